Context: an optimization exercise on an open-source flow, tuned for small area, a short achievable clock period and few clock cycles per item. The choices shown serve that exercise and are no tape-out recipe. Only simulation tests tie the RTL to the original design; equivalence was not proved. The runs stand in the order in which they began. Some may have run side by side, so a run need not build on the results above it, and the first need not be the original design. The series may have gaps, and a smaller design here may also do less where the tests do not look. Power and IR drop assume default switching activity.

`constraint.sdc`:
```
create_clock -name core_clock -period 7.0 [get_ports {clk_i}]
set_input_delay 1.4000 -clock core_clock [delete_from_list [all_inputs] [get_ports {clk_i}]]
set_output_delay 1.4000 -clock core_clock [all_outputs]
set_load 0.01 [all_outputs]
```
`design.v`:
```
package swrl_pkg;
  localparam int unsigned MIN_W      = 6;
  localparam int unsigned LIM_W      = 33;
  localparam int unsigned WIN_W      = 6;
  localparam int unsigned STEP_W     = 32;
  localparam int unsigned TOT_W      = 64;
  localparam int unsigned CFG_IDX_W  = 3;
  localparam int unsigned CFG_DATA_W = 33;
  localparam int unsigned IN_DATA_W  = 8;
  localparam int unsigned OUT_DATA_W = 8;
  localparam int unsigned RES_W      = 3;
  typedef enum logic [CFG_IDX_W-1:0] {
    CFG_LIMITING_ON  = 3'd0,
    CFG_RECORD_LIMIT = 3'd1,
    CFG_RECORD_WIN   = 3'd2,
    CFG_RECORD_STEP  = 3'd3,
    CFG_BYTE_LIMIT   = 3'd4,
    CFG_BYTE_WIN     = 3'd5,
    CFG_BYTE_STEP    = 3'd6
  } cfg_reg_e;
  typedef enum logic [2:0] {
    ST_IDLE,
    ST_REDUCE,
    ST_SCAN,
    ST_FIN,
    ST_CRD,
    ST_CWR,
    ST_SWEEP
  } state_e;
  typedef struct packed {
    logic in_rdy;
    logic load_in;
    logic reduce;
    logic start_walk;
    logic rd_en;
    logic advance;
    logic commit_wr;
    logic sweep_clr;
    logic fin_load;
  } cmd_t;
  typedef struct packed {
    logic req_commit;
    logic cur_big;
    logic scan_done;
    logic sweep_last;
    logic out_free;
  } status_t;
endpackage
module swrl_ctrl (
  input  logic              clk_i,
  input  logic              rst_ni,
  input  logic              s_tvalid_i,
  input  swrl_pkg::status_t status_i,
  output swrl_pkg::cmd_t    cmd_o
);
  swrl_pkg::state_e state_q, state_d;
  always_ff @(posedge clk_i or negedge rst_ni) begin
    if (!rst_ni) begin
      state_q <= swrl_pkg::ST_IDLE;
    end else begin
      state_q <= state_d;
    end
  end
  always_comb begin
    state_d = state_q;
    case (state_q)
      swrl_pkg::ST_IDLE: begin
        if (s_tvalid_i) state_d = swrl_pkg::ST_REDUCE;
      end
      swrl_pkg::ST_REDUCE: begin
        if (!status_i.cur_big) begin
          state_d = status_i.req_commit ? swrl_pkg::ST_CRD : swrl_pkg::ST_SCAN;
        end
      end
      swrl_pkg::ST_SCAN: begin
        if (status_i.scan_done) state_d = swrl_pkg::ST_FIN;
      end
      swrl_pkg::ST_FIN: begin
        if (status_i.out_free) state_d = swrl_pkg::ST_IDLE;
      end
      swrl_pkg::ST_CRD:   state_d = swrl_pkg::ST_CWR;
      swrl_pkg::ST_CWR:   state_d = swrl_pkg::ST_SWEEP;
      swrl_pkg::ST_SWEEP: begin
        if (status_i.sweep_last) state_d = swrl_pkg::ST_IDLE;
      end
      default: state_d = swrl_pkg::ST_IDLE;
    endcase
  end
  always_comb begin
    cmd_o = '0;
    case (state_q)
      swrl_pkg::ST_IDLE: begin
        cmd_o.in_rdy  = 1'b1;
        cmd_o.load_in = s_tvalid_i;
      end
      swrl_pkg::ST_REDUCE: begin
        cmd_o.reduce     = status_i.cur_big;
        cmd_o.start_walk = ~status_i.cur_big;
      end
      swrl_pkg::ST_SCAN: begin
        cmd_o.rd_en   = ~status_i.scan_done;
        cmd_o.advance = ~status_i.scan_done;
      end
      swrl_pkg::ST_FIN: begin
        cmd_o.fin_load = status_i.out_free;
      end
      swrl_pkg::ST_CRD: begin
        cmd_o.rd_en = 1'b1;
      end
      swrl_pkg::ST_CWR: begin
        cmd_o.commit_wr = 1'b1;
        cmd_o.advance   = 1'b1;
      end
      swrl_pkg::ST_SWEEP: begin
        cmd_o.sweep_clr = 1'b1;
        cmd_o.advance   = 1'b1;
      end
      default: cmd_o = '0;
    endcase
  end
endmodule
module swrl_dp #(
  parameter int unsigned SLOT_COUNT  = 60,
  parameter int unsigned COUNT_WIDTH = 32
) (
  input  logic                                clk_i,
  input  logic                                rst_ni,
  input  logic                                cfg_we_i,
  input  logic [swrl_pkg::CFG_IDX_W-1:0]      cfg_addr_i,
  input  logic [swrl_pkg::CFG_DATA_W-1:0]     cfg_wdata_i,
  input  logic [swrl_pkg::IN_DATA_W-1:0]      s_tdata_i,
  input  logic                                s_tuser_i,
  input  logic                                m_tready_i,
  input  swrl_pkg::cmd_t                      cmd_i,
  output swrl_pkg::status_t                   status_o,
  output logic                                m_tvalid_o,
  output logic [swrl_pkg::OUT_DATA_W-1:0]     m_tdata_o
);
  localparam int unsigned IDX_W = $clog2(SLOT_COUNT);
  localparam int unsigned CNT_W = $clog2(SLOT_COUNT + 1);
  localparam int unsigned EXT_W =
    ((COUNT_WIDTH > swrl_pkg::STEP_W) ? COUNT_WIDTH : swrl_pkg::STEP_W) + 1;
  localparam int unsigned TW = swrl_pkg::TOT_W;
  localparam int unsigned SW = swrl_pkg::TOT_W + 1;
  localparam int unsigned MW = swrl_pkg::MIN_W;
  localparam logic [COUNT_WIDTH-1:0] SLOT_MAX = {COUNT_WIDTH{1'b1}};
  function automatic logic [CNT_W-1:0] clamp_win(input logic [swrl_pkg::WIN_W-1:0] win);
    if (win == '0) clamp_win = CNT_W'(1);
    else if (int'(win) > SLOT_COUNT) clamp_win = CNT_W'(SLOT_COUNT);
    else clamp_win = CNT_W'(win);
  endfunction
  logic                          on_q;
  logic [swrl_pkg::LIM_W-1:0]    rec_lim_q, byt_lim_q;
  logic [swrl_pkg::WIN_W-1:0]    rec_win_q, byt_win_q;
  logic [swrl_pkg::STEP_W-1:0]   rec_step_q, byt_step_q;
  logic                          req_commit_q;
  logic [MW-1:0]                 cur_q;
  logic [IDX_W-1:0]              cur_idx_q, idx_q;
  logic [CNT_W-1:0]              k_q, k_rd_q;
  logic                          acc_vld_q;
  logic [TW-1:0]                 rec_tot_q, byt_tot_q;
  logic                          rec_fail_q, byt_fail_q;
  logic [SLOT_COUNT-1:0]         rec_vld_q, byt_vld_q;
  logic                          rec_rdv_q, byt_rdv_q;
  logic [COUNT_WIDTH-1:0]        rec_rd_q, byt_rd_q;
  logic                          out_vld_q;
  logic [swrl_pkg::RES_W-1:0]    out_data_q;
  logic [COUNT_WIDTH-1:0]        rec_mem [SLOT_COUNT];
  logic [COUNT_WIDTH-1:0]        byt_mem [SLOT_COUNT];
  logic                          rec_en, byt_en;
  logic [CNT_W-1:0]              rec_w, byt_w, w_max;
  logic [COUNT_WIDTH-1:0]        rec_v, byt_v, rec_new, byt_new;
  logic                          rec_ovf, byt_ovf;
  logic [SW-1:0]                 rec_sum, byt_sum, rec_fsum, byt_fsum;
  logic [TW-1:0]                 rec_sat, byt_sat, rec_ftot, byt_ftot;
  logic                          rec_ok, byt_ok, send_ok;
  always_comb begin
    rec_en   = ~rec_lim_q[swrl_pkg::LIM_W-1];
    byt_en   = ~byt_lim_q[swrl_pkg::LIM_W-1];
    rec_w    = clamp_win(rec_win_q);
    byt_w    = clamp_win(byt_win_q);
    w_max    = (rec_w > byt_w) ? rec_w : byt_w;
    rec_v    = rec_rdv_q ? rec_rd_q : '0;
    byt_v    = byt_rdv_q ? byt_rd_q : '0;
    rec_ovf  = (EXT_W'(rec_step_q) + EXT_W'(rec_v)) >= EXT_W'(SLOT_MAX);
    byt_ovf  = (EXT_W'(byt_step_q) + EXT_W'(byt_v)) >= EXT_W'(SLOT_MAX);
    rec_new  = rec_ovf ? SLOT_MAX : rec_v + COUNT_WIDTH'(rec_step_q);
    byt_new  = byt_ovf ? SLOT_MAX : byt_v + COUNT_WIDTH'(byt_step_q);
    rec_sum  = {1'b0, rec_tot_q} + SW'(rec_v);
    byt_sum  = {1'b0, byt_tot_q} + SW'(byt_v);
    rec_sat  = rec_sum[SW-1] ? '1 : rec_sum[TW-1:0];
    byt_sat  = byt_sum[SW-1] ? '1 : byt_sum[TW-1:0];
    rec_fsum = {1'b0, rec_tot_q} + SW'(rec_step_q);
    byt_fsum = {1'b0, byt_tot_q} + SW'(byt_step_q);
    rec_ftot = rec_fsum[SW-1] ? '1 : rec_fsum[TW-1:0];
    byt_ftot = byt_fsum[SW-1] ? '1 : byt_fsum[TW-1:0];
    rec_ok   = ~(on_q & rec_en) | (~rec_fail_q & (rec_ftot <= TW'(rec_lim_q)));
    byt_ok   = ~(on_q & byt_en) | (~byt_fail_q & (byt_ftot <= TW'(byt_lim_q)));
    send_ok  = ~on_q | (rec_ok & byt_ok);
  end
  always_comb begin
    status_o.req_commit = req_commit_q;
    status_o.cur_big    = int'(cur_q) >= SLOT_COUNT;
    status_o.scan_done  = (k_q == w_max);
    status_o.sweep_last = (k_q == CNT_W'(SLOT_COUNT - 1));
    status_o.out_free   = ~out_vld_q | m_tready_i;
  end
  always_ff @(posedge clk_i or negedge rst_ni) begin
    if (!rst_ni) begin
      on_q       <= 1'b0;
      rec_lim_q  <= '1;
      rec_win_q  <= swrl_pkg::WIN_W'(1);
      rec_step_q <= swrl_pkg::STEP_W'(1);
      byt_lim_q  <= '1;
      byt_win_q  <= swrl_pkg::WIN_W'(1);
      byt_step_q <= swrl_pkg::STEP_W'(1);
    end else if (cfg_we_i) begin
      case (cfg_addr_i)
        swrl_pkg::CFG_LIMITING_ON:  on_q       <= cfg_wdata_i[0];
        swrl_pkg::CFG_RECORD_LIMIT: rec_lim_q  <= cfg_wdata_i;
        swrl_pkg::CFG_RECORD_WIN:   rec_win_q  <= cfg_wdata_i[swrl_pkg::WIN_W-1:0];
        swrl_pkg::CFG_RECORD_STEP:  rec_step_q <= cfg_wdata_i[swrl_pkg::STEP_W-1:0];
        swrl_pkg::CFG_BYTE_LIMIT:   byt_lim_q  <= cfg_wdata_i;
        swrl_pkg::CFG_BYTE_WIN:     byt_win_q  <= cfg_wdata_i[swrl_pkg::WIN_W-1:0];
        swrl_pkg::CFG_BYTE_STEP:    byt_step_q <= cfg_wdata_i[swrl_pkg::STEP_W-1:0];
        default: ;
      endcase
    end
  end
  always_ff @(posedge clk_i or negedge rst_ni) begin
    if (!rst_ni) begin
      req_commit_q <= 1'b0;
      cur_q        <= '0;
      cur_idx_q    <= '0;
      idx_q        <= '0;
      k_q          <= '0;
      k_rd_q       <= '0;
      acc_vld_q    <= 1'b0;
      rec_tot_q    <= '0;
      byt_tot_q    <= '0;
      rec_fail_q   <= 1'b0;
      byt_fail_q   <= 1'b0;
      rec_rdv_q    <= 1'b0;
      byt_rdv_q    <= 1'b0;
    end else begin
      acc_vld_q <= cmd_i.rd_en & ~req_commit_q;
      if (cmd_i.load_in) begin
        req_commit_q <= s_tuser_i;
        cur_q        <= s_tdata_i[MW-1:0];
      end
      if (cmd_i.reduce) begin
        cur_q <= cur_q - MW'(SLOT_COUNT);
      end
      if (cmd_i.start_walk) begin
        cur_idx_q  <= IDX_W'(cur_q);
        idx_q      <= IDX_W'(cur_q);
        k_q        <= '0;
        rec_tot_q  <= '0;
        byt_tot_q  <= '0;
        rec_fail_q <= 1'b0;
        byt_fail_q <= 1'b0;
      end else begin
        if (cmd_i.advance) begin
          idx_q <= (idx_q == '0) ? IDX_W'(SLOT_COUNT - 1) : idx_q - 1'b1;
          k_q   <= k_q + 1'b1;
        end
        if (acc_vld_q && (k_rd_q < rec_w)) begin
          rec_tot_q <= rec_sat;
          if (rec_ovf) rec_fail_q <= 1'b1;
        end
        if (acc_vld_q && (k_rd_q < byt_w)) begin
          byt_tot_q <= byt_sat;
          if (byt_ovf) byt_fail_q <= 1'b1;
        end
      end
      if (cmd_i.rd_en) begin
        k_rd_q    <= k_q;
        rec_rdv_q <= rec_vld_q[idx_q];
        byt_rdv_q <= byt_vld_q[idx_q];
      end
    end
  end
  always_ff @(posedge clk_i or negedge rst_ni) begin
    if (!rst_ni) begin
      rec_vld_q <= '0;
      byt_vld_q <= '0;
    end else begin
      if (cmd_i.commit_wr) begin
        if (rec_en) rec_vld_q[cur_idx_q] <= 1'b1;
        if (byt_en) byt_vld_q[cur_idx_q] <= 1'b1;
      end
      if (cmd_i.sweep_clr) begin
        if (rec_en && (k_q >= rec_w)) rec_vld_q[idx_q] <= 1'b0;
        if (byt_en && (k_q >= byt_w)) byt_vld_q[idx_q] <= 1'b0;
      end
    end
  end
  always_ff @(posedge clk_i) begin
    if (cmd_i.commit_wr && rec_en) rec_mem[cur_idx_q] <= rec_new;
    if (cmd_i.rd_en) rec_rd_q <= rec_mem[idx_q];
  end
  always_ff @(posedge clk_i) begin
    if (cmd_i.commit_wr && byt_en) byt_mem[cur_idx_q] <= byt_new;
    if (cmd_i.rd_en) byt_rd_q <= byt_mem[idx_q];
  end
  always_ff @(posedge clk_i or negedge rst_ni) begin
    if (!rst_ni) begin
      out_vld_q <= 1'b0;
    end else if (cmd_i.fin_load) begin
      out_vld_q <= 1'b1;
    end else if (m_tready_i) begin
      out_vld_q <= 1'b0;
    end
  end
  always_ff @(posedge clk_i) begin
    if (cmd_i.fin_load) out_data_q <= {send_ok, byt_ok, rec_ok};
  end
  assign m_tvalid_o = out_vld_q;
  assign m_tdata_o  = swrl_pkg::OUT_DATA_W'(out_data_q);
endmodule
module sliding_window_rate_limiter_top #(
  parameter int unsigned SLOT_COUNT  = 60,
  parameter int unsigned COUNT_WIDTH = 32
) (
  input  logic                                clk_i,
  input  logic                                rst_ni,
  input  logic                                cfg_we_i,
  input  logic [swrl_pkg::CFG_IDX_W-1:0]      cfg_addr_i,
  input  logic [swrl_pkg::CFG_DATA_W-1:0]     cfg_wdata_i,
  input  logic                                s_axis_tvalid,
  output logic                                s_axis_tready,
  input  logic [swrl_pkg::IN_DATA_W-1:0]      s_axis_tdata,    
  input  logic                                s_axis_tuser,    
  output logic                                m_axis_tvalid,
  input  logic                                m_axis_tready,
  output logic [swrl_pkg::OUT_DATA_W-1:0]     m_axis_tdata
);
  swrl_pkg::cmd_t    cmd;
  swrl_pkg::status_t status;
  swrl_ctrl u_ctrl (
    .clk_i      (clk_i),
    .rst_ni     (rst_ni),
    .s_tvalid_i (s_axis_tvalid),
    .status_i   (status),
    .cmd_o      (cmd)
  );
  swrl_dp #(
    .SLOT_COUNT  (SLOT_COUNT),
    .COUNT_WIDTH (COUNT_WIDTH)
  ) u_dp (
    .clk_i       (clk_i),
    .rst_ni      (rst_ni),
    .cfg_we_i    (cfg_we_i),
    .cfg_addr_i  (cfg_addr_i),
    .cfg_wdata_i (cfg_wdata_i),
    .s_tdata_i   (s_axis_tdata),
    .s_tuser_i   (s_axis_tuser),
    .m_tready_i  (m_axis_tready),
    .cmd_i       (cmd),
    .status_o    (status),
    .m_tvalid_o  (m_axis_tvalid),
    .m_tdata_o   (m_axis_tdata)
  );
  assign s_axis_tready = cmd.in_rdy;
endmodule
```
`run.sh`:
```
#!/bin/bash
# synth_recipe.tcl (not shown) runs the flow's synth.tcl, then flattens the netlist and writes it again
# the make line also repeats each setting of config.mk as NAME=value (left out here)
make -C /OpenROAD-flow-scripts/flow DESIGN_CONFIG=/design/flow/config.mk WORK_HOME=/design/flow/orfs CLKGATE_MAP_FILE= SYNTH_SCRIPT=/design/flow/synth_recipe.tcl finish
```
`config.mk`:
```
export PLATFORM = sky130hd
export DESIGN_NAME = sliding_window_rate_limiter_top
export DESIGN_NICKNAME = sliding_window_rate_limiter_top
export VERILOG_FILES = /design/flow/design.v
export SDC_FILE = /design/flow/constraint.sdc
export NUM_CORES = 4
export LEC_CHECK = 0
export CAP_MARGIN = 20
export CORE_MARGIN = 2
export CORE_UTILIZATION = 45
export SLEW_MARGIN = 20
```
==> results of run 1 <==
metrics by stage:
step | hold slack [ns] | setup slack, ns | area (µm²)
4_1_cts | 0.379 | 0.394 | 206000
6_report | 0.402 | 0.393 | 206000
2_1_floorplan | 0.444 | 0.350 | 183000
5_1_grt | 0.447 | 0.0310 | 206000
3_3_place_gp | 0.497 | 0.314 | 192000
3_5_place_dp | 0.501 | 0.433 | 192000
layout make-up:
type                            instances  area, µm²  share of cell area
Clock inverter                        258       2450              0.0119
Tap cell                             5428       6790              0.0330
Antenna cell                           15       37.5            0.000182
Inverter                              156        586             0.00284
Clock buffer                          531      11400              0.0552
Timing Repair Buffer                  372       3360              0.0163
Sequential cell                      4338     128000               0.623
Multi-Input combinational cell       5086      53100               0.258
layout by cell type, fill, tap and decap left out, types with 92 or more instances in the layout:
cell	instances
and2_1	95
a31oi_1	122
dfrtp_1	355
nor2_4	118
xnor2_1	104
mux2_2	99
o21ai_0	367
a21oi_1	525
inv_1	155
xor2_1	102
nand2_1	515
nor2_1	251
clkbuf_16	440
buf_4	287
edfxtp_1	3907
mux4_2	1188
ha_1	296
a211oi_1	94
clkinv_2	92
registers in the layout, indices dropped and copies added, names as in the netlist, 32 cells and up:
register and cells:
u_dp.rec_step_q 32, u_dp.rec_tot_q 64, u_dp.rec_lim_q 33, u_dp.byt_tot_q 64, u_dp.rec_vld_q 60, u_dp.byt_rd_q 32
u_dp.byt_vld_q 60, u_dp.byt_mem 1920, u_dp.rec_mem 1920, u_dp.byt_step_q 32, u_dp.byt_lim_q 33, u_dp.rec_rd_q 32
worst max-delay path: cells and delay by family (launching register included):
family | cells | cell delay [ns]
flops | 1 | 0.40
simple gates | 7 | 1.35
fa+ha+maj | 3 | 1.00
buf+inv | 2 | 0.39
compound gates | 14 | 3.12
xor+xnor | 1 | 0.17
worst paths after layout:
check	from	end	slack, ns
worst max-delay path	u_dp.rec_tot_q[0]	u_dp.out_data_q[2]	0.39
worst min-delay path	rst_ni	u_dp.rec_win_q[4]	0.40
worst max register to register	u_dp.rec_tot_q[0]	u_dp.out_data_q[2]	0.39
worst min register to register	u_dp.byt_lim_q[22]	u_dp.byt_lim_q[22]	0.50
max in group asynchronous	rst_ni	u_dp.rec_vld_q[31]	5.24
min in group core_clock	u_dp.byt_lim_q[22]	u_dp.byt_lim_q[22]	0.50
cells by family after synthesis:
group / synth area share
XOR/XNOR: 0.00987
flip-flops: 0.702
adder cells (fa/ha/maj): 0.0209
buffers and inverters: 0.0151
AND/OR/NAND/NOR: 0.0441
other: 0.0000205
AO/OA/AOI/OAI: 0.0511
multiplexers: 0.157
routing by layer:
| layer | GRT usage | wire, µm | vias to the layer above |
|---|---|---|---|
| met3 | 0.0368 | 40900 | 765 |
| met4 | 0.0778 | 17500 | 0 |
| met5 | 0 | 0 | - |
| li1 | - | - | 41703 |
| met1 | 0.355 | 213000 | 53499 |
| met2 | 0.378 | 235000 | 4462 |
power breakdown:
group          total [W]  switching, W  leakage, nW  internal [W]
registers         0.0354       0.00104         40.7        0.0344
logic             0.0319        0.0206         20.3        0.0113
clock network     0.0229       0.00980         6.77        0.0131
==> key figures, run 1 <==
Status
  – Status: finished clean

Final layout
  – Synthesis-to-finish area growth: 12.7%
  – Share of cells above drive strength 1: 0.238
  – Final core occ: 0.508
  – NumNets Final: 10737
  – Fillers: 32537
  – Final cell count without fillers: 16184

Global routing
  – Vias in the first global route: 99940
  – Largest net degree at the start of global routing: 171
  – Antenna violations before repair: 30
  – Total global routing overflow: 0
  – First-pass GRT wire length: 721000 µm
  – Total track usage: 0.243

Critical path
  – Max incr delay on CP: 0.51 ns
  – WP data required: 7.83 ns
  – Crit Path Class: flip-flop to flip-flop
  – Setup crit start kind: flip-flop
  – Worst Path Max Fanout: 3
  – Most frequent CP cell: a31oi_1
  – CP Data Arrival Time: 7.43 ns
  – R2r worst-path depth: 27
  – Worst path slowest cell: nor4_1
  – Crit end category: flip-flop

Logic synthesis
  – Distinct cells, synth: 93
  – Post-synth ARST share: 0.0994
  – Top post-synthesis cells by area: edfxtp_1 (64%), mux4_2 (15%), dfrtp_1 (4.9%)
  – Most common cell in the netlist: edfxtp_1
  – Post-synthesis sequential area ratio: 0.702
  – Post-synthesis instance total: 10142
  – Post-synth top area share: 0.642
  – Leading area contributor after synthesis: edfxtp_1
  – Post-synth EDFFs: 3907
  – Post-synthesis cell area: 0.183 mm²
  – Synth cell count leaders: edfxtp_1 (3907), mux4_2 (1188), nand2_1 (569)
  – Yosys Warn Count: 2
  – #FFs+latches synth: 4338
  – Avg Synthesized Cell Area: 18.0 µm²
  – Ys flop type: edfxtp_1

Timing
  – Final Hold Viols: 0
  – Final worst-path cycle share: 0.944
  – Worst-margin pin slew: 1.25 ns
  – Setup TNS: 0 ns
  – Max-slew violation count: 0
  – Worst Clk Skew: 0.0615 ns
  – Final min period: 6.61 ns
  – Final setup vio count: 0
  – Peak Freq: 0.151 GHz
  – RSZ-0062 raised after global routing: no
  – Slew Limit Headroom: 0.165

Place
  – Post-Place Cells: 15376
  – HPWL after detailed placement: 305000 µm
  – Placer Congestion: 0.922
  – Port bufs: 52

CTS
  – Post-CTS Resized: 0
  – CTS tree: done
  – Clock-pin slew on the worst setup and hold paths: 0.06 ns
  – Worst skew pair latency: 0.99 ns
  – CTS H-Tree Depth: 5
  – Root buf cell: clkbuf_16
  – Total CTS buffers: 431
  – CTS hold repair buffers: 0
  – Post-CTS Setup Bufs: 0
  – Clock sink total: 4338
  – CTS max path bufs: 4

Floorplan
  – IO Count: 60
  – Die Span Y: 641 µm
  – Initial Util: 0.451
  – Placement row count: 234
  – Die X: 641 µm
  – Die area: 0.411 mm²
  – Core area: 0.405 mm²

Power
  – Leak pwr: 67.7 nW
  – Pwr/cell area: 438 mW/mm²
  – Final total power: 0.0902 W
  – Max IR drop VDD: 349 µV

Route
  – DRC errors left: 0
  – Pre-Repair DR Iteration Count: 6
  – Average wire per standard cell: 31.2 µm
  – DR vias/cell: 6.21
  – Total routed wirelength: 506000 µm
  – DRT antenna net count: 0
  – Vias: 100429
  – Initial DRC count: 12144

Run
  – Max-cap violations: 0

Min path
  – Hold WC Path Type: primary input to asynchronous set/reset pin
Testbench counts, summed over its fixed seeds: cycles 413,571, items 8,226.
==> run 2, diff against run 1 <==
==> design.v (replaced) <==
package swrl_pkg;
  localparam int unsigned MIN_W      = 6;
  localparam int unsigned LIM_W      = 33;
  localparam int unsigned WIN_W      = 6;
  localparam int unsigned STEP_W     = 32;
  localparam int unsigned TOT_W      = 64;
  localparam int unsigned CFG_IDX_W  = 3;
  localparam int unsigned CFG_DATA_W = 33;
  localparam int unsigned IN_DATA_W  = 8;
  localparam int unsigned OUT_DATA_W = 8;
  localparam int unsigned RES_W      = 3;
  typedef enum logic [CFG_IDX_W-1:0] {
    CFG_LIMITING_ON  = 3'd0,
    CFG_RECORD_LIMIT = 3'd1,
    CFG_RECORD_WIN   = 3'd2,
    CFG_RECORD_STEP  = 3'd3,
    CFG_BYTE_LIMIT   = 3'd4,
    CFG_BYTE_WIN     = 3'd5,
    CFG_BYTE_STEP    = 3'd6
  } cfg_reg_e;
  typedef enum logic [2:0] {
    ST_IDLE,
    ST_REDUCE,
    ST_SCAN,
    ST_FIN,
    ST_CRD,
    ST_CWR,
    ST_SWEEP
  } state_e;
  typedef struct packed {
    logic in_rdy;
    logic load_in;
    logic reduce;
    logic start_walk;
    logic rd_en;
    logic advance;
    logic commit_wr;
    logic sweep_clr;
    logic fin_load;
  } cmd_t;
  typedef struct packed {
    logic req_commit;
    logic cur_big;
    logic scan_done;
    logic sweep_last;
    logic out_free;
  } status_t;
endpackage
module sliding_window_rate_limiter_top #(
  parameter int unsigned SLOT_COUNT  = 60,
  parameter int unsigned COUNT_WIDTH = 32
) (
  input  logic                                clk_i,
  input  logic                                rst_ni,
  input  logic                                cfg_we_i,
  input  logic [swrl_pkg::CFG_IDX_W-1:0]      cfg_addr_i,
  input  logic [swrl_pkg::CFG_DATA_W-1:0]     cfg_wdata_i,
  input  logic                                s_axis_tvalid,
  output logic                                s_axis_tready,
  input  logic [swrl_pkg::IN_DATA_W-1:0]      s_axis_tdata,    
  input  logic                                s_axis_tuser,    
  output logic                                m_axis_tvalid,
  input  logic                                m_axis_tready,
  output logic [swrl_pkg::OUT_DATA_W-1:0]     m_axis_tdata
);
  localparam int N  = 60;    
  localparam int G  = 5;     
  localparam int K  = 12;    
  localparam int W  = 32;    
  localparam int MW = 40;    
  function automatic logic [5:0] madd(input logic [5:0] a, input logic [5:0] b);
    logic [6:0] s;
    s = {1'b0, a} + {1'b0, b};
    madd = (s >= 7'd60) ? 6'(s - 7'd60) : s[5:0];
  endfunction
  function automatic logic [5:0] msub(input logic [5:0] a, input logic [5:0] b);
    logic [6:0] s;
    s = {1'b0, a} + 7'd60 - {1'b0, b};
    msub = (s >= 7'd60) ? 6'(s - 7'd60) : s[5:0];
  endfunction
  function automatic logic [5:0] minc(input logic [5:0] a);
    minc = (a == 6'd59) ? 6'd0 : a + 6'd1;
  endfunction
  function automatic logic [5:0] minc2(input logic [5:0] a);
    minc2 = (a >= 6'd58) ? a - 6'd58 : a + 6'd2;
  endfunction
  function automatic logic [2*MW-1:0] csa(input logic [MW-1:0] a, input logic [MW-1:0] b,
                                          input logic [MW-1:0] c);
    logic [MW-1:0] s, cy;
    s  = a ^ b ^ c;
    cy = (a & b) | (a & c) | (b & c);
    csa = {cy[MW-2:0], 1'b0, s};
  endfunction
  function automatic logic [MW-1:0] add3(input logic [MW-1:0] a, input logic [MW-1:0] b,
                                         input logic [MW-1:0] c, input logic [1:0] cin);
    logic [MW-1:0] s, cy;
    s  = a ^ b ^ c;
    cy = (a & b) | (a & c) | (b & c);
    add3 = s + {cy[MW-2:0], cin[1]} + MW'(cin[0]);
  endfunction
  function automatic logic [MW-1:0] add4(input logic [MW-1:0] a, input logic [MW-1:0] b,
                                         input logic [MW-1:0] c, input logic [MW-1:0] d);
    logic [MW-1:0] s1, c1, s2, c2, m1, m2;
    s1 = a ^ b ^ c;
    m1 = (a & b) | (a & c) | (b & c);
    c1 = {m1[MW-2:0], 1'b0};
    s2 = s1 ^ c1 ^ d;
    m2 = (s1 & c1) | (s1 & d) | (c1 & d);
    c2 = {m2[MW-2:0], 1'b0};
    add4 = s2 + c2;
  endfunction
  function automatic logic [MW-1:0] add5p4(input logic [MW-1:0] a, input logic [MW-1:0] b,
                                           input logic [MW-1:0] c, input logic [MW-1:0] d,
                                           input logic [MW-1:0] e);
    logic [MW-1:0] s1, c1, s2, c2, s3, c3, m1, m2, m3;
    s1 = a ^ b ^ c;
    m1 = (a & b) | (a & c) | (b & c);
    c1 = {m1[MW-2:0], 1'b1};
    s2 = s1 ^ c1 ^ d;
    m2 = (s1 & c1) | (s1 & d) | (c1 & d);
    c2 = {m2[MW-2:0], 1'b1};
    s3 = s2 ^ c2 ^ e;
    m3 = (s2 & c2) | (s2 & e) | (c2 & e);
    c3 = {m3[MW-2:0], 1'b1};
    add5p4 = s3 + c3 + MW'(1);
  endfunction
  function automatic logic [3:0] popc12(input logic [11:0] v);
    logic [1:0] p0, p1, p2, p3;
    logic [2:0] q0, q1;
    p0 = {1'b0, v[0]} + {1'b0, v[1]} + {1'b0, v[2]};
    p1 = {1'b0, v[3]} + {1'b0, v[4]} + {1'b0, v[5]};
    p2 = {1'b0, v[6]} + {1'b0, v[7]} + {1'b0, v[8]};
    p3 = {1'b0, v[9]} + {1'b0, v[10]} + {1'b0, v[11]};
    q0 = {1'b0, p0} + {1'b0, p1};
    q1 = {1'b0, p2} + {1'b0, p3};
    popc12 = {1'b0, q0} + {1'b0, q1};
  endfunction
  function automatic logic [W-1:0] dlt(input logic [W-1:0] x, input logic [W-1:0] st);
    dlt = (~x <= st) ? ~x : st;
  endfunction
  function automatic logic tap_at(input logic [5:0] p);
    tap_at = 1'b0;
    for (int k = 0; k < K; k++) if (p == 6'(k * G)) tap_at = 1'b1;
  endfunction
  logic             on_q;
  logic [1:0][32:0] lim_q;
  logic [1:0][5:0]  sp_q;      
  logic [1:0][31:0] step_q;
  logic [1:0]       s1_q, s2_q, s3_q, s59_q, s60_q, lmax_q, stnz_q;
  logic [1:0][5:0]  clen_q;    
  logic [5:0] wr_sp;
  always_comb begin
    if (cfg_wdata_i[5:0] == 6'd0)      wr_sp = 6'd1;
    else if (cfg_wdata_i[5:0] > 6'd60) wr_sp = 6'd60;
    else                               wr_sp = cfg_wdata_i[5:0];
  end
  always_ff @(posedge clk_i or negedge rst_ni) begin
    if (!rst_ni) begin
      on_q   <= 1'b0;
      lim_q  <= {2{33'h1_FFFF_FFFF}};
      sp_q   <= {2{6'd1}};
      step_q <= {2{32'd1}};
      s1_q   <= 2'b11;
      s2_q   <= 2'b00;
      s3_q   <= 2'b00;
      clen_q <= {2{6'd59}};
      s59_q  <= 2'b00;
      s60_q  <= 2'b00;
      lmax_q <= 2'b11;
      stnz_q <= 2'b11;
    end else if (cfg_we_i) begin
      for (int l = 0; l < 2; l++) begin
        if (cfg_addr_i == 3'(3 * l + 1)) begin
          lim_q[l]  <= cfg_wdata_i;
          lmax_q[l] <= &cfg_wdata_i[31:0];
        end
        if (cfg_addr_i == 3'(3 * l + 2)) begin
          sp_q[l]  <= wr_sp;
          s1_q[l]  <= (wr_sp == 6'd1);
          s2_q[l]  <= (wr_sp == 6'd2);
          s3_q[l]  <= (wr_sp == 6'd3);
          clen_q[l] <= 6'd60 - wr_sp;
          s59_q[l] <= (wr_sp == 6'd59);
          s60_q[l] <= (wr_sp == 6'd60);
        end
        if (cfg_addr_i == 3'(3 * l + 3)) begin
          step_q[l] <= cfg_wdata_i[31:0];
          stnz_q[l] <= |cfg_wdata_i[31:0];
        end
      end
      if (cfg_addr_i == 3'd0) on_q <= cfg_wdata_i[0];
    end
  end
  logic [1:0] en, l1need, l2need, l3need, e1clr, e2clr;
  always_comb begin
    for (int l = 0; l < 2; l++) begin
      en[l]     = ~lim_q[l][32];
      l1need[l] = en[l] & ~s1_q[l];
      l2need[l] = en[l] & ~s1_q[l] & ~s2_q[l];
      l3need[l] = en[l] & ~s1_q[l] & ~s2_q[l] & ~s3_q[l];
      e1clr[l]  = ~s60_q[l];                  
      e2clr[l]  = ~s60_q[l] & ~s59_q[l];      
    end
  end
  logic [5:0]  ph_q, ph1_q;         
  logic [1:0][N-1:0][W-1:0] rd_q;
  logic [1:0][N-1:0]        rv_q;
  logic        ir_v_q, ir_c_q;
  logic [5:0]  pir_q;               
  logic [5:0]  irm_q, mcm_q;        
  logic        irs_q, irp_q;        
  logic        o0v_q, o1v_q;
  logic [2:0]  o0d_q, o1d_q;
  logic [5:0]  pmc_q;               
  logic [5:0]  pmc1_q, pmc2_q;      
  logic [1:0][5:0] pL_q, pL1_q, pL2_q;    
  logic [1:0][6:0] uu_q;            
  logic [1:0]      rgv_q;
  logic [1:0][5:0] prl_q, srl_q;
  logic        cv_q, mv_q, m1v_q, dcv_q, cf_q;
  logic [1:0]  xw_q;                
  logic [1:0]  e1v_q, e2v_q, l1v_q, l2v_q, l3v_q, clr_q;
  logic [1:0][5:0] zr_q;            
  logic [1:0][W-1:0]  c_q, e1_q, e2_q, l1_q, l2_q, l3_q, dc_q;
  logic [1:0][MW-1:0] mg_q, mg1_q, acs_q, acc_q;
  logic [1:0][5:0]    nz_q, nz1_q, nza_q;
  logic [1:0]             wbp_q;
  logic [1:0][5:0]        pwb_q;
  logic [1:0][1:0]        wbv_q;      
  logic [1:0][1:0][W-1:0] wbval_q;    
  logic [1:0]  sw_q;                
  logic [2:0]  cnt_q;
  localparam logic [1:0] SW_IDLE = 2'd0, SW_RUN = 2'd1, SW_FIN = 2'd2;
  logic [5:0]          qref;
  logic [N-1:0]        leq;            
  logic [1:0][6:0]     uu;             
  logic [1:0][2*N-1:0] gtu;            
  logic [1:0][N-1:0]   keep, clr;
  always_comb begin
    qref = pmc_q;
    for (int p = 0; p < N; p++) leq[p] = (6'(p) <= qref);
    for (int l = 0; l < 2; l++) begin
      uu[l] = uu_q[l];
      for (int j = 0; j < 2*N; j++) gtu[l][j] = (7'(j) > uu[l]);
      for (int p = 0; p < N; p++) begin
        keep[l][p] = leq[p] ? gtu[l][p+N] : gtu[l][p];
        clr[l][p]  = clr_q[l] & ~keep[l][p];
      end
    end
  end
  logic [1:0]        wbhit, wbins, wbfree;
  logic [1:0]        wbins_q;           
  logic [K-1:0]      ins_q;             
  logic [1:0][1:0]   wbw_q;             
  logic [1:0][1:0]   wbv_eff;
  logic [K-1:0]      ins;
  logic [1:0][W-1:0] ins_val;
  logic [1:0]        ins_v;
  always_comb begin
    for (int i = 0; i < 2; i++) begin
      wbhit[i] = wbp_q[i] & tap_at(pwb_q[i]);
      for (int l = 0; l < 2; l++)
        wbv_eff[i][l] = wbv_q[i][l] & ~(clr_q[l] & ~wbw_q[i][l]);
    end
    wbins = wbins_q;
    for (int i = 0; i < 2; i++) wbfree[i] = ~wbp_q[i] | wbins[i];
    ins = ins_q;
    for (int l = 0; l < 2; l++) begin
      ins_val[l] = wbins[0] ? wbval_q[0][l] : wbval_q[1][l];
      ins_v[l]   = wbins[0] ? wbv_eff[0][l] : wbv_eff[1][l];
    end
  end
  logic [1:0][K-1:0]        tok;     
  logic [1:0][K-1:0]        tnz;
  always_comb begin
    for (int k = 0; k < K; k++) begin
      for (int l = 0; l < 2; l++) begin
        tok[l][k] = tok_q[l][k];
        tnz[l][k] = tok[l][k] & (|rd_q[l][k*G]);
      end
    end
  end
  logic [1:0][K-1:0] tnzr_q;      
  always_ff @(posedge clk_i) begin
    for (int l = 0; l < 2; l++)
      for (int k = 0; k < K; k++)
        tnzr_q[l][k] <= ins[(k * G + N - 1) % N / G] && ((k * G + N - 1) % N % G == 0) ?
                        |ins_val[l] : |rd_q[l][(k * G + N - 1) % N];
  end
  always_ff @(posedge clk_i) begin
    for (int l = 0; l < 2; l++) begin
      for (int p = 0; p < N; p++) begin
        if ((((p + N - 1) % N) % G == 0) && ins[((p + N - 1) % N) / G])
          rd_q[l][p] <= ins_val[l];
        else
          rd_q[l][p] <= rd_q[l][(p + N - 1) % N];
      end
    end
  end
  always_ff @(posedge clk_i or negedge rst_ni) begin
    if (!rst_ni) begin
      rv_q <= '0;
      ph_q <= '0;
      ph1_q <= 6'd1;
    end else begin
      ph_q <= ph1_q;
      ph1_q <= minc(ph1_q);
      for (int l = 0; l < 2; l++) begin
        for (int p = 0; p < N; p++) begin
          if ((((p + N - 1) % N) % G == 0) && ins[((p + N - 1) % N) / G])
            rv_q[l][p] <= ins_v[l];
          else
            rv_q[l][p] <= rv_q[l][(p + N - 1) % N] & ~clr[l][(p + N - 1) % N];
        end
      end
    end
  end
  logic       is_same, is_p1, wb_any, wb_none, p1_rdy, out_ok, sw_busy;
  logic       go_same, act_p1, consume, chk, sc, sweep_start, jump, zs;
  logic [1:0] zwl;
  logic       kt, kbany;           
  logic [1:0] kb;
  logic [1:0] l1ok, l2ok, l3ok;
  always_comb begin
    sw_busy  = (sw_q != SW_IDLE);
    is_same  = cv_q & mv_q & irs_q;
    is_p1    = cv_q & mv_q & irp_q;
    wb_any   = |wbfree;
    wb_none  = ~(|wbp_q);
    for (int l = 0; l < 2; l++) begin
      l1ok[l] = ~l1need[l] | l1v_q[l];
      l2ok[l] = ~l2need[l] | l2v_q[l];
      l3ok[l] = ~l3need[l] | l3v_q[l];
    end
    p1_rdy   = (&e1v_q) & (&l1ok) & m1v_q & wb_any;
    out_ok   = ir_c_q | ~o1v_q;
    go_same  = ir_v_q & irs_q & srdy_q & out_ok & (~ir_c_q | dcv_q);
    act_p1   = ir_v_q & irp_q & prdy_q & out_ok;
    consume  = go_same | (act_p1 & ~ir_c_q);
    chk      = consume & ~ir_c_q;
    sc       = go_same & ir_c_q;
    kt       = kt_q;
    kb       = {2{kbany_q}} & en;
    kbany    = kbany_q;
    jump     = ir_v_q & ~sw_busy & ~is_same & ~is_p1 & (~cv_q | ~wbp_q[0] | ~wbp_q[1]);
    for (int l = 0; l < 2; l++)
      zwl[l] = ~rgv_q[l] | ~((msub(pir_q, prl_q[l]) < sp_q[l]) | (msub(pir_q, prl_q[l]) > 6'd60 - srl_q[l]));
    zs          = jump & (&zwl);
    sweep_start = jump & ~(&zwl);
  end
  assign s_axis_tready = ~ir_v_q | consume;
  logic [5:0] in_m;
  assign in_m = (s_axis_tdata[5:0] >= 6'd60) ? s_axis_tdata[5:0] - 6'd60 : s_axis_tdata[5:0];
  always_ff @(posedge clk_i or negedge rst_ni) begin
    if (!rst_ni) ir_v_q <= 1'b0;
    else if (s_axis_tready) ir_v_q <= s_axis_tvalid;
  end
  logic [5:0] mcm1, mcm2, irm1;
  logic       e_m0, e_m1, e_m2, e_i0, e_i1;
  always_comb begin
    mcm1 = minc(mcm_q);
    mcm2 = minc(mcm1);
    irm1 = minc(irm_q);
    e_m0 = (in_m == mcm_q);
    e_m1 = (in_m == mcm1);
    e_m2 = (in_m == mcm2);
    e_i0 = (in_m == irm_q);
    e_i1 = (in_m == irm1);
  end
  logic [5:0] pir_nx;
  assign pir_nx = s_axis_tready ? madd(in_m, ph1_q) : minc(pir_q);
  logic irs_n, irp_n, irc_n, irv_n;
  always_comb begin
    irv_n = s_axis_tready ? s_axis_tvalid : ir_v_q;
    irc_n = s_axis_tready ? s_axis_tuser : ir_c_q;
    if (s_axis_tready) begin
      irs_n = act_p1 ? e_m1 : (jump ? e_i0 : e_m0);
      irp_n = act_p1 ? e_m2 : (jump ? e_i1 : e_m1);
    end else if (act_p1 || jump) begin
      irs_n = 1'b1;
      irp_n = 1'b0;
    end else begin
      irs_n = irs_q;
      irp_n = irp_q;
    end
  end
  always_ff @(posedge clk_i) begin
    if (s_axis_tready) begin
      irm_q  <= in_m;
      ir_c_q <= s_axis_tuser;
    end
    pir_q <= pir_nx;
    irs_q <= irs_n;
    irp_q <= irp_n;
  end
  logic [2:0]        an;                
  logic [2:0][5:0]   apos;
  logic [2:0]        atap, afwd, awh;
  logic [2:0][1:0]   af;                
  logic [K-1:0]      sa;
  logic [1:0][W-1:0] fa_val, fl_val;
  logic [1:0][W-1:0] fa_tv, fl_tv;
  logic [1:0][2:0]   ln, ltap, lfwd, lwh;
  logic [1:0][2:0][5:0] lpos;
  logic [1:0][2:0][1:0] lf;
  logic [1:0][K-1:0] sl;
  function automatic logic [2:0] first3(input logic [2:0] v);
    first3 = v[0] ? 3'b001 : (v[1] ? 3'b010 : (v[2] ? 3'b100 : 3'b000));
  endfunction
  always_comb begin
    an[0] = ~cf_q & sw_busy;
    an[1] = ~(&e1v_q);
    an[2] = ~(&e2v_q);
    apos[0] = pmc_q;
    apos[1] = pmc1_q;
    apos[2] = pmc2_q;
    for (int k = 0; k < K; k++) begin
      sa[k] = 1'b0;
      for (int c = 0; c < 3; c++) sa[k] = sa[k] | (an[c] & (apos[c] == 6'(k * G)));
    end
    for (int c = 0; c < 3; c++) begin
      atap[c] = an[c] & tap_at(apos[c]);
      for (int i = 0; i < 2; i++) af[c][i] = an[c] & wbp_q[i] & (pwb_q[i] == apos[c]);
      afwd[c] = |af[c];
    end
    awh = first3(atap | afwd);
    for (int l = 0; l < 2; l++) begin
      fa_tv[l] = '0;
      for (int k = 0; k < K; k++)
        fa_tv[l] = fa_tv[l] | ((sa[k] & tok[l][k]) ? rd_q[l][k*G] : '0);
      fa_val[l] = fa_tv[l];
      for (int c = 0; c < 3; c++)
        for (int i = 0; i < 2; i++)
          if (awh[c] && af[c][i]) fa_val[l] = wbv_eff[i][l] ? wbval_q[i][l] : '0;
    end
    for (int l = 0; l < 2; l++) begin
      ln[l][0] = ~l1ok[l];
      ln[l][1] = ~l2ok[l];
      ln[l][2] = ~l3ok[l];
      lpos[l][0] = pL_q[l];
      lpos[l][1] = pL1_q[l];
      lpos[l][2] = pL2_q[l];
      for (int k = 0; k < K; k++) begin
        sl[l][k] = 1'b0;
        for (int c = 0; c < 3; c++) sl[l][k] = sl[l][k] | (ln[l][c] & (lpos[l][c] == 6'(k * G)));
      end
      for (int c = 0; c < 3; c++) begin
        ltap[l][c] = ln[l][c] & tap_at(lpos[l][c]);
        for (int i = 0; i < 2; i++) lf[l][c][i] = ln[l][c] & wbp_q[i] & (pwb_q[i] == lpos[l][c]);
        lfwd[l][c] = |lf[l][c];
      end
      lwh[l] = first3(ltap[l] | lfwd[l]);
      fl_tv[l] = '0;
      for (int k = 0; k < K; k++)
        fl_tv[l] = fl_tv[l] | ((sl[l][k] & tok[l][k]) ? rd_q[l][k*G] : '0);
      fl_val[l] = fl_tv[l];
      for (int c = 0; c < 3; c++)
        for (int i = 0; i < 2; i++)
          if (lwh[l][c] && lf[l][c][i]) fl_val[l] = wbv_eff[i][l] ? wbval_q[i][l] : '0;
    end
  end
  logic a_c, a_e1, a_e2;
  logic [1:0] a_e1l, a_e2l, l_l1, l_l2, l_l3;
  always_comb begin
    a_c  = awh[0];
    a_e1 = awh[1];
    a_e2 = awh[2];
    for (int l = 0; l < 2; l++) begin
      a_e1l[l] = a_e1 & ~e1v_q[l];
      a_e2l[l] = a_e2 & ~e2v_q[l];
      l_l1[l]  = lwh[l][0];
      l_l2[l]  = lwh[l][1];
      l_l3[l]  = lwh[l][2];
    end
  end
  logic [1:0]          pass;
  logic [1:0][MW-1:0]  mgsel, mg_sc, mg1_nx, mg_fin, opa, opb, opc;
  logic [1:0][1:0][MW-1:0] xval;       
  logic [1:0][1:0]     xuse, xin_q, xuse_q;    
  logic [1:0][5:0]     nz_fin;
  logic [1:0][1:0]     opi;
  logic [1:0][K-1:0]   pb;
  logic [1:0][5:0]     nzsel, nz_sc, nz1_a, nz1_b, nz1_t;
  logic [1:0][W-1:0]   lx1, xt, c_sc, dsrc;
  logic [1:0]          inc, nze1, nze1c, nze2, nzlx1, nzxt;
  logic [1:0][MW-1:0]  tr_s, tr_c;
  logic [1:0][5:0]     tr_nz;
  logic [1:0][13:0][MW-1:0] o;
  logic [1:0][2*MW-1:0] a0, a1, a2, a3, b0, b1, b2, c0, c1, d0, e0, f0;
  logic [1:0][3:0]     pc;
  logic [1:0][K-1:0]   tm;
  logic [1:0][K-1:0]   tm_q;        
  logic [1:0][K-1:0]   ctap_q;      
  logic [1:0][K-1:0]   tg_q;        
  logic [1:0][K-1:0]   tok_q;       
  logic [1:0][K-1:0]   winT;
  logic [K-1:0]        xexn;
  logic [1:0][6:0]     uT;
  logic                sw_run_n;
  logic [1:0][MW-1:0]  bop, cop;
  logic [1:0][1:0]     bci;
  always_comb begin
    for (int l = 0; l < 2; l++) begin
      mgsel[l] = irp_q ? mg1_q[l] : mg_q[l];
      nzsel[l] = irp_q ? nz1_q[l] : nz_q[l];
      pass[l]  = ~on_q | ~en[l] |
                 (~mgsel[l][MW-1] & ((|mgsel[l]) | ~lmax_q[l] | (nzsel[l] >= 6'd2)));
      inc[l]   = ~(|c_q[l]) & stnz_q[l];
      c_sc[l]  = c_q[l] + dc_q[l];
      mg_sc[l] = mg_q[l] - MW'(dc_q[l]);
      nz_sc[l] = nz_q[l] + 6'(inc[l]);
      dsrc[l]  = kt ? e1_q[l] : c_q[l];
      lx1[l]   = s1_q[l] ? c_q[l] : l1_q[l];
      nze1[l]  = |e1_q[l];
      nze1c[l] = nze1[l] & e1clr[l];
      nze2[l]  = |e2_q[l];
      nzlx1[l] = |lx1[l];
      nz1_a[l] = nz_q[l] - 6'(nzlx1[l]) + 6'(nze1[l]);
      bop[l]   = s1_q[l] ? '0 : ~(MW'(dc_q[l]));
      cop[l]   = e1clr[l] ? MW'(e1_q[l]) : '0;
      bci[l]   = {1'b0, ~s1_q[l]};
      nz1_b[l] = s1_q[l] ? 6'd0 : (nz1_q[l] + 6'(inc[l]) - 6'(nze1c[l]));
      xt[l]    = s1_q[l] ? e1_q[l] : (s2_q[l] ? c_q[l] : l2_q[l]);
      nzxt[l]  = |xt[l];
      if (kb[l]) begin
        opa[l] = mg1_q[l]; opb[l] = bop[l];        opc[l] = cop[l];             opi[l] = bci[l];
      end else if (kt) begin
        opa[l] = mg1_q[l]; opb[l] = MW'(xt[l]);    opc[l] = ~(MW'(e2_q[l]));    opi[l] = 2'b01;
      end else begin
        opa[l] = mg_q[l];  opb[l] = MW'(lx1[l]);   opc[l] = ~(MW'(e1_q[l]));    opi[l] = 2'b01;
      end
      mg1_nx[l] = add3(opa[l], opb[l], opc[l], opi[l]);
      nz1_t[l] = nz1_q[l] - 6'(nzxt[l]) + 6'(nze2[l]);
    end
  end
  always_comb begin
    for (int l = 0; l < 2; l++) begin
      pc[l] = '0;
      o[l][0] = acs_q[l];
      o[l][1] = acc_q[l];
      for (int k = 0; k < K; k++) begin
        tm[l][k] = tg_q[l][k];
        o[l][k+2] = tm[l][k] ? MW'(rd_q[l][k*G]) : '0;
        pb[l][k] = tm[l][k] & tnzr_q[l][k];
      end
      pc[l] = popc12(pb[l]);
      a0[l] = csa(o[l][0], o[l][1], o[l][2]);
      a1[l] = csa(o[l][3], o[l][4], o[l][5]);
      a2[l] = csa(o[l][6], o[l][7], o[l][8]);
      a3[l] = csa(o[l][9], o[l][10], o[l][11]);
      b0[l] = csa(a0[l][MW-1:0], a0[l][2*MW-1:MW], a1[l][MW-1:0]);
      b1[l] = csa(a1[l][2*MW-1:MW], a2[l][MW-1:0], a2[l][2*MW-1:MW]);
      b2[l] = csa(a3[l][MW-1:0], a3[l][2*MW-1:MW], o[l][12]);
      c0[l] = csa(b0[l][MW-1:0], b0[l][2*MW-1:MW], b1[l][MW-1:0]);
      c1[l] = csa(b1[l][2*MW-1:MW], b2[l][MW-1:0], b2[l][2*MW-1:MW]);
      d0[l] = csa(c0[l][MW-1:0], c0[l][2*MW-1:MW], c1[l][MW-1:0]);
      e0[l] = csa(d0[l][MW-1:0], d0[l][2*MW-1:MW], c1[l][2*MW-1:MW]);
      f0[l] = csa(e0[l][MW-1:0], e0[l][2*MW-1:MW], o[l][13]);
      tr_s[l]  = f0[l][MW-1:0];
      tr_c[l]  = f0[l][2*MW-1:MW];
      tr_nz[l] = nza_q[l] + 6'(pc[l]);
      for (int i = 0; i < 2; i++) begin
        xuse[i][l] = xuse_q[i][l];
        xval[i][l] = xuse[i][l] ? MW'(wbval_q[i][l]) : '0;
      end
      mg_fin[l] = ~add4(acs_q[l], acc_q[l], xval[0][l], xval[1][l]);
      nz_fin[l] = nza_q[l] + 6'(xuse[0][l] & (|wbval_q[0][l])) + 6'(xuse[1][l] & (|wbval_q[1][l]));
    end
  end
  always_comb begin
    sw_run_n = (sw_n == SW_RUN);
    for (int k = 0; k < K; k++) begin
      if (sw_run_n)
        xexn[k] = (xw_n[0] & (pwb_n[0] == 6'(k * G))) | (xw_n[1] & (pwb_n[1] == 6'(k * G)));
      else
        xexn[k] = (cv_n & (pmc_n == 6'(k * G))) |
                  (wbp_n[0] & (pwb_n[0] == 6'(k * G))) | (wbp_n[1] & (pwb_n[1] == 6'(k * G)));
    end
    for (int l = 0; l < 2; l++) begin
      uT[l] = {1'b0, pir_nx} + 7'd60 - {1'b0, sp_q[l]};
      for (int k = 0; k < K; k++)
        winT[l][k] = (6'(k * G) <= pir_nx) ? (7'(k * G + N) > uT[l]) : (7'(k * G) > uT[l]);
    end
  end
  always_ff @(posedge clk_i) begin
    for (int l = 0; l < 2; l++) tm_q[l] <= winT[l] & ~xexn;
    for (int l = 0; l < 2; l++)
      for (int k = 0; k < K; k++)
        tok_q[l][k] <= rv_q[l][(k * G + N - 1) % N] & ~clr[l][(k * G + N - 1) % N] &
                       ~(sc & en[l] & ~keep[l][(k * G + N - 1) % N]);
    for (int l = 0; l < 2; l++)
      for (int k = 0; k < K; k++)
        tg_q[l][k] <= winT[l][k] & ~xexn[k] & rv_q[l][(k * G + N - 1) % N] & ~clr[l][(k * G + N - 1) % N] &
                      ~(sc & en[l] & ~keep[l][(k * G + N - 1) % N]);
    for (int l = 0; l < 2; l++)
      for (int k = 0; k < K; k++) ctap_q[l][k] <= sc & en[l] & ~keep[l][(k * G + N - 1) % N];
  end
  logic [5:0] pmc_n;
  logic [5:0] mcm_n;
  logic [1:0][5:0] pwb_n;
  logic cv_n;
  logic mv_n;
  logic m1v_n;
  logic dcv_n;
  logic cf_n;
  logic [1:0] xw_n;
  logic [1:0] e1v_n;
  logic [1:0] e2v_n;
  logic [1:0] l1v_n;
  logic [1:0] l2v_n;
  logic [1:0] l3v_n;
  logic [1:0][5:0] zr_n;
  logic [1:0] clr_n;
  logic [1:0] wbp_n;
  logic [1:0] sw_n;
  logic [2:0] cnt_n;
  logic [1:0] l1ok_n, wbhit_n, wbins_n, wbfree_n;
  logic       wb_any_n, sw_busy_n;
  logic       prdy_q, srdy_q, kt_q, kbany_q;
  always_comb begin
    pmc_n = pmc_q;
    mcm_n = mcm_q;
    pwb_n = pwb_q;
    cv_n = cv_q;
    mv_n = mv_q;
    m1v_n = m1v_q;
    dcv_n = dcv_q;
    cf_n = cf_q;
    xw_n = xw_q;
    e1v_n = e1v_q;
    e2v_n = e2v_q;
    l1v_n = l1v_q;
    l2v_n = l2v_q;
    l3v_n = l3v_q;
    zr_n = zr_q;
    clr_n = clr_q;
    wbp_n = wbp_q;
    sw_n = sw_q;
    cnt_n = cnt_q;
      pmc_n    = pmc1_q;
      pwb_n[0] = minc(pwb_q[0]);
      pwb_n[1] = minc(pwb_q[1]);
      clr_n    = {2{sc}} & en;
      if (a_c) cf_n = 1'b1;
      for (int l = 0; l < 2; l++) begin
        if (a_e1l[l]) e1v_n[l] = 1'b1;
        if (a_e2l[l]) e2v_n[l] = 1'b1;
        if (l_l1[l])  l1v_n[l] = 1'b1;
        if (l_l2[l])  l2v_n[l] = 1'b1;
        if (l_l3[l])  l3v_n[l] = 1'b1;
      end
      for (int i = 0; i < 2; i++) if (wbins[i]) wbp_n[i] = 1'b0;
      if (sc) begin
        dcv_n = 1'b0;
        for (int l = 0; l < 2; l++) begin
          if (en[l] && e1clr[l]) e1v_n[l] = 1'b1;
          if (en[l] && e2clr[l]) e2v_n[l] = 1'b1;
          if (en[l]) zr_n[l] = clen_q[l];
        end
      end else if (kt) begin
        dcv_n = 1'b0;
      end else begin
        dcv_n = cv_q;
        if (!kbany) m1v_n = (&e1v_q) & (&l1ok) & cv_q & mv_q;
      end
      if (cfg_we_i) mv_n = 1'b0;
      if (act_p1) begin
        pmc_n = pmc2_q;
        mcm_n = mcm1;
        if (wbfree[0]) begin
          wbp_n[0] = 1'b1;
          pwb_n[0] = pmc1_q;
        end else begin
          wbp_n[1] = 1'b1;
          pwb_n[1] = pmc1_q;
        end
        dcv_n = 1'b1;
        m1v_n = &e2v_q;
        for (int l = 0; l < 2; l++) begin
          if (l2need[l] && !l2v_q[l]) m1v_n = 1'b0;
          e1v_n[l] = e2v_q[l];
          e2v_n[l] = (zr_q[l] >= 6'd3);
          zr_n[l]  = (zr_q[l] == 6'd0) ? 6'd0 : zr_q[l] - 6'd1;
          l1v_n[l] = s2_q[l] | l2v_q[l];
          l2v_n[l] = s3_q[l] | l3v_q[l];
        end
        l3v_n = '0;
      end
      case (sw_q)
        SW_IDLE: begin
          if (jump) begin
            pmc_n = minc(pir_q);
            mcm_n = irm_q;
            cv_n  = 1'b0;
            mv_n  = 1'b0;
            m1v_n = 1'b0;
            dcv_n = 1'b0;
            cf_n  = 1'b0;
            e1v_n = '0;
            e2v_n = '0;
            l1v_n = '0;
            l2v_n = '0;
            l3v_n = '0;
            zr_n  = '0;
            xw_n[0] = wbp_q[0] | (cv_q & ~wbp_q[0]);
            xw_n[1] = wbp_q[1] | (cv_q & wbp_q[0]);
            if (cv_q) begin
              if (!wbp_q[0]) begin
                wbp_n[0] = 1'b1;
                pwb_n[0] = pmc1_q;
              end else begin
                wbp_n[1] = 1'b1;
                pwb_n[1] = pmc1_q;
              end
            end
            sw_n  = SW_RUN;
            cnt_n = 3'd1;
            if (zs) begin
              cf_n  = 1'b1;
              l1v_n = '1;
              l2v_n = '1;
              l3v_n = '1;
              xw_n  = '0;
              sw_n  = SW_FIN;
            end
          end
        end
        SW_RUN: begin
          cnt_n = cnt_q + 3'd1;
          if (cnt_q == 3'(G - 1)) sw_n = SW_FIN;
        end
        default: begin
          if (cf_q || a_c) begin
            cv_n = 1'b1;
            mv_n = 1'b1;
            xw_n = '0;
            sw_n = SW_IDLE;
          end
        end
      endcase
    sw_busy_n = (sw_n != SW_IDLE);
    for (int l = 0; l < 2; l++) l1ok_n[l] = ~l1need[l] | l1v_n[l];
    for (int i = 0; i < 2; i++) wbhit_n[i] = wbp_n[i] & tap_at(pwb_n[i]);
    wbins_n[0] = wbhit_n[0];
    wbins_n[1] = wbhit_n[1] & ~wbhit_n[0];
    for (int i = 0; i < 2; i++) wbfree_n[i] = ~wbp_n[i] | wbins_n[i];
    wb_any_n = |wbfree_n;
  end
  always_ff @(posedge clk_i or negedge rst_ni) begin
    if (!rst_ni) begin
      pmc_q <= '0;
      pmc1_q <= 6'd1;
      pmc2_q <= 6'd2;
      mcm_q <= '0;
      pwb_q <= '0;
      cv_q  <= 1'b0;
      mv_q  <= 1'b0;
      m1v_q <= 1'b0;
      dcv_q <= 1'b0;
      cf_q  <= 1'b0;
      xw_q  <= '0;
      e1v_q <= '0;
      e2v_q <= '0;
      l1v_q <= '0;
      l2v_q <= '0;
      l3v_q <= '0;
      zr_q  <= '0;
      clr_q <= '0;
      wbp_q <= '0;
      sw_q  <= SW_IDLE;
      cnt_q <= '0;
      prdy_q <= 1'b0;
      srdy_q <= 1'b0;
      kt_q    <= 1'b0;
      wbins_q <= '0;
      ins_q   <= '0;
      wbw_q   <= '0;
      kbany_q <= 1'b0;
      pL_q   <= '0;
      pL1_q  <= '0;
      pL2_q  <= '0;
      uu_q   <= '0;
    end else begin
      pmc_q <= pmc_n;
      if (jump) begin
        pmc1_q <= madd(pir_q, 6'd2);
        pmc2_q <= madd(pir_q, 6'd3);
      end else if (act_p1) begin
        pmc1_q <= minc2(pmc1_q);
        pmc2_q <= minc2(pmc2_q);
      end else begin
        pmc1_q <= minc(pmc1_q);
        pmc2_q <= minc(pmc2_q);
      end
      mcm_q <= mcm_n;
      pwb_q <= pwb_n;
      cv_q <= cv_n;
      mv_q <= mv_n;
      m1v_q <= m1v_n;
      dcv_q <= dcv_n;
      cf_q <= cf_n;
      xw_q <= xw_n;
      e1v_q <= e1v_n;
      e2v_q <= e2v_n;
      l1v_q <= l1v_n;
      l2v_q <= l2v_n;
      l3v_q <= l3v_n;
      zr_q <= zr_n;
      clr_q <= clr_n;
      wbp_q <= wbp_n;
      sw_q <= sw_n;
      cnt_q <= cnt_n;
      prdy_q <= ~sw_busy_n & cv_n & mv_n & m1v_n & (&e1v_n) & (&l1ok_n) & wb_any_n;
      for (int l = 0; l < 2; l++) begin
        if (jump) begin
          pL_q[l]  <= msub(madd(pir_q, 6'd2), sp_q[l]);
          pL1_q[l] <= msub(madd(pir_q, 6'd3), sp_q[l]);
          pL2_q[l] <= msub(madd(pir_q, 6'd4), sp_q[l]);
        end else if (act_p1) begin
          pL_q[l]  <= minc2(pL_q[l]);
          pL1_q[l] <= minc2(pL1_q[l]);
          pL2_q[l] <= minc2(pL2_q[l]);
        end else begin
          pL_q[l]  <= minc(pL_q[l]);
          pL1_q[l] <= minc(pL1_q[l]);
          pL2_q[l] <= minc(pL2_q[l]);
        end
      end
      for (int l = 0; l < 2; l++) uu_q[l] <= {1'b0, pmc_n} + 7'd60 - {1'b0, sp_q[l]};
      srdy_q <= ~sw_busy_n & cv_n & mv_n;
      kt_q    <= irv_n & irp_n & m1v_n;
      wbins_q <= wbins_n;
      for (int k = 0; k < K; k++)
        ins_q[k] <= (wbins_n[0] & (pwb_n[0] == 6'(k * G))) | (wbins_n[1] & (pwb_n[1] == 6'(k * G)));
      for (int i = 0; i < 2; i++)
        for (int l = 0; l < 2; l++) wbw_q[i][l] <= (msub(pmc_n, pwb_n[i]) < sp_q[l]);
      kbany_q <= irv_n & irs_n & irc_n;
    end
  end
  always_ff @(posedge clk_i or negedge rst_ni) begin
    if (!rst_ni) begin
      rgv_q <= '0;
      prl_q <= '0;
      srl_q <= '0;
    end else begin
      for (int l = 0; l < 2; l++) begin
        if (sc && en[l]) begin
          rgv_q[l] <= 1'b1;
          prl_q[l] <= pmc1_q;
          srl_q[l] <= sp_q[l];
        end else begin
          prl_q[l] <= minc(prl_q[l]);
        end
      end
    end
  end
  always_ff @(posedge clk_i) begin
    for (int i = 0; i < 2; i++)
      for (int l = 0; l < 2; l++) begin
        xin_q[i][l]  <= (msub(pmc_q, pwb_q[i]) < sp_q[l]);
        xuse_q[i][l] <= xw_q[i] & xin_q[i][l] & wbv_q[i][l];
      end
  end
  always_ff @(posedge clk_i) begin
    for (int i = 0; i < 2; i++) wbv_q[i] <= wbv_eff[i];
    if ((act_p1 && wbfree[0]) || (jump && cv_q && !wbp_q[0])) begin
      wbval_q[0] <= c_q;
      wbv_q[0]   <= '1;
    end else if (act_p1 || (jump && cv_q)) begin
      wbval_q[1] <= c_q;
      wbv_q[1]   <= '1;
    end
    for (int l = 0; l < 2; l++) begin
      if (a_c)      c_q[l]  <= fa_val[l];
      if (a_e1l[l]) e1_q[l] <= fa_val[l];
      if (a_e2l[l]) e2_q[l] <= fa_val[l];
      if (l_l1[l])  l1_q[l] <= fl_val[l];
      if (l_l2[l])  l2_q[l] <= fl_val[l];
      if (l_l3[l])  l3_q[l] <= fl_val[l];
      dc_q[l]  <= dlt(dsrc[l], step_q[l]);
      if (!kb[l] && !kt) begin
        mg1_q[l] <= mg1_nx[l];
        nz1_q[l] <= nz1_a[l];
      end
      if (sc && en[l]) begin
        c_q[l]   <= c_sc[l];
        mg_q[l]  <= mg_sc[l];
        nz_q[l]  <= nz_sc[l];
        mg1_q[l] <= mg1_nx[l];
        nz1_q[l] <= nz1_b[l];
        if (e1clr[l]) e1_q[l] <= '0;
        if (e2clr[l]) e2_q[l] <= '0;
      end
      if (act_p1) begin
        c_q[l]   <= e1_q[l];
        mg_q[l]  <= mg1_q[l];
        nz_q[l]  <= nz1_q[l];
        mg1_q[l] <= mg1_nx[l];
        nz1_q[l] <= nz1_t[l];
        e1_q[l]  <= e2_q[l];
        l1_q[l]  <= s2_q[l] ? c_q[l] : l2_q[l];
        l2_q[l]  <= s3_q[l] ? c_q[l] : l3_q[l];
        if (zr_q[l] >= 6'd3) e2_q[l] <= '0;
      end
      case (sw_q)
        SW_IDLE: begin
          acs_q[l] <= sweep_start ? tr_s[l] : ~(MW'(lim_q[l][31:0]));
          if (zs) begin
            c_q[l]  <= '0;
            l1_q[l] <= '0;
            l2_q[l] <= '0;
            l3_q[l] <= '0;
          end
          acc_q[l] <= sweep_start ? tr_c[l] : MW'(step_q[l]);
          nza_q[l] <= sweep_start ? tr_nz[l] : '0;
        end
        SW_RUN: begin
          acs_q[l] <= tr_s[l];
          acc_q[l] <= tr_c[l];
          nza_q[l] <= tr_nz[l];
        end
        default: begin
          mg_q[l] <= mg_fin[l];
          nz_q[l] <= nz_fin[l];
        end
      endcase
    end
  end
  logic [2:0] vd;
  logic       pop;
  assign vd  = {~on_q | (&pass), pass[1], pass[0]};
  assign pop = o0v_q & m_axis_tready;
  always_ff @(posedge clk_i or negedge rst_ni) begin
    if (!rst_ni) begin
      o0v_q <= 1'b0;
      o1v_q <= 1'b0;
    end else begin
      if (pop) begin
        if (o1v_q) begin
          o0v_q <= 1'b1;
          o1v_q <= chk;
        end else begin
          o0v_q <= chk;
        end
      end else if (chk) begin
        if (!o0v_q) o0v_q <= 1'b1;
        else        o1v_q <= 1'b1;
      end
    end
  end
  always_ff @(posedge clk_i) begin
    if (pop) begin
      if (o1v_q) begin
        o0d_q <= o1d_q;
        if (chk) o1d_q <= vd;
      end else begin
        o0d_q <= vd;
      end
    end else if (chk) begin
      if (!o0v_q) o0d_q <= vd;
      else        o1d_q <= vd;
    end
  end
  assign m_axis_tvalid = o0v_q;
  assign m_axis_tdata  = {5'd0, o0d_q};
endmodule
--- a/config.mk
+++ b/config.mk
@@ -6,6 +6,8 @@
 export NUM_CORES = 4
 export LEC_CHECK = 0
+export ABC_CLOCK_PERIOD_IN_PS = 3000
 export CAP_MARGIN = 20
 export CORE_MARGIN = 2
 export CORE_UTILIZATION = 45
+export SETUP_SLACK_MARGIN = 2.5
 export SLEW_MARGIN = 20
==> key figures, run 2 <==
Logic synthesis
  – Post-synthesis cell area: 0.230 mm²
  – Most common cell in the netlist: dfxtp_1
  – Post-synthesis instance total: 22068
  – Distinct cells, synth: 119
  – Post-synth top area share: 0.381
  – Leading area contributor after synthesis: dfxtp_1
  – Avg Synthesized Cell Area: 10.4 µm²
  – #FFs+latches synth: 5345
  – Synth cell count leaders: dfxtp_1 (4381), a21oi_1 (1794), nor2_1 (1581)
  – Post-synth ARST share: 0.0876
  – Top post-synthesis cells by area: dfxtp_1 (38%), fa_1 (8.9%), edfxtp_1 (6.5%)
  – Ys flop type: dfxtp_1
  – Post-synthesis sequential area ratio: 0.497
  – Post-synth EDFFs: 496
  – Yosys Warn Count: 1

Final layout
  – Share of cells above drive strength 1: 0.182
  – Final cell count without fillers: 30062
  – Max FFs per register: 3840
  – Commonest non-fill, non-tap cell in the layout: dfxtp_1
  – Top reg by flops: rd_q
  – Final instance area: 0.279 mm²
  – Largest regs: rd_q x3840, wbval_q x128, rv_q x120
  – NumNets Final: 24586
  – Most frequent cells in the layout: dfxtp_1 (4353), a21oi_1 (1610), nor2_1 (1455)
  – Synthesis-to-finish area growth: 20.9%

Place
  – Port bufs: 52
  – Post-Place Cells: 28256
  – HPWL after detailed placement: 698000 µm
  – DP Area: 0.242 mm²
  – Placer Congestion: 1.06

Min path
  – Hold WC Path Type: flip-flop to flip-flop
  – Hold Path End: rd_q[3004]
  – Hold Crit Start: rd_q[2972]
  – Worst hold path depth: 0

CTS
  – CTS H-Tree Depth: 6
  – CTS tree: done
  – Worst skew pair latency: 1.12 ns
  – Clock sink total: 5345
  – Clock-pin slew on the worst setup and hold paths: 0.06 ns
  – Root buf cell: clkbuf_16
  – Total CTS buffers: 553
  – CTS max path bufs: 4
  – CTS hold repair buffers: 0

Critical path
  – Worst path slowest cell: dfrtp_4
  – CP delay by family, top: compound AO/OA/AOI/OAI gates
  – Max incr delay on CP: 0.59 ns
  – R2r setup slk: 1.72 ns
  – WP data required: 7.80 ns
  – Reg-to-Reg Start: s2_q[1]
  – Setup crit start kind: flip-flop
  – Crit end category: flip-flop
  – R2r worst-path depth: 19
  – Reg2reg end: mg1_q[76]
  – CP bufs+invs: 3
  – CP cell instances: buf_12, buf_4, mux2_2, mux2i_1, nand2_1, a32oi_1, fa_1, inv_1, ha_1, o21ai_0, a21oi_1, nand3b_1, a31oi_4, o31a_1, o311a_1, o2111a_2, a21oi_2, or3_4, xnor2_2
  – CP Data Arrival Time: 6.08 ns
  – Worst Path Max Fanout: 8
  – Crit Path Class: flip-flop to flip-flop

Timing
  – RSZ-0062 raised after global routing: yes
  – Max-slew violation count: 0
  – Final setup vio count: 0
  – Hold slack final: 0.282 ns
  – Final min period: 5.28 ns
  – Final worst-path cycle share: 0.754
  – Worst Clk Skew: 0.106 ns
  – Slew Limit Headroom: 0.139
  – Worst-margin pin slew: 1.29 ns
  – Final Hold Viols: 0
  – Peak Freq: 0.189 GHz
  – Setup TNS: 0 ns

Floorplan
  – IO Count: 60
  – Die area: 0.518 mm²
  – Die Span Y: 719 µm
  – Initial Util: 0.452
  – Die X: 719 µm
  – Placement row count: 262
  – Core area: 0.509 mm²

Route
  – Initial DRC count: 27228
  – DR vias/cell: 6.21
  – Total routed wirelength: 966000 µm
  – DRT antenna net count: 0
  – Average wire per standard cell: 32.1 µm
  – Pre-Repair DR Iteration Count: 13
  – DRC errors left: 0
  – Vias: 186705

Global routing
  – First-pass GRT wire length: 1340000 µm
  – Total track usage: 0.360
  – Largest net degree at the start of global routing: 158
  – Antenna violations before repair: 111
  – Vias in the first global route: 175802
  – Total global routing overflow: 0

Status
  – Status: finished clean

Run
  – Max-cap violations: 0
-- run 2: cells by family after synthesis --
family | share of synthesized area
AOI/OAI and AO/OA | 0.141
xor gates and xnor gates | 0.0242
adders and majority gates | 0.131
buffers and inverters | 0.0437
DFF | 0.497
muxes | 0.0438
other | 0.0000163
and+or+nand+nor | 0.119
-- run 2: area by class of cell --
class	count	area, µm²
flip-flops and latches	5345	115000
fillers	44088	231000
repair buffers	1327	14900
diodes	127	318
clock inverters	238	3350
well taps	6732	8420
inverters	1419	5430
multi-input cells	14101	116000
clock buffers	773	16000
-- run 2: metrics by stage --
| step | worst slack, ns | utilization |
|---|---|---|
| after detailed placement | 0.284 | 0.474 |
| after CTS | 1.82 | 0.536 |
| after global placement | 0.254 | 0.474 |
| final | 1.72 | 0.547 |
| after floorplan | 1.22 | - |
| after global routing | 1.65 | 0.546 |
-- run 2: metal layers --
metal  vias up  routed length [µm]  GRT usage
met4        62               74400      0.219
li1      78662                   -          -
met5         -                 488    0.00462
met3      3258              128000      0.125
met2     12695              385000      0.499
met1     92028              378000      0.479
-- run 2: worst max path at each step --
stage	from	end	slack, ns	cells after the start
6_report	s2_q[1]	mg1_q[76]	1.72	19
5_1_grt	s2_q[1]	mg1_q[78]	1.65	20
4_1_cts	lim_q[65]	mg1_q[78]	1.82	21
3_5_place_dp	s_axis_tdata[2]	tg_q[14]	0.28	27
3_3_place_gp	s_axis_tdata[2]	tg_q[1]	0.25	25
2_1_floorplan	s_axis_tdata[2]	tg_q[14]	1.22	23
-- run 2: timing repair --
| action | CTS | global route |
|---|---|---|
| setup buffers | 407 | 170 |
| pin swaps | 365 | 344 |
| cloned | 88 | 2 |
| setup endpoints to repair | 860 | 754 |
| resized for setup | 1501 | 770 |
Testbench counts for the RTL of run 2, summed over its fixed seeds: cycles 10,602, items 8,226.
Power of run 2 is not shown: default switching activity piles up to over one toggle a cycle in this logic, so the estimate is an artifact.
==> run 3, diff against run 2 <==
--- a/design.v
+++ b/design.v
@@ -216,6 +216,4 @@
   logic [1:0][5:0] pL_q, pL1_q, pL2_q;    
   logic [1:0][6:0] uu_q;            
-  logic [1:0]      rgv_q;
-  logic [1:0][5:0] prl_q, srl_q;
   logic        cv_q, mv_q, m1v_q, dcv_q, cf_q;
   logic [1:0]  xw_q;                
@@ -317,6 +315,5 @@
   end
   logic       is_same, is_p1, wb_any, wb_none, p1_rdy, out_ok, sw_busy;
-  logic       go_same, act_p1, consume, chk, sc, sweep_start, jump, zs;
-  logic [1:0] zwl;
+  logic       go_same, act_p1, consume, chk, sc, sweep_start, jump;
   logic       kt, kbany;           
   logic [1:0] kb;
@@ -341,11 +338,8 @@
     sc       = go_same & ir_c_q;
     kt       = kt_q;
-    kb       = {2{kbany_q}} & en;
+    kb       = kb_q;
     kbany    = kbany_q;
     jump     = ir_v_q & ~sw_busy & ~is_same & ~is_p1 & (~cv_q | ~wbp_q[0] | ~wbp_q[1]);
-    for (int l = 0; l < 2; l++)
-      zwl[l] = ~rgv_q[l] | ~((msub(pir_q, prl_q[l]) < sp_q[l]) | (msub(pir_q, prl_q[l]) > 6'd60 - srl_q[l]));
-    zs          = jump & (&zwl);
-    sweep_start = jump & ~(&zwl);
+    sweep_start = jump;
   end
   assign s_axis_tready = ~ir_v_q | consume;
@@ -479,4 +473,5 @@
   logic [1:0][1:0]     xuse, xin_q, xuse_q;    
   logic [1:0][5:0]     nz_fin;
+  logic [1:0][MW-1:0]  xs_q;           
   logic [1:0][1:0]     opi;
   logic [1:0][K-1:0]   pb;
@@ -564,5 +559,5 @@
         xval[i][l] = xuse[i][l] ? MW'(wbval_q[i][l]) : '0;
       end
-      mg_fin[l] = ~add4(acs_q[l], acc_q[l], xval[0][l], xval[1][l]);
+      mg_fin[l] = ~add3(acs_q[l], acc_q[l], xs_q[l], 2'b00);
       nz_fin[l] = nza_q[l] + 6'(xuse[0][l] & (|wbval_q[0][l])) + 6'(xuse[1][l] & (|wbval_q[1][l]));
     end
@@ -578,7 +573,7 @@
     end
     for (int l = 0; l < 2; l++) begin
-      uT[l] = {1'b0, pir_nx} + 7'd60 - {1'b0, sp_q[l]};
       for (int k = 0; k < K; k++)
-        winT[l][k] = (6'(k * G) <= pir_nx) ? (7'(k * G + N) > uT[l]) : (7'(k * G) > uT[l]);
+        winT[l][k] = (6'(k * G) <= pir_nx) ? ({1'b0, pir_nx} < 7'(k * G) + {1'b0, sp_q[l]})
+                                           : ({1'b0, pir_nx} + 7'd60 < 7'(k * G) + {1'b0, sp_q[l]});
     end
   end
@@ -618,4 +613,5 @@
   logic       wb_any_n, sw_busy_n;
   logic       prdy_q, srdy_q, kt_q, kbany_q;
+  logic [1:0] kb_q;
   always_comb begin
     pmc_n = pmc_q;
@@ -716,12 +712,4 @@
             sw_n  = SW_RUN;
             cnt_n = 3'd1;
-            if (zs) begin
-              cf_n  = 1'b1;
-              l1v_n = '1;
-              l2v_n = '1;
-              l3v_n = '1;
-              xw_n  = '0;
-              sw_n  = SW_FIN;
-            end
           end
         end
@@ -777,4 +765,5 @@
       wbw_q   <= '0;
       kbany_q <= 1'b0;
+      kb_q    <= '0;
       pL_q   <= '0;
       pL1_q  <= '0;
@@ -836,21 +825,5 @@
         for (int l = 0; l < 2; l++) wbw_q[i][l] <= (msub(pmc_n, pwb_n[i]) < sp_q[l]);
       kbany_q <= irv_n & irs_n & irc_n;
-    end
-  end
-  always_ff @(posedge clk_i or negedge rst_ni) begin
-    if (!rst_ni) begin
-      rgv_q <= '0;
-      prl_q <= '0;
-      srl_q <= '0;
-    end else begin
-      for (int l = 0; l < 2; l++) begin
-        if (sc && en[l]) begin
-          rgv_q[l] <= 1'b1;
-          prl_q[l] <= pmc1_q;
-          srl_q[l] <= sp_q[l];
-        end else begin
-          prl_q[l] <= minc(prl_q[l]);
-        end
-      end
+      kb_q    <= {2{irv_n & irs_n & irc_n}} & en;
     end
   end
@@ -861,4 +834,5 @@
         xuse_q[i][l] <= xw_q[i] & xin_q[i][l] & wbv_q[i][l];
       end
+    for (int l = 0; l < 2; l++) xs_q[l] <= xval[0][l] + xval[1][l];
   end
   always_ff @(posedge clk_i) begin
@@ -906,10 +880,4 @@
         SW_IDLE: begin
           acs_q[l] <= sweep_start ? tr_s[l] : ~(MW'(lim_q[l][31:0]));
-          if (zs) begin
-            c_q[l]  <= '0;
-            l1_q[l] <= '0;
-            l2_q[l] <= '0;
-            l3_q[l] <= '0;
-          end
           acc_q[l] <= sweep_start ? tr_c[l] : MW'(step_q[l]);
           nza_q[l] <= sweep_start ? tr_nz[l] : '0;
==> key figures, run 3 <==
Route
  – Pre-Repair DR Iteration Count: 22
  – DRC errors left: 0
  – Met2 WL: 397000 µm
  – Vias: 185252
  – Initial DRC count: 26159
  – Max layer used: met5
  – DR vias/cell: 6.12
  – Average wire per standard cell: 32.8 µm
  – DRT antenna net count: 0
  – Total routed wirelength: 992000 µm
  – WL met1: 401000 µm
  – Routed met3 length: 129000 µm

Global routing
  – First-pass GRT wire length: 1350000 µm
  – Antenna violations before repair: 136
  – Vias in the first global route: 174312
  – Largest net degree at the start of global routing: 146
  – Total global routing overflow: 0
  – Total track usage: 0.358

Logic synthesis
  – Synth cell count leaders: dfxtp_1 (4191), a21oi_1 (1917), nor2_1 (1731)
  – Post-synthesis instance total: 22028
  – Most common cell in the netlist: dfxtp_1
  – Post-synthesis cell area: 0.234 mm²
  – Post-synth top area share: 0.359
  – Ys flop type: dfxtp_1
  – Top post-synthesis cells by area: dfxtp_1 (36%), edfxtp_1 (9.6%), fa_1 (8.2%)
  – Yosys Warn Count: 1
  – Post-synth EDFFs: 752
  – Avg Synthesized Cell Area: 10.6 µm²
  – Post-synth ARST share: 0.0824
  – Distinct cells, synth: 124
  – #FFs+latches synth: 5387
  – Leading area contributor after synthesis: dfxtp_1
  – Post-synthesis sequential area ratio: 0.503

Final layout
  – Final core occ: 0.539
  – Top reg by flops: rd_q
  – Largest regs: rd_q x3840, wbval_q x128, rv_q x120
  – NumNets Final: 24768
  – Most frequent cells in the layout: dfxtp_1 (4162), a21oi_1 (1787), nor2_1 (1694)
  – Commonest non-fill, non-tap cell in the layout: dfxtp_1
  – Synthesis-to-finish area growth: 19.1%
  – Max FFs per register: 3840
  – Share of cells above drive strength 1: 0.172

Critical path
  – Worst Path Max Fanout: 7
  – Crit end category: flip-flop
  – Setup crit start kind: flip-flop
  – Crit Path Class: flip-flop to flip-flop
  – WP data required: 7.86 ns
  – CP Data Arrival Time: 5.98 ns

Timing
  – Worst-margin pin slew: 1.36 ns
  – Worst Clk Skew: 0.0691 ns
  – Final setup vio count: 0
  – Peak Freq: 0.195 GHz
  – Setup TNS: 0 ns
  – Final min period: 5.12 ns
  – RSZ-0062 raised after global routing: yes
  – Max-slew violation count: 0
  – Slew Limit Headroom: 0.0835
  – Final worst-path cycle share: 0.732
  – Final Hold Viols: 0

CTS
  – CTS max path bufs: 4
  – CTS tree: done
  – Clock sink total: 5387
  – Clock-pin slew on the worst setup and hold paths: 0.06 ns
  – Total CTS buffers: 555
  – Worst skew pair latency: 1.13 ns
  – Root buf cell: clkbuf_16
  – CTS H-Tree Depth: 6

Status
  – Status: finished clean

Floorplan
  – Placement row count: 264
  – Die area: 0.526 mm²
  – Initial Util: 0.452
  – Die Span Y: 725 µm
  – Core area: 0.518 mm²
  – Die X: 725 µm
  – IO Count: 60

Run
  – Max-cap violations: 0

Place
  – HPWL after detailed placement: 730000 µm
  – Port bufs: 52
  – Placer Congestion: 1.01

Min path
  – Hold WC Path Type: primary input to asynchronous set/reset pin
-- run 3: area by class of cell --
class | count | area [µm²]
Multi-Input combinational cell | 14317 | 114000
Fill cell | 45360 | 239000
Timing Repair Buffer | 1305 | 13600
Tap cell | 6916 | 8650
Timing Repair inverter | 1 | 6.26
Clock buffer | 779 | 16100
Inverter | 1199 | 4600
Clock inverter | 234 | 3290
Antenna cell | 114 | 285
Sequential cell | 5387 | 118000
-- run 3: worst paths after layout --
check	start	endpoint	slack (ns)	cells past startpoint
setup / recovery	s2_q[1]	mg1_q[79]	1.88	18
hold / removal	rst_ni	step_q[11]	0.23	1
setup reg to reg	s2_q[1]	mg1_q[79]	1.88	18
hold reg to reg	rd_q[2996]	rd_q[3028]	0.28	0
max in group asynchronous	rst_ni	pL_q[7]	5.34	2
min in group core_clock	rd_q[2996]	rd_q[3028]	0.28	0
-- run 3: cells by family after synthesis --
logic type | synth area share
xor+xnor | 0.0260
simple gates | 0.118
mux | 0.0378
fa+ha+maj | 0.135
buf+inv | 0.0391
flops | 0.503
compound gates | 0.141
other cells | 0.0000160
-- run 3: timing repair --
action	4_1_cts	5_1_grt
endpoints found under the setup margin	711	524
pin swaps	441	603
gates resized for setup	890	732
cloned	27	14
hold buffers	0	0
setup buffers	364	228
hold endpoints to repair	0	0
-- run 3: per-layer routing --
| layer | GRT usage | vias up |
|---|---|---|
| met5 | 0.00426 | - |
| met1 | 0.486 | 91964 |
| met3 | 0.121 | 2731 |
| met4 | 0.190 | 60 |
| li1 | - | 78943 |
| met2 | 0.503 | 11554 |
-- run 3: worst max-delay path, cell delays in order (launching register included) --
cell      delay, ns
dfrtp_4        0.51
mux2_2         0.39
mux2_2         0.31
a222oi_1       0.73
fa_1           0.54
inv_1          0.07
ha_1           0.27
a21oi_2        0.20
o21ai_2        0.09
a31oi_4        0.23
o211ai_1       0.18
o21ai_4        0.22
a31oi_4        0.13
a221o_1        0.34
o21a_1         0.21
o21ai_1        0.15
nand2b_1       0.09
a21oi_2        0.16
xnor2_1        0.07
-- run 3: per-stage QoR --
stage | instances | setup slack, ns | area [µm²] | hold slack [ns]
final | 30252 | 1.88 | 279000 | 0.235
after global routing | 30160 | 1.84 | 279000 | 0.238
after CTS | 29894 | 1.97 | 273000 | 0.204
after detailed placement | 28490 | 0.381 | 246000 | 0.312
after global placement | 28490 | 0.403 | 246000 | 0.310
after floorplan | 22032 | 1.33 | 235000 | 0.310
Testbench counts for the RTL of run 3, summed over its fixed seeds: cycles 10,701, items 8,226.
Power of run 3 is not shown: the default activity estimate is doubtful for this run.
==> run 4, diff against run 3 <==
--- a/config.mk
+++ b/config.mk
@@ -6,8 +6,8 @@
 export NUM_CORES = 4
 export LEC_CHECK = 0
-export ABC_CLOCK_PERIOD_IN_PS = 3000
+export ABC_CLOCK_PERIOD_IN_PS = 2000
 export CAP_MARGIN = 20
 export CORE_MARGIN = 2
 export CORE_UTILIZATION = 45
-export SETUP_SLACK_MARGIN = 2.5
+export SETUP_SLACK_MARGIN = 3.0
 export SLEW_MARGIN = 20
==> key figures, run 4 <==
Status
  – Status: finished clean

Timing
  – Peak Freq: 0.197 GHz
  – Worst Clk Skew: 0.0993 ns
  – RSZ-0062 raised after global routing: yes
  – Setup TNS: 0 ns
  – Final setup vio count: 0
  – Final Hold Viols: 0
  – Final worst-path cycle share: 0.727
  – Max-slew violation count: 0
  – Slew Limit Headroom: 0.122
  – Final min period: 5.09 ns
  – Worst-margin pin slew: 1.31 ns

Critical path
  – Worst path slowest cell: a222oi_1
  – Crit end category: flip-flop
  – R2r setup slk: 1.91 ns
  – Crit Path Class: flip-flop to flip-flop
  – CP Data Arrival Time: 5.96 ns
  – Reg2reg end: mg1_q[78]
  – Reg-to-Reg Start: s2_q[1]
  – Max incr delay on CP: 0.65 ns
  – Setup crit start kind: flip-flop
  – Worst Path Max Fanout: 4
  – CP cell instances: buf_6, mux2_4, mux2_4, a222oi_1, fa_2, fa_2, nor2b_2, o21a_1, a311o_1, nand3_2, a21boi_4, a311oi_4, o21ai_2, a21boi_2, o31ai_4, a41o_1, a21oi_2, xnor2_1
  – CP endpoint: mg1_q[78]
  – R2r worst-path depth: 18
  – Worst Setup SP: s2_q[1]
  – WP data required: 7.88 ns

Floorplan
  – Initial Util: 0.452
  – Placement row count: 264
  – Die X: 725 µm
  – Die area: 0.526 mm²
  – IO Count: 60
  – Core area: 0.518 mm²
  – Die Span Y: 725 µm

Route
  – DRT antenna net count: 0
  – Initial DRC count: 27391
  – Pre-Repair DR Iteration Count: 14
  – Average wire per standard cell: 33.2 µm
  – Total routed wirelength: 1030000 µm
  – DR vias/cell: 6.17
  – Vias: 190573
  – DRC errors left: 0

Logic synthesis
  – Post-synthesis sequential area ratio: 0.503
  – Synth cell count leaders: dfxtp_1 (4191), a21oi_1 (1917), nor2_1 (1731)
  – Ys flop type: dfxtp_1
  – Most common cell in the netlist: dfxtp_1
  – Post-synth EDFFs: 752
  – Distinct cells, synth: 124
  – Leading area contributor after synthesis: dfxtp_1
  – #FFs+latches synth: 5387
  – Post-synth ARST share: 0.0824
  – Avg Synthesized Cell Area: 10.6 µm²
  – Post-synth top area share: 0.359
  – Post-synthesis cell area: 0.234 mm²
  – Post-synthesis instance total: 22028
  – Top post-synthesis cells by area: dfxtp_1 (36%), edfxtp_1 (9.6%), fa_1 (8.2%)
  – Yosys Warn Count: 1

Global routing
  – First-pass GRT wire length: 1380000 µm
  – Total global routing overflow: 0
  – Antenna violations before repair: 110
  – Total track usage: 0.368
  – Vias in the first global route: 179122
  – Largest net degree at the start of global routing: 150

CTS
  – Worst skew pair latency: 1.16 ns
  – CTS max path bufs: 4
  – CTS H-Tree Depth: 6
  – Clock-pin slew on the worst setup and hold paths: 0.07 ns
  – CTS tree: done
  – CTS hold repair buffers: 0
  – Root buf cell: clkbuf_16
  – Clock sink total: 5387
  – Total CTS buffers: 561

Min path
  – Hold WC Path Type: flip-flop to flip-flop

Place
  – Port bufs: 52
  – HPWL after detailed placement: 720000 µm
  – Placer Congestion: 1.03

Final layout
  – Synthesis-to-finish area growth: 25.7%
  – Largest regs: rd_q x3840, wbval_q x128, rv_q x120
  – Max FFs per register: 3840
  – Commonest non-fill, non-tap cell in the layout: dfxtp_1
  – NumNets Final: 25403
  – Top reg by flops: rd_q
  – Most frequent cells in the layout: dfxtp_1 (4156), nor2_1 (1618), a21oi_1 (1609)
  – Share of cells above drive strength 1: 0.237
  – Fillers: 43697
  – Final core occ: 0.568

Run
  – Max-cap violations: 0
==> run 4: cell counts after synthesis <==
Identical to the previous run, type by type.
==> run 4: cell families (layout without fill, tap and decap cells) <==
family | Yosys count | after routing | share of synthesized area
flip-flops | 5387 | 5387 | 0.503
AO/OA/AOI/OAI | 5156 | 5159 | 0.141
XOR/XNOR | 695 | 695 | 0.0260
AND/OR/NAND/NOR | 5654 | 5666 | 0.118
other | 1 | 81 | 0.0000160
multiplexers | 841 | 841 | 0.0378
buffers and inverters | 2335 | 4162 | 0.0391
adder cells (fa/ha/maj) | 1959 | 1959 | 0.135
==> run 4: worst min-delay path by stage <==
stage | cells past startpoint | startpoint | to | slack [ns]
after detailed placement | 0 | rd_q[1975] | rd_q[2007] | 0.31
after CTS | 1 | rst_ni | step_q[13] | 0.25
after floorplan | 0 | rd_q[68] | rd_q[100] | 0.31
after global placement | 0 | rd_q[878] | rd_q[910] | 0.31
after global routing | 0 | rd_q[3442] | rd_q[3474] | 0.26
final | 0 | rd_q[3285] | rd_q[3317] | 0.25
==> run 4: layout make-up <==
class	instances	area, µm²	area share
multi-input combinational	14325	121000	0.412
sequential	5387	118000	0.401
timing repair buffer	1927	21500	0.0730
clock buffer	761	15900	0.0539
tap	6916	8650	0.0294
inverter	1199	4640	0.0158
clock inverter	275	4120	0.0140
antenna	76	190	0.000647
==> run 4: worst max-delay path: cells and delay by family, from the launching register on <==
| family | cells | cell delay, ns |
|---|---|---|
| flip-flops | 1 | 0.45 |
| buffers and inverters | 1 | 0.13 |
| XOR/XNOR | 1 | 0.11 |
| AND/OR/NAND/NOR | 2 | 0.27 |
| AO/OA/AOI/OAI | 10 | 2.27 |
| multiplexers | 2 | 0.57 |
| adder cells (fa/ha/maj) | 2 | 1.03 |
==> run 4: routing by layer <==
layer / track usage / share of wire
met3: 0.138 / 0.14
met5: 0.0171 / 0.0031
met1: 0.484 / 0.39
met2: 0.513 / 0.40
met4: 0.215 / 0.076
==> run 4: per-stage QoR <==
stage	area, µm²	hold slack [ns]	setup WS (ns)	cells
2_1_floorplan	236000	0.310	1.33	22032
3_3_place_gp	246000	0.309	0.426	28451
3_5_place_dp	246000	0.312	0.380	28455
4_1_cts	284000	0.248	1.93	30373
5_1_grt	294000	0.259	1.79	30819
6_report	294000	0.252	1.91	30866
==> run 4: repair_timing <==
item	CTS	global route
pin swaps	1072	861
setup endpoints to repair	919	815
setup buffers	830	373
cloned	52	38
gates resized for setup	2209	1363
Power of run 4 is not shown: the default activity estimate is doubtful for this run.
==> run 5, diff against run 4 <==
--- a/config.mk
+++ b/config.mk
@@ -6,8 +6,8 @@
 export NUM_CORES = 4
 export LEC_CHECK = 0
-export ABC_CLOCK_PERIOD_IN_PS = 2000
+export ABC_CLOCK_PERIOD_IN_PS = 3000
 export CAP_MARGIN = 20
 export CORE_MARGIN = 2
-export CORE_UTILIZATION = 45
-export SETUP_SLACK_MARGIN = 3.0
+export CORE_UTILIZATION = 50
+export SETUP_SLACK_MARGIN = 2.5
 export SLEW_MARGIN = 20
==> key figures, run 5 <==
Final layout
  – Multi-input gate area in the final layout: 0.115 mm²
  – Synthesis-to-finish area growth: 18.6%
  – Final instance area: 0.278 mm²
  – Top reg by flops: rd_q
  – Final cell count without fillers: 29471
  – Register area: 0.118 mm²
  – Share of cells above drive strength 1: 0.175
  – Max FFs per register: 3840
  – Commonest non-fill, non-tap cell in the layout: dfxtp_1
  – NumNets Final: 24758
  – Fillers: 39277
  – Largest regs: rd_q x3840, wbval_q x128, rv_q x120
  – Most frequent cells in the layout: dfxtp_1 (4161), a21oi_1 (1783), nor2_1 (1687)

Place
  – HPWL after detailed placement: 720000 µm
  – Post-Place Cells: 27751
  – Port bufs: 52
  – DP Area: 0.245 mm²
  – Placer Congestion: 1.02

Route
  – Average wire per standard cell: 33.6 µm
  – DRT antenna net count: 0
  – DRC errors left: 0
  – Initial DRC count: 27913
  – Vias: 185466
  – DR vias/cell: 6.29
  – Total routed wirelength: 989000 µm
  – Pre-Repair DR Iteration Count: 15

Global routing
  – Total global routing overflow: 0
  – First-pass GRT wire length: 1340000 µm
  – Total track usage: 0.402
  – Vias in the first global route: 172299
  – Largest net degree at the start of global routing: 138
  – Antenna violations before repair: 116

Logic synthesis
  – Avg Synthesized Cell Area: 10.6 µm²
  – Top post-synthesis cells by area: dfxtp_1 (36%), edfxtp_1 (9.6%), fa_1 (8.2%)
  – Synth cell count leaders: dfxtp_1 (4191), a21oi_1 (1917), nor2_1 (1731)
  – Ys flop type: dfxtp_1
  – Post-synthesis cell area: 0.234 mm²
  – Post-synth top area share: 0.359
  – Distinct cells, synth: 124
  – Post-synth EDFFs: 752
  – Most common cell in the netlist: dfxtp_1
  – Post-synth ARST share: 0.0824
  – Post-synthesis sequential area ratio: 0.503
  – Post-synthesis instance total: 22028
  – #FFs+latches synth: 5387
  – Leading area contributor after synthesis: dfxtp_1
  – Yosys Warn Count: 1

Floorplan
  – Core area: 0.467 mm²
  – Die Span Y: 688 µm
  – IO Count: 60
  – Initial Util: 0.501
  – Die area: 0.474 mm²
  – Placement row count: 251
  – Die X: 688 µm

Timing
  – Worst-margin pin slew: 1.32 ns
  – Worst Clk Skew: 0.0906 ns
  – Setup TNS: 0 ns
  – Final Hold Viols: 0
  – Final worst-path cycle share: 0.737
  – Slew Limit Headroom: 0.113
  – RSZ-0062 raised after global routing: yes
  – Final min period: 5.16 ns
  – Max-slew violation count: 0
  – Peak Freq: 0.194 GHz
  – Final setup vio count: 0

CTS
  – Clock sink total: 5387
  – CTS tree: done
  – CTS H-Tree Depth: 6
  – Root buf cell: clkbuf_16
  – CTS hold repair buffers: 0
  – Total CTS buffers: 560
  – Worst skew pair latency: 1.15 ns
  – CTS max path bufs: 4
  – Clock-pin slew on the worst setup and hold paths: 0.06 ns

Critical path
  – Reg2reg end: mg1_q[78]
  – CP cell instances: mux2_4, mux2_4, a222oi_1, fa_1, fa_2, nor2b_1, o21a_1, a311o_1, nand3_2, a21boi_4, a311oi_4, o21ai_2, a21boi_2, o31ai_4, a41o_1, a21oi_2, xnor2_1
  – Worst Setup SP: s2_q[1]
  – Reg-to-Reg Start: s2_q[1]
  – CP delay by family, top: compound AO/OA/AOI/OAI gates
  – Crit end category: flip-flop
  – Worst Path Max Fanout: 8
  – CP bufs+invs: 0
  – Worst path slowest cell: a222oi_1
  – CP Data Arrival Time: 6.01 ns
  – Most frequent CP cell: mux2_4
  – WP depth: 17
  – R2r worst-path depth: 17
  – R2r setup slk: 1.84 ns
  – Setup crit start kind: flip-flop
  – WP data required: 7.85 ns
  – CP endpoint: mg1_q[78]
  – Max incr delay on CP: 0.72 ns
  – Crit Path Class: flip-flop to flip-flop

Status
  – Status: finished clean

Min path
  – Hold WC Path Type: flip-flop to flip-flop

Run
  – Max-cap violations: 0
## run 5: cell types whose count changed in the layout (fill, tap and decap cells not counted), moves of 109 or more
cell / change
o21ai_1: -109
o21ai_0: +170
a21oi_2: -136
buf_6: -215
buf_12: -125
buf_4: -215
a21oi_1: +174
## run 5: layout make-up
| type | count | share of cell area |
|---|---|---|
| Timing Repair Buffer | 1291 | 0.0477 |
| Sequential cell | 5387 | 0.425 |
| Tap cell | 6198 | 0.0279 |
| Multi-Input combinational cell | 14317 | 0.413 |
| Inverter | 1199 | 0.0165 |
| Clock buffer | 792 | 0.0585 |
| Antenna cell | 59 | 0.000532 |
| Clock inverter | 228 | 0.0111 |
## run 5: metal layers
layer | vias to the layer above | global-route usage | wire (µm)
met5 | - | 0 | 1130
met4 | 78 | 0.201 | 63000
met1 | 91708 | 0.549 | 398000
li1 | 78872 | - | -
met2 | 12102 | 0.551 | 387000
met3 | 2706 | 0.157 | 140000
## run 5: repair_timing
| item | in CTS | in global routing |
|---|---|---|
| gates resized for setup | 961 | 754 |
| cloned | 41 | 7 |
| endpoints found under the setup margin | 736 | 533 |
| pin swaps | 517 | 501 |
| setup buffers | 373 | 215 |
## run 5: how the worst min path moves through the flow
stage	startpoint	to	slack (ns)	depth (start not counted)
2_1_floorplan	rd_q[68]	rd_q[100]	0.31	0
3_3_place_gp	rd_q[1802]	rd_q[1834]	0.31	0
3_5_place_dp	rd_q[2017]	rd_q[2049]	0.31	0
4_1_cts	rd_q[3760]	rd_q[3792]	0.28	0
5_1_grt	rd_q[3760]	rd_q[3792]	0.30	0
6_report	rd_q[3760]	rd_q[3792]	0.29	0
## run 5: stage by stage
step / util / hold slack (ns) / worst slack (ns)
after global routing: 0.594 / 0.298 / 1.81
after CTS: 0.583 / 0.284 / 1.90
after floorplan: - / 0.310 / 1.33
after detailed placement: 0.524 / 0.312 / 0.355
final: 0.595 / 0.291 / 1.84
after global placement: 0.524 / 0.310 / 0.364
## run 5: cell families after synthesis
| group | synth area share |
|---|---|
| buffers and inverters | 0.0391 |
| AOI/OAI and AO/OA | 0.141 |
| xor gates and xnor gates | 0.0260 |
| adders and majority gates | 0.135 |
| DFF | 0.503 |
| other | 0.0000160 |
| muxes | 0.0378 |
| and+or+nand+nor | 0.118 |
Power of run 5 is not shown: the default activity estimate is doubtful for this run.

separate check: timing with driven ports:
The flow's constraints put no driver on any port. The routed layouts listed below were extracted and timed again, unchanged, in two steps.
Step 1 sets driving cells, clkbuf_16 on the clock port and buf_2 on the other inputs (assumed; they add their load-dependent delay and slew).
Step 2 also shifts input and output timing later by t, the mid clock arrival at the registers, as if the neighbouring blocks saw the same clock.
Three values: ideal, step 1, step 2; two values: the first two.
| run | shift t [ns] | slack for setup (ns) | hold slack, ns | clock arrival spread, ns | pins driven straight from the clock port |
|---|---|---|---|---|---|
| run 1 | 1.086 | 0.393 / 0.393 / 0.393 | 0.402 / 0.331 / 0.502 | 0.076 / 0.076 | 1 |
| run 2 | 1.188 | 1.723 / 1.723 / 0.752 | 0.282 / 0.269 / 0.282 | 0.107 / 0.107 | 1 |
| run 3 | 1.232 | 1.879 / 1.879 / 1.343 | 0.235 / 0.234 / 0.283 | 0.075 / 0.075 | 1 |
| run 4 | 1.222 | 1.912 / 1.912 / 1.445 | 0.252 / 0.189 / 0.252 | 0.130 / 0.130 | 1 |
| run 5 | 1.215 | 1.842 / 1.842 / 1.237 | 0.291 / 0.262 / 0.291 | 0.090 / 0.091 | 1 |
After both steps every run listed still meets setup and hold. The setup slack of run 2, which loses most, moves by 0.000 ns with the drivers and by -0.971 ns with both steps.
